Background: an optimization exercise with open tools, aiming at small area. Do not read the settings as production practice.
In this exercise RTL edits were held to simulation tests only and were not proved equivalent to the original.
Order is by start time. A run may have started before the one above it ended, and the first run may already hold edits.
Some runs may be left out. An edit can pass the tests and still lose a function that they never use.
Power figures rest on the tool's default switching activity, not on a simulated workload. No driver is modelled on the clock port, so clocking that relies on it looks cheaper here than on a real chip.

File: flow/design.v
package parser_pkg;
	localparam int PARS_W       = 512;
	localparam int NUM_RULE     = 8;
	localparam int RULE_ADDR_W  = 3;
	localparam int PIPE_LATENCY = 5;
	typedef logic [7:0]        byte_off_t;
	typedef logic [6:0]        hdr_off_t;
	typedef logic [15:0]       field16_t;
	typedef logic [31:0]       action_t;
	typedef logic [PARS_W-1:0] pars_data_t;
	typedef struct packed {
		logic     valid;
		hdr_off_t off;
	} type_ctl_t;
	typedef struct packed {
		logic       calc;
		hdr_off_t   off;
		logic [7:0] mask;
		logic [7:0] val;
	} len_ctl_t;
	typedef struct packed {
		byte_off_t  pars_off;
		type_ctl_t  type_ctl;
		len_ctl_t   len_ctl;
		pars_data_t pars_data;
	} phv_t;
	typedef struct packed {
		logic     valid;
		field16_t key;
		field16_t mask;
		action_t  action;
	} rule_t;
	typedef rule_t [NUM_RULE-1:0] rule_arr_t;
	typedef struct packed {
		field16_t   type_fld;
		field16_t   len_fld;
		byte_off_t  pars_off;
		len_ctl_t   len_ctl;
		pars_data_t pars_data;
	} fields_t;
	typedef struct packed {
		byte_off_t  next_off;
		logic       hit;
		action_t    action;
		field16_t   type_fld;
		pars_data_t pars_data;
	} result_t;
endpackage
`timescale 1ns/100ps
module field_extract (
	input  parser_pkg::phv_t      phv_i,
	output parser_pkg::field16_t  type_fld_o,
	output parser_pkg::byte_off_t next_off_o
);
	logic [64:0][7:0] b0;
	logic [32:0][7:0] b1;
	logic [16:0][7:0] b2;
	logic  [8:0][7:0] b3;
	logic  [4:0][7:0] b4;
	logic  [2:0][7:0] b5;
	logic  [1:0][7:0] b6;
	logic [8:0] t;
	logic [8:0] l1;
	logic [7:0] len_b;
	logic [7:0] len;
	logic [7:0] scaled;
	logic [7:0] add;
	parser_pkg::len_ctl_t lc;
	assign lc = phv_i.len_ctl;
	for (genvar k = 0; k < 64; k++) begin : g_bytes
		assign b0[k] = phv_i.pars_data[511-8*k -: 8];
	end
	assign b0[64] = 8'h00;
	assign t  = {1'b0, phv_i.pars_off} + {2'b00, phv_i.type_ctl.off};
	assign l1 = {1'b0, phv_i.pars_off} + {2'b00, lc.off} + 9'd1;
	for (genvar k = 0; k < 33; k++) begin : g_s32
		assign b1[k] = t[5] ? b0[k+32] : b0[k];
	end
	for (genvar k = 0; k < 17; k++) begin : g_s16
		assign b2[k] = t[4] ? b1[k+16] : b1[k];
	end
	for (genvar k = 0; k < 9; k++) begin : g_s8
		assign b3[k] = t[3] ? b2[k+8] : b2[k];
	end
	for (genvar k = 0; k < 5; k++) begin : g_s4
		assign b4[k] = t[2] ? b3[k+4] : b3[k];
	end
	for (genvar k = 0; k < 3; k++) begin : g_s2
		assign b5[k] = t[1] ? b4[k+2] : b4[k];
	end
	for (genvar k = 0; k < 2; k++) begin : g_s1
		assign b6[k] = t[0] ? b5[k+1] : b5[k];
	end
	assign type_fld_o = (phv_i.type_ctl.valid && t[8:6] == 3'd0) ? {b6[0], b6[1]} : 16'h0000;
	assign len_b  = (l1[8:6] == 3'd0) ? b0[l1[5:0]] : 8'h00;
	assign len    = len_b & lc.mask;
	assign scaled = len << lc.val[1:0];
	assign add    = lc.calc ? scaled : lc.val;
	assign next_off_o = phv_i.pars_off + add;
endmodule
`timescale 1ns/100ps
module rule_table (
	input  logic                               clk,
	input  logic                               reset,
	input  logic                               rule_wr_i,
	input  logic                               rule_rd_i,
	input  logic [parser_pkg::RULE_ADDR_W-1:0] rule_addr_i,
	input  parser_pkg::rule_t                  rule_data_i,
	output parser_pkg::rule_t                  rule_rdata_o,
	output logic                               rule_rvalid_o,
	output logic [parser_pkg::NUM_RULE*65-1:0] rules_o
);
	logic [parser_pkg::NUM_RULE-1:0] valid_q;
	logic [parser_pkg::NUM_RULE-1:0] rd_sel;
	parser_pkg::field16_t            key_q [parser_pkg::NUM_RULE];
	parser_pkg::field16_t            mask_q [parser_pkg::NUM_RULE];
	parser_pkg::action_t             act_q [parser_pkg::NUM_RULE];
	logic [64:0]                     rd_data;
	always_ff @(posedge clk or negedge reset) begin
		if (!reset) begin
			valid_q <= '0;
		end else if (rule_wr_i) begin
			valid_q[rule_addr_i] <= rule_data_i.valid;
		end
	end
	always_ff @(posedge clk) begin
		if (rule_wr_i) begin
			key_q[rule_addr_i]  <= rule_data_i.key;
			mask_q[rule_addr_i] <= rule_data_i.mask;
			act_q[rule_addr_i]  <= rule_data_i.action;
		end
	end
	for (genvar i = 0; i < parser_pkg::NUM_RULE; i++) begin : g_rules
		assign rules_o[65*i +: 65] = {valid_q[i], key_q[i], mask_q[i], act_q[i]};
		assign rd_sel[i] = (rule_addr_i == i);
	end
	always_comb begin
		rd_data = '0;
		for (int i = 0; i < parser_pkg::NUM_RULE; i++) begin
			rd_data = rd_data | ({65{rd_sel[i]}} & rules_o[65*i +: 65]);
		end
	end
	always_ff @(posedge clk) begin
		rule_rdata_o <= rd_data;
	end
	always_ff @(posedge clk or negedge reset) begin
		if (!reset) begin
			rule_rvalid_o <= 1'b0;
		end else begin
			rule_rvalid_o <= rule_rd_i;
		end
	end
endmodule
`timescale 1ns/100ps
module type_lookup (
	input  parser_pkg::field16_t               type_fld_i,
	input  logic [parser_pkg::NUM_RULE*65-1:0] rules_i,
	output logic [parser_pkg::RULE_ADDR_W-1:0] idx_o,
	output logic                               hit_o
);
	logic [parser_pkg::NUM_RULE-1:0] hitv;
	for (genvar i = 0; i < parser_pkg::NUM_RULE; i++) begin : g_rule
		assign hitv[i] = rules_i[65*i+64] &&
			((type_fld_i & rules_i[65*i+32 +: 16]) == rules_i[65*i+48 +: 16]);
	end
	always_comb begin
		idx_o = '0;
		for (int i = 0; i < parser_pkg::NUM_RULE; i++) begin
			if (hitv[i]) begin
				idx_o = i[parser_pkg::RULE_ADDR_W-1:0];
			end
		end
	end
	assign hit_o = |hitv;
endmodule
`timescale 1ns/100ps
module phv_assemble (
	input  logic [parser_pkg::RULE_ADDR_W-1:0] idx_i,
	input  logic                               hit_i,
	input  logic [parser_pkg::NUM_RULE*65-1:0] rules_i,
	output parser_pkg::action_t                action_o
);
	always_comb begin
		action_o = '0;
		for (int i = 0; i < parser_pkg::NUM_RULE; i++) begin
			action_o = action_o |
				({32{hit_i && idx_i == i}} & rules_i[65*i +: 32]);
		end
	end
endmodule
`timescale 1ns/100ps
module parser_stage (
	input  logic                               clk,
	input  logic                               reset,
	input  parser_pkg::phv_t                   phv_in_i,
	input  logic                               phv_in_valid_i,
	input  logic                               rule_wr_i,
	input  logic                               rule_rd_i,
	input  logic [parser_pkg::RULE_ADDR_W-1:0] rule_addr_i,
	input  parser_pkg::rule_t                  rule_data_i,
	output parser_pkg::result_t                phv_out_o,
	output logic                               phv_out_valid_o,
	output parser_pkg::rule_t                  rule_rdata_o,
	output logic                               rule_rvalid_o
);
	localparam int D = parser_pkg::PIPE_LATENCY;
	logic [parser_pkg::NUM_RULE*65-1:0] rules;
	parser_pkg::field16_t  type_fld;
	parser_pkg::byte_off_t next_off;
	logic [D:1]                   valid_q;
	parser_pkg::pars_data_t       data_q [1:D];
	parser_pkg::field16_t         type_q [1:D];
	parser_pkg::byte_off_t        noff_q [1:D];
	logic [parser_pkg::RULE_ADDR_W-1:0] idx;
	logic                               hit;
	logic [parser_pkg::RULE_ADDR_W-1:0] idx3_q;
	logic                               hit3_q;
	parser_pkg::action_t                action;
	parser_pkg::action_t                act4_q, act5_q;
	logic                               hit4_q, hit5_q;
	field_extract u_decode (
		.phv_i      (phv_in_i),
		.type_fld_o (type_fld),
		.next_off_o (next_off)
	);
	rule_table u_rules (
		.clk           (clk),
		.reset         (reset),
		.rule_wr_i     (rule_wr_i),
		.rule_rd_i     (rule_rd_i),
		.rule_addr_i   (rule_addr_i),
		.rule_data_i   (rule_data_i),
		.rule_rdata_o  (rule_rdata_o),
		.rule_rvalid_o (rule_rvalid_o),
		.rules_o       (rules)
	);
	always_ff @(posedge clk or negedge reset) begin
		if (!reset) begin
			valid_q <= '0;
		end else begin
			valid_q <= {valid_q[D-1:1], phv_in_valid_i};
		end
	end
	always_ff @(posedge clk) begin
		data_q[1] <= phv_in_i.pars_data;
		type_q[1] <= type_fld;
		noff_q[1] <= next_off;
		for (int s = 2; s <= D; s++) begin
			data_q[s] <= data_q[s-1];
			type_q[s] <= type_q[s-1];
			noff_q[s] <= noff_q[s-1];
		end
	end
	type_lookup u_execute (
		.type_fld_i (type_q[2]),
		.rules_i    (rules),
		.idx_o      (idx),
		.hit_o      (hit)
	);
	phv_assemble u_result (
		.idx_i    (idx3_q),
		.hit_i    (hit3_q),
		.rules_i  (rules),
		.action_o (action)
	);
	always_ff @(posedge clk) begin
		idx3_q <= idx;
		hit3_q <= hit;
		act4_q <= action;
		hit4_q <= hit3_q;
		act5_q <= act4_q;
		hit5_q <= hit4_q;
	end
	assign phv_out_o       = {noff_q[D], hit5_q, act5_q, type_q[D], data_q[D]};
	assign phv_out_valid_o = valid_q[D];
endmodule
File: flow/run.sh
#!/bin/bash
# synth_recipe.tcl (not shown) runs the flow's synth.tcl, then flattens the netlist and writes it again
# the make line also repeats each setting of config.mk as NAME=value (left out here)
make -C /OpenROAD-flow-scripts/flow DESIGN_CONFIG=/design/flow/config.mk WORK_HOME=/design/flow/orfs CLKGATE_MAP_FILE= SYNTH_SCRIPT=/design/flow/synth_recipe.tcl finish
File: flow/config.mk
export PLATFORM = sky130hd
export DESIGN_NAME = parser_stage
export DESIGN_NICKNAME = parser_stage
export VERILOG_FILES = /design/flow/design.v
export SDC_FILE = /design/flow/constraint.sdc
export NUM_CORES = 4
export LEC_CHECK = 0
export CAP_MARGIN = 20
export CORE_MARGIN = 2
export CORE_UTILIZATION = 60
export PLACE_DENSITY = 0.7
export SLEW_MARGIN = 20
File: flow/constraint.sdc
create_clock -name core_clock -period 6.0 [get_ports {clk}]
set_input_delay 1.2000 -clock core_clock [delete_from_list [all_inputs] [get_ports {clk}]]
set_output_delay 1.2000 -clock core_clock [all_outputs]
set_load 0.01 [all_outputs]
==> flow_metrics.env, run 1 <==
export IMPL_cts_buffers=313
export IMPL_critPathMaxFanout=5
export IMPL_cts_tree="built"
export IMPL_slowest_stage="fa_4"
export IMPL_min_delay_start="data_q[2][302]"
export IMPL_grt_pass1_vias=52600
export IMPL_drv_cap=0
export IMPL_nFillCells=8175
export IMPL_clk_pin_slew_ps=70
export IMPL_crit_path_end_kind="register"
export IMPL_path_cells="clkdlybuf4s50_1 -> inv_1 -> ha_1 -> inv_1 -> fa_4 -> a211oi_1 -> nor3b_1 -> or2_2 -> buf_12 -> mux4_2 -> mux2i_1 -> o22ai_1 -> a32oi_1 -> o21ai_0 -> ha_1 -> a21o_1 -> a21oi_1 -> o21bai_1 -> a21oi_1 -> nor2b_1 -> o21ai_0 -> nand2b_1 -> xnor2_1 -> xnor2_1"
export IMPL_drive_gt1_share_pct=14.6
export IMPL_vias_per_cell=5.88
export IMPL_routed_wl_um=314000
export IMPL_yosys_top_cells_area="dfxtp_1, edfxtp_1, mux4_2"
export IMPL_pre_cts_slack_ps=-445
export IMPL_min_period_over_period_pct=94.4
export IMPL_synth_edf_count=512
export IMPL_synthFlopType="dfxtp_1"
export IMPL_synth_most_common_cell="dfxtp_1"
export IMPL_root_buffer="clkbuf_16"
export IMPL_setup_viol=0
export IMPL_synth_nets=5890
export IMPL_crit_arrival_ps=6400
export IMPL_pin_count=1261
export IMPL_cts_max_level=5
export IMPL_ys_ff_latch=3341
export IMPL_synth_top_area_share_pct=63.3
export IMPL_p_leak_nw=44.5
export IMPL_antenna_found_initial=133
export IMPL_grtUsageTotal_pct=41.0
export IMPL_hold_ws_ps=269
export IMPL_async_reset_ff_share_pct=0.419
export IMPL_ys_seq_area_share_pct=81.0
export IMPL_skew_ps=72.5
export IMPL_io_buffers=1260
export IMPL_ctsResizeCount=0
export IMPL_min_to="data_q[3][302]"
export IMPL_routedWlPerCell_um=34.8
export IMPL_finalNetCount=7450
export IMPL_grt_max_degree=54
export IMPL_postRouteAntennaNets=0
export IMPL_gp_congestion=0.975
export IMPL_startpoint_type="input port"
export IMPL_rsz0062_at_grt="false"
export IMPL_drc=0
export IMPL_powerDensity_nw_per_um2=417
export IMPL_placed_cell_area_um2=105000
export IMPL_outcome="no timing/DRC/antenna violations"
export IMPL_fmaxAchievable_mhz=176
export IMPL_hold_viol=0
export IMPL_yosys_warnings=10
export IMPL_timing_slew_headroom_pct=22.6
export IMPL_final_setup_worst_slack_ps=333
export IMPL_avgSynthCellArea_um2=17.0
export IMPL_period_minus_slack_ps=5670
export IMPL_clock_path_buffers=4
export IMPL_stdcell_area_um2=115000
export IMPL_synth_largest_area_cell="dfxtp_1"
export IMPL_netlist_area_um2=89000
export IMPL_postCtsSetupBuffers=0
export IMPL_drt_iter0_drc=6107
export IMPL_worstReg2RegEnd="idx3_q[0]"
export IMPL_worst_pin_slew_ps=1160
export IMPL_synth_cell_types=76
export IMPL_initial_utilization_pct=60.3
export IMPL_die_area_um2=151000
export IMPL_hold_depth=0
export IMPL_via_count=53100
export IMPL_worst_r2r_startpoint="type_q[2][4]"
export IMPL_drv_slew=0
export IMPL_area_delta_synth_final_pct=29.6
export IMPL_grt_pass1_wl_um=422000
export IMPL_cp_slowest_stage_delay_ps=450
export IMPL_fp_row_count=141
export IMPL_core_um2=147000
export IMPL_numClockSinks=3341
export IMPL_ctsHoldBuffers=0
export IMPL_utilization_pct=78.2
export IMPL_ir_worst_vdd_mv=0.367
export IMPL_insertion_delay_ps=910
export IMPL_firstDrtPassIters=9
export IMPL_r2r_cells=9
export IMPL_worst_ep_required_time_ps=6730
export IMPL_hpwl_um=230000
export IMPL_crit_family="compound AO/OA/AOI/OAI gates"
export IMPL_crit_type="input port to register"
export IMPL_syn_inst=5234
export IMPL_dieWidth_um=389
export IMPL_die_h_um=389
export IMPL_regToRegSetupSlack_ps=3330
export IMPL_hp_class="register to register"
export IMPL_synth_common_cells="dfxtp_1, edfxtp_1, nand2_1"
export IMPL_grt_overflow_total=0
export IMPL_cp_num_buf_inv=4
[metal layers]
metal  vias up  GRT usage [%]  wire (µm)
met1     26300           45.3     102000
met5         -              0        474
li1      22000              -          -
met2      3732           66.5     149000
met3      1014           12.8      34200
met4        74           30.5      28100
[worst max-delay path by stage]
| stage | start | endpoint | cells past startpoint |
|---|---|---|---|
| floorplan | rule_addr_i[2] | u_rules.act_q[5][0] | 6 |
| global placement | phv_in_i[544] | noff_q[1][7] | 24 |
| detailed placement | phv_in_i[544] | noff_q[1][7] | 24 |
| CTS | phv_in_i[544] | noff_q[1][7] | 24 |
| global route | phv_in_i[544] | noff_q[1][7] | 24 |
| finish | phv_in_i[544] | noff_q[1][7] | 24 |
[final cells by class]
cell class / instances / area (µm²) / share of cell area (%)
Antenna cell: 78 / 195 / 0.169
Clock buffer: 434 / 9040 / 7.84
Clock inverter: 113 / 1040 / 0.903
Inverter: 20 / 75.1 / 0.0651
Multi-Input combinational cell: 1678 / 16200 / 14.1
Sequential cell: 3341 / 72100 / 62.5
Tap cell: 1930 / 2410 / 2.09
Timing Repair Buffer: 1440 / 14200 / 12.4
[where the power goes]
part / switching [mW] / internal [mW]
clock network: 8.20 / 11.1
logic: 2.37 / 2.01
registers: 0.455 / 23.9
total: 11.0 / 37.1
[registers in the layout (all words and copies together) (netlist names), 3 cells and up]
register / count
u_rules.key_q: 128
u_rules.mask_q: 128
data_q: 2560
act4_q: 32
idx3_q: 3
u_rules.valid_q: 8
type_q: 80
u_rules.rule_rdata_o: 65
noff_q: 40
act5_q: 32
u_rules.act_q: 256
valid_q: 5
[metrics by stage]
| stage | TNS (ps) | power [mW] | std cells |
|---|---|---|---|
| 2_1_floorplan | 0 | 26.6 | 5234 |
| 3_3_place_gp | -621 | 29.1 | 8409 |
| 3_5_place_dp | -590 | 29.1 | 8409 |
| 4_1_cts | 0 | 48.1 | 8956 |
| 5_1_grt | 0 | 49.2 | 8998 |
| 6_report | 0 | 48.1 | 9034 |
[worst reg2reg max path, cell delays in order (launching register included)]
cell	delay (ps)
dfxtp_1	530
nand2_1	130
xnor2_1	220
nor4_1	480
nand2_1	140
or4_1	530
a21oi_1	170
nor2_1	60
nor2_1	110
o21bai_1	130
[layout by cell type, fill, tap and decap left out, types with 19 or more instances in the layout]
cell type        count
o211ai_1            31
dfxtp_1           2815
inv_1               19
diode_2             78
nand2_1            293
o22ai_1             42
clkbuf_1            55
o21ai_0             28
nor2_1              31
mux4_2             262
a22oi_1            194
buf_12              23
clkbuf_16          322
mux2_2              35
edfxtp_1           512
nand3b_1            35
xnor2_1             42
buf_4              158
nand3_1             56
a222oi_1            72
clkbuf_8            55
ha_1                23
clkdlybuf4s50_1   1259
xor2_1              92
a21oi_1             26
clkinv_2            66
mux2i_1            113
nand4_1             66
[logic make-up after synthesis]
group | after synthesis | share of synthesized area [%]
muxes | 414 | 8.46
DFF | 3341 | 81.0
AOI/OAI and AO/OA | 515 | 4.52
xor gates and xnor gates | 142 | 1.43
and+or+nand+nor | 576 | 3.05
buffers and inverters | 215 | 1.11
adders and majority gates | 31 | 0.461
==> run 2, diff against run 1 <==
--- a/flow/design.v
+++ b/flow/design.v
@@ -51,12 +51,6 @@
 	input  parser_pkg::phv_t      phv_i,
-	output parser_pkg::field16_t  type_fld_o,
+	output logic [6:0]            type_at_o,
 	output parser_pkg::byte_off_t next_off_o
 );
-	logic [64:0][7:0] b0;
-	logic [32:0][7:0] b1;
-	logic [16:0][7:0] b2;
-	logic  [8:0][7:0] b3;
-	logic  [4:0][7:0] b4;
-	logic  [2:0][7:0] b5;
-	logic  [1:0][7:0] b6;
+	logic [63:0][7:0] b0;
 	logic [8:0] t;
@@ -72,24 +66,5 @@
 	end
-	assign b0[64] = 8'h00;
 	assign t  = {1'b0, phv_i.pars_off} + {2'b00, phv_i.type_ctl.off};
 	assign l1 = {1'b0, phv_i.pars_off} + {2'b00, lc.off} + 9'd1;
-	for (genvar k = 0; k < 33; k++) begin : g_s32
-		assign b1[k] = t[5] ? b0[k+32] : b0[k];
-	end
-	for (genvar k = 0; k < 17; k++) begin : g_s16
-		assign b2[k] = t[4] ? b1[k+16] : b1[k];
-	end
-	for (genvar k = 0; k < 9; k++) begin : g_s8
-		assign b3[k] = t[3] ? b2[k+8] : b2[k];
-	end
-	for (genvar k = 0; k < 5; k++) begin : g_s4
-		assign b4[k] = t[2] ? b3[k+4] : b3[k];
-	end
-	for (genvar k = 0; k < 3; k++) begin : g_s2
-		assign b5[k] = t[1] ? b4[k+2] : b4[k];
-	end
-	for (genvar k = 0; k < 2; k++) begin : g_s1
-		assign b6[k] = t[0] ? b5[k+1] : b5[k];
-	end
-	assign type_fld_o = (phv_i.type_ctl.valid && t[8:6] == 3'd0) ? {b6[0], b6[1]} : 16'h0000;
+	assign type_at_o = (phv_i.type_ctl.valid && t[8:6] == 3'd0) ? {1'b0, t[5:0]} : 7'd64;
 	assign len_b  = (l1[8:6] == 3'd0) ? b0[l1[5:0]] : 8'h00;
@@ -112,4 +87,6 @@
 );
+	logic                               wr_q;
+	logic [parser_pkg::RULE_ADDR_W-1:0] addr_q;
+	parser_pkg::rule_t                  wdata_q;
 	logic [parser_pkg::NUM_RULE-1:0] valid_q;
-	logic [parser_pkg::NUM_RULE-1:0] rd_sel;
 	parser_pkg::field16_t            key_q [parser_pkg::NUM_RULE];
@@ -117,3 +94,7 @@
 	parser_pkg::action_t             act_q [parser_pkg::NUM_RULE];
-	logic [64:0]                     rd_data;
+	always_ff @(posedge clk) begin
+		wr_q    <= rule_wr_i;
+		addr_q  <= rule_addr_i;
+		wdata_q <= rule_data_i;
+	end
 	always_ff @(posedge clk or negedge reset) begin
@@ -121,11 +102,11 @@
 			valid_q <= '0;
-		end else if (rule_wr_i) begin
-			valid_q[rule_addr_i] <= rule_data_i.valid;
-		end
-	end
-	always_ff @(posedge clk) begin
-		if (rule_wr_i) begin
-			key_q[rule_addr_i]  <= rule_data_i.key;
-			mask_q[rule_addr_i] <= rule_data_i.mask;
-			act_q[rule_addr_i]  <= rule_data_i.action;
+		end else if (wr_q) begin
+			valid_q[addr_q] <= wdata_q.valid;
+		end
+	end
+	always_ff @(posedge clk) begin
+		if (wr_q) begin
+			key_q[addr_q]  <= wdata_q.key;
+			mask_q[addr_q] <= wdata_q.mask;
+			act_q[addr_q]  <= wdata_q.action;
 		end
@@ -134,12 +115,9 @@
 		assign rules_o[65*i +: 65] = {valid_q[i], key_q[i], mask_q[i], act_q[i]};
-		assign rd_sel[i] = (rule_addr_i == i);
 	end
 	always_comb begin
-		rd_data = '0;
+		rule_rdata_o = '0;
 		for (int i = 0; i < parser_pkg::NUM_RULE; i++) begin
-			rd_data = rd_data | ({65{rd_sel[i]}} & rules_o[65*i +: 65]);
-		end
-	end
-	always_ff @(posedge clk) begin
-		rule_rdata_o <= rd_data;
+			rule_rdata_o = rule_rdata_o |
+				({65{addr_q == i}} & rules_o[65*i +: 65]);
+		end
 	end
@@ -155,4 +133,7 @@
 module type_lookup (
+	input  parser_pkg::pars_data_t             data_i,
+	input  logic [6:0]                         type_at_i,
+	input  logic [parser_pkg::NUM_RULE*65-1:0] rules_i,
+	output parser_pkg::field16_t               type_fld_o,
 	input  parser_pkg::field16_t               type_fld_i,
-	input  logic [parser_pkg::NUM_RULE*65-1:0] rules_i,
 	output logic [parser_pkg::RULE_ADDR_W-1:0] idx_o,
@@ -160,3 +141,33 @@
 );
+	logic [64:0][7:0] b0;
+	logic [32:0][7:0] b1;
+	logic [16:0][7:0] b2;
+	logic  [8:0][7:0] b3;
+	logic  [4:0][7:0] b4;
+	logic  [2:0][7:0] b5;
+	logic  [1:0][7:0] b6;
 	logic [parser_pkg::NUM_RULE-1:0] hitv;
+	for (genvar k = 0; k < 64; k++) begin : g_bytes
+		assign b0[k] = data_i[511-8*k -: 8];
+	end
+	assign b0[64] = 8'h00;
+	for (genvar k = 0; k < 33; k++) begin : g_s32
+		assign b1[k] = type_at_i[5] ? b0[k+32] : b0[k];
+	end
+	for (genvar k = 0; k < 17; k++) begin : g_s16
+		assign b2[k] = type_at_i[4] ? b1[k+16] : b1[k];
+	end
+	for (genvar k = 0; k < 9; k++) begin : g_s8
+		assign b3[k] = type_at_i[3] ? b2[k+8] : b2[k];
+	end
+	for (genvar k = 0; k < 5; k++) begin : g_s4
+		assign b4[k] = type_at_i[2] ? b3[k+4] : b3[k];
+	end
+	for (genvar k = 0; k < 3; k++) begin : g_s2
+		assign b5[k] = type_at_i[1] ? b4[k+2] : b4[k];
+	end
+	for (genvar k = 0; k < 2; k++) begin : g_s1
+		assign b6[k] = type_at_i[0] ? b5[k+1] : b5[k];
+	end
+	assign type_fld_o = type_at_i[6] ? 16'h0000 : {b6[0], b6[1]};
 	for (genvar i = 0; i < parser_pkg::NUM_RULE; i++) begin : g_rule
@@ -207,3 +218,3 @@
 	logic [parser_pkg::NUM_RULE*65-1:0] rules;
-	parser_pkg::field16_t  type_fld;
+	logic [6:0]            type_at;
 	parser_pkg::byte_off_t next_off;
@@ -211,14 +222,15 @@
 	parser_pkg::pars_data_t       data_q [1:D];
-	parser_pkg::field16_t         type_q [1:D];
 	parser_pkg::byte_off_t        noff_q [1:D];
+	logic [6:0]                   tat_q  [1:2];
+	parser_pkg::field16_t               type_fld;
 	logic [parser_pkg::RULE_ADDR_W-1:0] idx;
 	logic                               hit;
-	logic [parser_pkg::RULE_ADDR_W-1:0] idx3_q;
-	logic                               hit3_q;
+	parser_pkg::field16_t               type_x, type3_q, type4_q, type5_q;
+	logic [parser_pkg::RULE_ADDR_W-1:0] idx4_q;
+	logic                               hit4_q, hit5_q;
 	parser_pkg::action_t                action;
-	parser_pkg::action_t                act4_q, act5_q;
-	logic                               hit4_q, hit5_q;
+	parser_pkg::action_t                act5_q;
 	field_extract u_decode (
 		.phv_i      (phv_in_i),
-		.type_fld_o (type_fld),
+		.type_at_o  (type_at),
 		.next_off_o (next_off)
@@ -245,13 +257,16 @@
 		data_q[1] <= phv_in_i.pars_data;
-		type_q[1] <= type_fld;
 		noff_q[1] <= next_off;
+		tat_q[1]  <= type_at;
 		for (int s = 2; s <= D; s++) begin
 			data_q[s] <= data_q[s-1];
-			type_q[s] <= type_q[s-1];
 			noff_q[s] <= noff_q[s-1];
 		end
+		tat_q[2]  <= tat_q[1];
 	end
 	type_lookup u_execute (
-		.type_fld_i (type_q[2]),
+		.data_i     (data_q[2]),
+		.type_at_i  (tat_q[2]),
 		.rules_i    (rules),
+		.type_fld_o (type_x),
+		.type_fld_i (type3_q),
 		.idx_o      (idx),
@@ -260,4 +275,4 @@
 	phv_assemble u_result (
-		.idx_i    (idx3_q),
-		.hit_i    (hit3_q),
+		.idx_i    (idx4_q),
+		.hit_i    (hit4_q),
 		.rules_i  (rules),
@@ -266,10 +281,11 @@
 	always_ff @(posedge clk) begin
-		idx3_q <= idx;
-		hit3_q <= hit;
-		act4_q <= action;
-		hit4_q <= hit3_q;
-		act5_q <= act4_q;
-		hit5_q <= hit4_q;
-	end
-	assign phv_out_o       = {noff_q[D], hit5_q, act5_q, type_q[D], data_q[D]};
+		type3_q <= type_x;
+		type4_q <= type3_q;
+		idx4_q  <= idx;
+		hit4_q  <= hit;
+		type5_q <= type4_q;
+		hit5_q  <= hit4_q;
+		act5_q  <= action;
+	end
+	assign phv_out_o       = {noff_q[D], hit5_q, act5_q, type5_q, data_q[D]};
 	assign phv_out_valid_o = valid_q[D];
==> flow/flow/run.sh (new file) <==
#!/bin/bash
# Standard layout with two changes: the port buffers are the smallest
# buffer, and clock tree synthesis clusters more sinks per leaf buffer
# and adds no dummy loads.
set -euo pipefail
export BUFFER_PORTS_ARGS="-buffer_cell sky130_fd_sc_hd__buf_1"
export CTS_ARGS="-sink_clustering_enable -repair_clock_nets -dont_use_dummy_load -sink_clustering_size 30 -sink_clustering_max_diameter 80"
bash standard.sh > standard.log 2>&1
==> flow/standard.sh (new file) <==
#!/bin/bash
# synth_recipe.tcl (not shown) runs the flow's synth.tcl, then flattens the netlist and writes it again
# the make line also repeats each setting of config.mk as NAME=value (left out here)
make -C /OpenROAD-flow-scripts/flow DESIGN_CONFIG=/design/flow/config.mk WORK_HOME=/design/flow/orfs CLKGATE_MAP_FILE= SYNTH_SCRIPT=/design/flow/synth_recipe.tcl "${@:-finish}"
removed: flow/run.sh
==> flow_metrics.env, run 2 <==
export IMPL_largest_reg_flops=2560
export IMPL_avgSynthCellArea_um2=17.1
export IMPL_final_setup_worst_slack_ps=395
export IMPL_regToRegSetupSlack_ps=2470
export IMPL_yosys_mux_area_fraction_pct=10.6
export IMPL_drc=0
export IMPL_drv_slew=0
export IMPL_drt_iter0_drc=6161
export IMPL_nFillCells=10000
export IMPL_grt_overflow_total=0
export IMPL_synth_xor_area_share_pct=1.43
export IMPL_vias_per_cell=5.84
export IMPL_critPathMaxFanout=29
export IMPL_grt_max_degree=85
export IMPL_via_count=49400
export IMPL_mostFrequentLayoutCell="dfxtp_1"
export IMPL_synth_cell_types=63
export IMPL_multi_input_area_um2=16600
export IMPL_synth_common_cells="dfxtp_1, edfxtp_1, nand2_1"
export IMPL_biggestRegsByFlops="data_q x2560, u_rules.act_q x256"
export IMPL_synth_comb_area_leader="multiplexers"
export IMPL_skew_ps=70.5
export IMPL_postCtsSetupBuffers=0
export IMPL_hold_viol=0
export IMPL_synthFlopType="dfxtp_1"
export IMPL_yosys_top_cells_area="dfxtp_1, edfxtp_1, mux4_2"
export IMPL_grt_pass1_vias=46000
export IMPL_regArea_um2=71200
export IMPL_period_minus_slack_ps=5600
export IMPL_final_cell_mix="dfxtp_1, buf_1, edfxtp_1"
export IMPL_pre_cts_slack_ps=-319
export IMPL_die_h_um=388
export IMPL_routedWlPerCell_um=33.6
export IMPL_synth_compound_area_share_pct=3.44
export IMPL_insertion_delay_ps=820
export IMPL_dieWidth_um=388
export IMPL_grtUsageTotal_pct=36.8
export IMPL_numClockSinks=3294
export IMPL_worst_pin_slew_ps=1310
export IMPL_dp_cells=8266
export IMPL_synth_top_area_share_pct=62.6
export IMPL_syn_inst=5176
export IMPL_initial_utilization_pct=60.6
export IMPL_yosys_warnings=10
export IMPL_startpoint_type="input port"
export IMPL_ir_worst_vdd_mv=0.323
export IMPL_synth_largest_area_cell="dfxtp_1"
export IMPL_netlist_area_um2=88600
export IMPL_cts_tree="built"
export IMPL_fin_cells=8451
export IMPL_root_buffer="clkbuf_16"
export IMPL_clock_path_buffers=3
export IMPL_antenna_found_initial=121
export IMPL_die_area_um2=151000
export IMPL_tns_ps=0
export IMPL_worst_ep_required_time_ps=6670
export IMPL_ys_seq_area_share_pct=80.3
export IMPL_io_buffers=1260
export IMPL_hpwl_um=220000
export IMPL_clk_pin_slew_ps=100
export IMPL_fp_row_count=140
export IMPL_finalNetCount=7146
export IMPL_drv_cap=0
export IMPL_rsz0062_at_grt="false"
export IMPL_ys_ff_latch=3294
export IMPL_routed_wl_um=284000
export IMPL_synth_most_common_cell="dfxtp_1"
export IMPL_crit_path_end_kind="register"
export IMPL_setup_viol=0
export IMPL_drive_gt1_share_pct=12.0
export IMPL_cts_max_level=4
export IMPL_postRouteAntennaNets=0
export IMPL_area_delta_synth_final_pct=12.4
export IMPL_yosys_area_share_simple_pct=2.70
export IMPL_ctsResizeCount=0
export IMPL_firstDrtPassIters=8
export IMPL_async_reset_ff_share_pct=0.425
export IMPL_hp_class="register to register"
export IMPL_powerDensity_nw_per_um2=374
export IMPL_fmaxAchievable_mhz=178
export IMPL_pin_count=1261
export IMPL_p_leak_nw=37.1
export IMPL_outcome="no timing/DRC/antenna violations"
export IMPL_cts_buffers=139
export IMPL_synth_edf_count=512
export IMPL_min_period_over_period_pct=93.4
export IMPL_crit_type="input port to register"
export IMPL_power_total_mw=37.2
export IMPL_timing_slew_headroom_pct=12.2
export IMPL_top_register="data_q"
export IMPL_yosys_area_share_adder_pct=0.463
export IMPL_ctsHoldBuffers=0
export IMPL_core_um2=146000
export IMPL_utilization_pct=68.2
export IMPL_gp_congestion=0.998
export IMPL_crit_arrival_ps=6280
export IMPL_synth_nets=5832
export IMPL_grt_pass1_wl_um=375000
-- run 2: changes by cell type after synthesis, sizes merged, moves of 9 or more --
cell,delta
o21ai,-10
a221oi,-14
mux2,+176
nor2,+15
o211ai,-23
dfxtp,-47
a211oi,+21
mux2i,-46
mux4,+15
o22ai,-39
nand3,-17
nor3,+9
nand3b,-35
-- run 2: stage by stage --
stage | hold WS, ps | cell area [µm²]
2_1_floorplan | 310 | 88600
3_3_place_gp | 310 | 95900
3_5_place_dp | 312 | 96000
4_1_cts | 280 | 99400
5_1_grt | 280 | 99500
6_report | 282 | 99600
-- run 2: report_power, final --
part           total (mW)  switching [mW]  internal (mW)
combinational        2.61            1.58           1.03
sequential           24.2           0.636           23.5
clock                10.4            6.24           4.18
total                37.2            8.46           28.8
-- run 2: layer usage --
| metal | global-route usage [%] | wire length (µm) | up-vias |
|---|---|---|---|
| met3 | 9.62 | 33800 | 590 |
| li1 | - | - | 20900 |
| met2 | 55.8 | 127000 | 3297 |
| met4 | 17.3 | 15300 | 66 |
| met5 | 0 | 412 | - |
| met1 | 50.0 | 107000 | 24500 |
-- run 2: cells by family (layout without fill, tap and decap cells) --
| logic type | count (synthesis) | after routing |
|---|---|---|
| muxes | 559 | 559 |
| buffers and inverters | 215 | 1527 |
| AOI/OAI and AO/OA | 394 | 394 |
| adders and majority gates | 31 | 31 |
| DFF | 3294 | 3294 |
| and+or+nand+nor | 542 | 542 |
| other | 0 | 46 |
| xor gates and xnor gates | 141 | 141 |
-- run 2: layout make-up --
cell class,instances,area share (%)
antenna,46,0.116
clock buffer,139,3.49
inverter,19,0.0716
multi-input combinational,1667,16.7
sequential,3294,71.5
tap,1917,2.41
timing repair buffer,1369,5.73
-- run 2: final timing paths --
kind | startpoint | endpoint | cells after the start
max | phv_in_i[528] | noff_q[1][7] | 23
min | noff_q[3][7] | noff_q[4][7] | 0
max reg2reg | tat_q[2][5] | type3_q[6] | 7
min reg2reg | noff_q[3][7] | noff_q[4][7] | 0
max in group asynchronous | reset | u_rules.valid_q[4] | 1
min in group asynchronous | reset | valid_q[1] | 1
-- run 2: critical path: stages --
cell	delay, ps
buf_1	80
inv_1	130
ha_1	170
inv_1	50
fa_4	860
buf_12	230
mux4_2	340
mux2i_1	420
mux2i_1	150
mux2i_1	340
o32ai_1	240
mux2i_1	260
o22ai_1	140
ha_1	310
a21o_1	180
a21oi_1	200
o21bai_1	90
a21oi_1	200
nor2b_1	70
o21ai_0	200
nand2b_1	100
xnor2_1	140
xnor2_1	150
==> run 3, diff against run 2 <==
==> flow/run.sh (new file) <==
#!/bin/bash
# synth_recipe.tcl (not shown) runs the flow's synth.tcl, then flattens the netlist and writes it again
# the make line also repeats each setting of config.mk as NAME=value (left out here)
make -C /OpenROAD-flow-scripts/flow DESIGN_CONFIG=/design/flow/config.mk WORK_HOME=/design/flow/orfs CLKGATE_MAP_FILE= SYNTH_SCRIPT=/design/flow/synth_recipe.tcl finish
--- a/flow/config.mk
+++ b/flow/config.mk
@@ -10,2 +10,4 @@
 export CORE_UTILIZATION = 60
+export CTS_CLUSTER_DIAMETER = 80
+export CTS_CLUSTER_SIZE = 30
 export PLACE_DENSITY = 0.7
removed: flow/flow/run.sh
removed: flow/standard.sh
==> flow_metrics.env, run 3 <==
export IMPL_routed_wl_um=298000
export IMPL_min_to="data_q[4][398]"
export IMPL_seqPwrFrac_pct=62.6
export IMPL_drv_cap=0
export IMPL_grt_max_degree=71
export IMPL_final_setup_worst_slack_ps=417
export IMPL_clkPwrFrac_pct=29.0
export IMPL_tns_ps=0
export IMPL_worst_r2r_startpoint="tat_q[2][5]"
export IMPL_yosys_warnings=10
export IMPL_hold_viol=0
export IMPL_postCtsSetupBuffers=0
export IMPL_cp_num_buf_inv=4
export IMPL_drc=0
export IMPL_numClockSinks=3294
export IMPL_mostFrequentLayoutCell="dfxtp_1"
export IMPL_critPathMaxFanout=20
export IMPL_setup_viol=0
export IMPL_cts_max_level=4
export IMPL_switching_share_pct=22.9
export IMPL_crit_arrival_ps=6270
export IMPL_crit_family="compound AO/OA/AOI/OAI gates"
export IMPL_synth_edf_count=512
export IMPL_hp_class="register to register"
export IMPL_p_leak_nw=40.8
export IMPL_worstReg2RegEnd="type3_q[5]"
export IMPL_path_depth=23
export IMPL_drt_iter0_drc=6342
export IMPL_timing_slew_headroom_pct=16.6
export IMPL_dieWidth_um=388
export IMPL_fp_row_count=140
export IMPL_area_delta_synth_final_pct=22.3
export IMPL_biggestRegsByFlops="data_q x2560, u_rules.act_q x256"
export IMPL_cts_buffers=136
export IMPL_p_switching_mw=8.85
export IMPL_root_buffer="clkbuf_16"
export IMPL_path_cells="clkdlybuf4s50_1 -> inv_1 -> ha_1 -> inv_1 -> fa_4 -> buf_4 -> mux4_2 -> nand2_1 -> nand4_1 -> nand4_1 -> o32ai_1 -> mux2i_1 -> o22ai_1 -> ha_1 -> a21o_1 -> a21oi_1 -> o21bai_1 -> a21oi_1 -> nor2b_1 -> o21ai_0 -> nand2b_1 -> xnor2_1 -> xnor2_1"
export IMPL_drive_gt1_share_pct=12.7
export IMPL_nFillCells=9088
export IMPL_top_register="data_q"
export IMPL_final_cell_mix="dfxtp_1, clkdlybuf4s50_1, edfxtp_1"
export IMPL_die_area_um2=151000
export IMPL_core_um2=146000
export IMPL_cts_tree="built"
export IMPL_io_buffers=1260
export IMPL_outcome="no timing/DRC/antenna violations"
export IMPL_startpoint_type="input port"
export IMPL_insertion_delay_ps=800
export IMPL_netlist_area_um2=88600
export IMPL_grt_overflow_total=0
export IMPL_r2r_cells=9
export IMPL_fmaxAchievable_mhz=179
export IMPL_ctsResizeCount=0
export IMPL_hold_depth=0
export IMPL_clk_pin_slew_ps=100
export IMPL_antenna_found_initial=125
export IMPL_firstDrtPassIters=9
export IMPL_syn_inst=5176
export IMPL_die_h_um=388
export IMPL_async_reset_ff_share_pct=0.425
export IMPL_slowest_stage="fa_4"
export IMPL_drv_slew=0
export IMPL_synth_common_cells="dfxtp_1, edfxtp_1, nand2_1"
export IMPL_regArea_um2=71200
export IMPL_initial_utilization_pct=60.6
export IMPL_synth_top_area_share_pct=62.6
export IMPL_worst_ep_required_time_ps=6690
export IMPL_pin_count=1261
export IMPL_powerDensity_nw_per_um2=357
export IMPL_worst_pin_slew_ps=1240
export IMPL_power_total_mw=38.6
export IMPL_hpwl_um=232000
export IMPL_ys_seq_area_share_pct=80.3
export IMPL_rsz0062_at_grt="false"
export IMPL_synth_most_common_cell="dfxtp_1"
export IMPL_largest_reg_flops=2560
export IMPL_yosys_top_cells_area="dfxtp_1, edfxtp_1, mux4_2"
export IMPL_min_period_over_period_pct=93.1
export IMPL_ys_ff_latch=3294
export IMPL_synthFlopType="dfxtp_1"
export IMPL_multi_input_area_um2=16600
export IMPL_regToRegSetupSlack_ps=2290
export IMPL_grtUsageTotal_pct=38.8
export IMPL_skew_ps=28.0
export IMPL_grt_pass1_vias=47900
export IMPL_avgSynthCellArea_um2=17.1
export IMPL_synth_cell_types=63
export IMPL_min_delay_start="data_q[3][398]"
export IMPL_grt_pass1_wl_um=395000
export IMPL_clock_path_buffers=3
export IMPL_ctsHoldBuffers=0
export IMPL_period_minus_slack_ps=5580
export IMPL_hold_ws_ps=320
export IMPL_ir_worst_vdd_mv=0.297
export IMPL_synth_nets=5832
export IMPL_gp_congestion=0.998
export IMPL_finalNetCount=7161
export IMPL_synth_largest_area_cell="dfxtp_1"
export IMPL_utilization_pct=74.1
export IMPL_p_comb_share_pct=8.4
export IMPL_crit_path_end_kind="register"
export IMPL_crit_type="input port to register"
export IMPL_internal_power_mw=29.8
export IMPL_routedWlPerCell_um=34.9
export IMPL_postRouteAntennaNets=0
export IMPL_cp_slowest_stage_delay_ps=840
export IMPL_vias_per_cell=5.84
export IMPL_pre_cts_slack_ps=-420
export IMPL_via_count=49900
## run 3: cell counts after synthesis
No cell type changed its count.
## run 3: kinds of logic (layout without fill, tap and decap cells)
group	count (synthesis)	count (layout)	synth area share [%]
AO/OA/AOI/OAI	394	394	3.44
XOR/XNOR	141	141	1.43
adder cells (fa/ha/maj)	31	31	0.463
buffers and inverters	215	1606	1.05
flip-flops	3294	3294	80.3
multiplexers	559	559	10.6
other	0	66	0
AND/OR/NAND/NOR	542	542	2.70
## run 3: power by group through the flow
stage | Clock [mW] | Sequential [mW] | Combinational [mW]
final | 11.2 | 24.2 | 3.25
after global routing | 12.0 | 24.3 | 3.34
after CTS | 11.2 | 24.2 | 3.22
after detailed placement | 0 | 24.7 | 3.21
after global placement | 0 | 24.6 | 3.19
after floorplan | 0 | 24.4 | 1.26
## run 3: final cells by class
type,count,share of cell area (%)
diodes,66,0.152
clock buffers,172,3.48
clock inverters,28,0.330
inverters,19,0.0659
multi-input cells,1667,15.4
flip-flops and latches,3294,65.7
well taps,1917,2.21
repair buffers,1387,12.7
## run 3: routing by layer
metal  share of wire [%]  routed length (µm)  global-route usage (%)  vias to the layer above
li1                    -                   -                       -                    21000
met1                  37              110000                    49.7                    24900
met2                  46              136000                    60.0                     3215
met3                  12               34400                    11.9                      636
met4                 5.9               17500                    19.6                       72
met5                0.15                 461                       0                        -
## run 3: worst register-to-register path: cells and delay by family (launching register included)
family	cells	cell delay, ps
AO/OA/AOI/OAI	5	1510
flip-flops	1	840
AND/OR/NAND/NOR	4	1140
## run 3: worst max-delay path by stage
| stage | to | slack, ps | start |
|---|---|---|---|
| after global placement | noff_q[1][7] | -420 | phv_in_i[544] |
| final | noff_q[1][7] | 420 | phv_in_i[544] |
| after CTS | noff_q[1][7] | 430 | phv_in_i[544] |
| after floorplan | u_rules.act_q[4][0] | -360 | u_rules.addr_q[2] |
| after global routing | noff_q[1][7] | 100 | phv_in_i[544] |
| after detailed placement | noff_q[1][7] | -420 | phv_in_i[544] |
## run 3: metrics by stage
stage | std cells | area (µm²)
2_1_floorplan | 5176 | 88600
3_3_place_gp | 8284 | 104000
3_5_place_dp | 8284 | 104000
4_1_cts | 8484 | 108000
5_1_grt | 8523 | 108000
6_report | 8550 | 108000
==> run 4, diff against run 3 <==
--- a/flow/design.v
+++ b/flow/design.v
@@ -69,3 +69,12 @@
 	assign type_at_o = (phv_i.type_ctl.valid && t[8:6] == 3'd0) ? {1'b0, t[5:0]} : 7'd64;
-	assign len_b  = (l1[8:6] == 3'd0) ? b0[l1[5:0]] : 8'h00;
+	logic [63:0] lsel;
+	for (genvar j = 0; j < 64; j++) begin : g_dec
+		assign lsel[j] = (l1 == j);
+	end
+	always_comb begin
+		len_b = '0;
+		for (int j = 0; j < 64; j++) begin
+			len_b = len_b | ({8{lsel[j]}} & b0[j]);
+		end
+	end
 	assign len    = len_b & lc.mask;
==> flow/flow/run.sh (new file) <==
#!/bin/bash
# Standard layout with two changes: the port buffers are the smallest
# buffer, and clock tree synthesis clusters more sinks per leaf buffer
# and adds no dummy loads.
set -euo pipefail
export BUFFER_PORTS_ARGS="-buffer_cell sky130_fd_sc_hd__buf_1"
export CTS_ARGS="-sink_clustering_enable -repair_clock_nets -dont_use_dummy_load -sink_clustering_size 30 -sink_clustering_max_diameter 80"
bash standard.sh > standard.log 2>&1
==> flow/standard.sh (new file) <==
#!/bin/bash
# synth_recipe.tcl (not shown) runs the flow's synth.tcl, then flattens the netlist and writes it again
# the make line also repeats each setting of config.mk as NAME=value (left out here)
make -C /OpenROAD-flow-scripts/flow DESIGN_CONFIG=/design/flow/config.mk WORK_HOME=/design/flow/orfs CLKGATE_MAP_FILE= SYNTH_SCRIPT=/design/flow/synth_recipe.tcl "${@:-finish}"
--- a/flow/config.mk
+++ b/flow/config.mk
@@ -10,4 +10,2 @@
 export CORE_UTILIZATION = 60
-export CTS_CLUSTER_DIAMETER = 80
-export CTS_CLUSTER_SIZE = 30
 export PLACE_DENSITY = 0.7
removed: flow/run.sh
==> flow_metrics.env, run 4 <==
export IMPL_switching_share_pct=23.5
export IMPL_avgSynthCellArea_um2=16.2
export IMPL_yosys_area_share_simple_pct=3.38
export IMPL_cts_tree="built"
export IMPL_synthFlopType="dfxtp_1"
export IMPL_nFillCells=9825
export IMPL_yosys_mux_area_fraction_pct=5.09
export IMPL_rsz0062_at_grt="false"
export IMPL_fp_row_count=140
export IMPL_critPathMaxFanout=5
export IMPL_syn_inst=5412
export IMPL_p_switching_mw=8.81
export IMPL_core_um2=146000
export IMPL_seqPwrFrac_pct=64.5
export IMPL_timing_slew_headroom_pct=19.0
export IMPL_synth_nets=6068
export IMPL_synth_comb_area_leader="compound AO/OA/AOI/OAI gates"
export IMPL_cts_buffers=133
export IMPL_worst_pin_slew_ps=1220
export IMPL_die_h_um=387
export IMPL_biggestRegsByFlops="data_q x2560, u_rules.act_q x256"
export IMPL_ctsHoldBuffers=0
export IMPL_yosys_top_cells_area="dfxtp_1, edfxtp_1, mux4_2"
export IMPL_min_delay_start="data_q[1][267]"
export IMPL_clkPwrFrac_pct=27.3
export IMPL_min_period_over_period_pct=95.6
export IMPL_routedWlPerCell_um=36.9
export IMPL_worstReg2RegEnd="type3_q[14]"
export IMPL_synth_largest_area_cell="dfxtp_1"
export IMPL_crit_path_end_kind="register"
export IMPL_io_buffers=1260
export IMPL_final_setup_worst_slack_ps=267
export IMPL_root_buffer="clkbuf_16"
export IMPL_crit_type="input port to register"
export IMPL_hold_viol=0
export IMPL_min_to="data_q[2][267]"
export IMPL_finalNetCount=7579
export IMPL_synth_cell_types=84
export IMPL_yosys_area_share_adder_pct=0.467
export IMPL_clock_path_buffers=3
export IMPL_routed_wl_um=328000
export IMPL_cts_max_level=4
export IMPL_mostFrequentLayoutCell="dfxtp_1"
export IMPL_firstDrtPassIters=10
export IMPL_grtUsageTotal_pct=42.8
export IMPL_postRouteAntennaNets=0
export IMPL_utilization_pct=69.2
export IMPL_vias_per_cell=6.16
export IMPL_synth_xor_area_share_pct=1.39
export IMPL_top_register="data_q"
export IMPL_clk_pin_slew_ps=100
export IMPL_synth_top_area_share_pct=63.1
export IMPL_synth_most_common_cell="dfxtp_1"
export IMPL_drt_iter0_drc=8286
export IMPL_pin_count=1261
export IMPL_insertion_delay_ps=810
export IMPL_grt_pass1_vias=51200
export IMPL_fin_cells=8883
export IMPL_worst_r2r_startpoint="tat_q[2][4]"
export IMPL_hold_depth=0
export IMPL_area_delta_synth_final_pct=14.7
export IMPL_outcome="no timing/DRC/antenna violations"
export IMPL_dp_cells=8701
export IMPL_startpoint_type="input port"
export IMPL_antenna_found_initial=105
export IMPL_hpwl_um=257000
export IMPL_internal_power_mw=28.6
export IMPL_setup_viol=0
export IMPL_final_cell_mix="dfxtp_1, buf_1, edfxtp_1"
export IMPL_drc=0
export IMPL_p_leak_nw=37.5
export IMPL_regToRegSetupSlack_ps=2300
export IMPL_p_comb_share_pct=8.2
export IMPL_skew_ps=73.7
export IMPL_worst_ep_required_time_ps=6710
export IMPL_yosys_warnings=11
export IMPL_r2r_cells=5
export IMPL_async_reset_ff_share_pct=0.425
export IMPL_pre_cts_slack_ps=-682
export IMPL_grt_max_degree=85
export IMPL_dieWidth_um=387
export IMPL_grt_pass1_wl_um=429000
export IMPL_die_area_um2=149000
export IMPL_period_minus_slack_ps=5730
export IMPL_power_total_mw=37.4
export IMPL_drv_slew=0
export IMPL_synth_common_cells="dfxtp_1, edfxtp_1, a22oi_1"
export IMPL_via_count=54700
export IMPL_largest_reg_flops=2560
export IMPL_ys_seq_area_share_pct=81.0
export IMPL_drv_cap=0
export IMPL_initial_utilization_pct=60.3
export IMPL_hp_class="register to register"
export IMPL_ys_ff_latch=3294
export IMPL_powerDensity_nw_per_um2=371
export IMPL_numClockSinks=3294
export IMPL_tns_ps=0
export IMPL_synth_edf_count=512
export IMPL_drive_gt1_share_pct=10.7
export IMPL_fmaxAchievable_mhz=174
export IMPL_grt_overflow_total=0
export IMPL_synth_compound_area_share_pct=7.42
export IMPL_crit_arrival_ps=6450
export IMPL_netlist_area_um2=87800
export IMPL_gp_congestion=1.07
export IMPL_ir_worst_vdd_mv=0.336
run 4: what timing repair did:
item,4_1_cts,5_1_grt
setup buffers,0,4
endpoints found under the setup margin,0,2
gates resized for setup,0,11
run 4: logic make-up after synthesis:
kind of cell | Yosys count
compound gates | 821
buf+inv | 264
mux | 263
fa+ha+maj | 31
flops | 3294
xor+xnor | 139
simple gates | 600
run 4: worst max-delay path, cell delays in order:
cell and delay (ps):
buf_1 120, inv_1 90, ha_1 200, inv_1 80, fa_2 240, a211oi_4 100
nor3_1 630, nor2_1 160, buf_4 190, o21ai_0 160, or2_4 220, buf_4 200
buf_4 150, o22ai_1 90, a311o_1 270, or4_1 460, nor3_1 300, buf_4 170
o31a_1 160, mux2i_1 90, mux2_2 280, ha_1 300, inv_1 40, o21bai_1 160
a21oi_1 100, xnor2_1 170, xnor2_1 130
run 4: layout make-up:
class / instances / area (µm²) / area share, %
clock buffers: 133 / 3330 / 3.30
multi-input cells: 1854 / 15900 / 15.8
inverters: 32 / 121 / 0.120
well taps: 1917 / 2400 / 2.38
repair buffers: 1608 / 7700 / 7.64
diodes: 45 / 113 / 0.112
flip-flops and latches: 3294 / 71200 / 70.6
run 4: through the flow:
step / area (µm²) / hold WS, ps
after CTS: 101000 / 264
after global routing: 101000 / 258
after global placement: 97200 / 309
after floorplan: 87800 / 310
after detailed placement: 97200 / 312
final: 101000 / 269
run 4: worst max-delay path by stage:
stage / startpoint / end / slack, ps / depth (start not counted)
after global routing: phv_in_i[544] / noff_q[1][7] / 10 / 26
after floorplan: phv_in_i[528] / noff_q[1][7] / 160 / 27
final: phv_in_i[544] / noff_q[1][7] / 270 / 27
after global placement: phv_in_i[544] / noff_q[1][7] / -520 / 27
after CTS: phv_in_i[544] / noff_q[1][7] / 120 / 27
after detailed placement: phv_in_i[544] / noff_q[1][7] / -680 / 27
run 4: metal layers:
metal  up-vias  GRT usage (%)  wire length, µm
met5         -              0              423
met4        58           23.5            21500
met1     27300           54.6           119000
met3       815           11.5            36800
li1      22600              -                -
met2      3994           66.8           150000
run 4: power by group through the flow:
stage / sequential [mW] / combinational, mW / clock, mW
final: 24.1 / 3.06 / 10.2
after floorplan: 24.4 / 1.06 / 0
after global placement: 24.6 / 2.94 / 0
after global routing: 24.2 / 3.08 / 10.9
after detailed placement: 24.6 / 2.94 / 0
after CTS: 24.1 / 2.95 / 10.2
==> run 5, diff against run 4 <==
--- a/flow/design.v
+++ b/flow/design.v
@@ -52,3 +52,3 @@
 	output logic [6:0]            type_at_o,
-	output parser_pkg::byte_off_t next_off_o
+	output parser_pkg::byte_off_t len_add_o
 );
@@ -82,3 +82,3 @@
 	assign add    = lc.calc ? scaled : lc.val;
-	assign next_off_o = phv_i.pars_off + add;
+	assign len_add_o = add;
 endmodule
@@ -162,21 +162,20 @@
 	assign b0[64] = 8'h00;
-	for (genvar k = 0; k < 33; k++) begin : g_s32
-		assign b1[k] = type_at_i[5] ? b0[k+32] : b0[k];
+	logic [7:0] ta, tb;
+	logic [8:0][7:0] ts;
+	for (genvar j = 0; j < 8; j++) begin : g_dec
+		assign ta[j] = (type_at_i[6:3] == j);
+		assign tb[j] = (type_at_i[2:0] == j);
 	end
-	for (genvar k = 0; k < 17; k++) begin : g_s16
-		assign b2[k] = type_at_i[4] ? b1[k+16] : b1[k];
-	end
-	for (genvar k = 0; k < 9; k++) begin : g_s8
-		assign b3[k] = type_at_i[3] ? b2[k+8] : b2[k];
-	end
-	for (genvar k = 0; k < 5; k++) begin : g_s4
-		assign b4[k] = type_at_i[2] ? b3[k+4] : b3[k];
-	end
-	for (genvar k = 0; k < 3; k++) begin : g_s2
-		assign b5[k] = type_at_i[1] ? b4[k+2] : b4[k];
-	end
-	for (genvar k = 0; k < 2; k++) begin : g_s1
-		assign b6[k] = type_at_i[0] ? b5[k+1] : b5[k];
+	always_comb begin
+		ts = '0;
+		for (int a = 0; a < 8; a++) begin
+			for (int k = 0; k < 9; k++) begin
+				ts[k] = ts[k] | ({8{ta[a]}} & b0[(8*a+k > 64) ? 64 : 8*a+k]);
+			end
+		end
+		type_fld_o = '0;
+		for (int k = 0; k < 8; k++) begin
+			type_fld_o = type_fld_o | ({16{tb[k]}} & {ts[k], ts[k+1]});
+		end
 	end
-	assign type_fld_o = type_at_i[6] ? 16'h0000 : {b6[0], b6[1]};
 	for (genvar i = 0; i < parser_pkg::NUM_RULE; i++) begin : g_rule
@@ -228,6 +227,7 @@
 	logic [6:0]            type_at;
-	parser_pkg::byte_off_t next_off;
+	parser_pkg::byte_off_t len_add;
+	parser_pkg::byte_off_t off1_q, add1_q;
 	logic [D:1]                   valid_q;
 	parser_pkg::pars_data_t       data_q [1:D];
-	parser_pkg::byte_off_t        noff_q [1:D];
+	parser_pkg::byte_off_t        noff_q [2:D];
 	logic [6:0]                   tat_q  [1:2];
@@ -244,3 +244,3 @@
 		.type_at_o  (type_at),
-		.next_off_o (next_off)
+		.len_add_o  (len_add)
 	);
@@ -266,3 +266,5 @@
 		data_q[1] <= phv_in_i.pars_data;
-		noff_q[1] <= next_off;
+		off1_q    <= phv_in_i.pars_off;
+		add1_q    <= len_add;
+		noff_q[2] <= off1_q + add1_q;
 		tat_q[1]  <= type_at;
@@ -270,2 +272,4 @@
 			data_q[s] <= data_q[s-1];
+		end
+		for (int s = 3; s <= D; s++) begin
 			noff_q[s] <= noff_q[s-1];
==> flow/flow/run.sh (replaced) <==
#!/bin/bash
# Standard layout with two changes: the port buffers are the smallest
# buffer, and clock tree synthesis clusters more sinks per leaf buffer
# and adds no dummy loads.
set -euo pipefail
export BUFFER_PORTS_ARGS="-buffer_cell sky130_fd_sc_hd__buf_1"
export CTS_ARGS="-sink_clustering_enable -repair_clock_nets -dont_use_dummy_load -sink_clustering_size 30 -sink_clustering_max_diameter 100"
bash standard.sh > standard.log 2>&1
==> flow_metrics.env, run 5 <==
export IMPL_synthFlopType="dfxtp_1"
export IMPL_worst_pin_slew_ps=1300
export IMPL_io_buffers=1260
export IMPL_final_cell_mix="dfxtp_1, buf_1, a22oi_1"
export IMPL_cp_num_buf_inv=3
export IMPL_drive_gt1_share_pct=5.67
export IMPL_root_buffer="clkbuf_16"
export IMPL_clk_pin_slew_ps=110
export IMPL_routed_wl_um=356000
export IMPL_fp_row_count=140
export IMPL_synth_largest_area_cell="dfxtp_1"
export IMPL_routedWlPerCell_um=40.2
export IMPL_dieWidth_um=386
export IMPL_synth_edf_count=512
export IMPL_crit_type="register to output pin"
export IMPL_cp_slowest_stage_delay_ps=980
export IMPL_slowest_stage="o21ai_0"
export IMPL_hold_viol=0
export IMPL_startpoint_type="register"
export IMPL_synth_top_area_share_pct=63.6
export IMPL_clock_path_buffers=3
export IMPL_period_minus_slack_ps=5480
export IMPL_syn_inst=5651
export IMPL_ir_worst_vdd_mv=0.329
export IMPL_drc=0
export IMPL_top_register="data_q"
export IMPL_synth_compound_area_share_pct=10.2
export IMPL_setup_viol=0
export IMPL_worst_ep_required_time_ps=4800
export IMPL_regArea_um2=71300
export IMPL_yosys_top_cells_area="dfxtp_1, edfxtp_1, a22oi_1"
export IMPL_fmaxAchievable_mhz=183
export IMPL_numClockSinks=3302
export IMPL_grtUsageTotal_pct=46.5
export IMPL_stdcell_area_um2=98300
export IMPL_cts_max_level=3
export IMPL_dp_cells=8688
export IMPL_ys_ff_latch=3302
export IMPL_die_area_um2=149000
export IMPL_synth_nets=6307
export IMPL_insertion_delay_ps=820
export IMPL_firstDrtPassIters=10
export IMPL_rsz0062_at_grt="false"
export IMPL_ctsHoldBuffers=0
export IMPL_largest_reg_flops=2560
export IMPL_gp_congestion=1.04
export IMPL_yosys_warnings=11
export IMPL_finalNetCount=7550
export IMPL_async_reset_ff_share_pct=0.424
export IMPL_min_period_over_period_pct=91.3
export IMPL_mostFrequentLayoutCell="dfxtp_1"
export IMPL_synth_common_cells="dfxtp_1, a22oi_1, edfxtp_1"
export IMPL_yosys_mux_area_fraction_pct=1.09
export IMPL_vias_per_cell=6.46
export IMPL_tns_ps=0
export IMPL_skew_ps=121
export IMPL_p_leak_nw=36.1
export IMPL_grt_pass1_wl_um=456000
export IMPL_cts_tree="built"
export IMPL_crit_arrival_ps=4280
export IMPL_crit_family="buffers and inverters"
export IMPL_path_cells="inv_2 -> buf_4 -> a221oi_1 -> o21ai_0 -> buf_1"
export IMPL_drv_slew=0
export IMPL_outcome="no timing/DRC/antenna violations"
export IMPL_netlist_area_um2=87400
export IMPL_grt_pass1_vias=51800
export IMPL_avgSynthCellArea_um2=15.5
export IMPL_synth_xor_area_share_pct=1.43
export IMPL_cts_buffers=121
export IMPL_ys_seq_area_share_pct=81.5
export IMPL_crit_path_end_kind="output pin"
export IMPL_hp_class="register to register"
export IMPL_drt_iter0_drc=8748
export IMPL_pin_count=1261
export IMPL_grt_max_degree=82
export IMPL_hold_ws_ps=230
export IMPL_critPathMaxFanout=50
export IMPL_ctsResizeCount=0
export IMPL_synth_comb_area_leader="compound AO/OA/AOI/OAI gates"
export IMPL_synth_cell_types=91
export IMPL_grt_overflow_total=0
export IMPL_powerDensity_nw_per_um2=373
export IMPL_timing_slew_headroom_pct=13.5
export IMPL_area_delta_synth_final_pct=12.4
export IMPL_postCtsSetupBuffers=0
export IMPL_multi_input_area_um2=15400
export IMPL_yosys_area_share_adder_pct=0.469
export IMPL_drv_cap=0
export IMPL_initial_utilization_pct=60.2
export IMPL_utilization_pct=67.7
export IMPL_placed_cell_area_um2=95100
export IMPL_biggestRegsByFlops="data_q x2560, u_rules.act_q x256"
export IMPL_core_um2=145000
export IMPL_synth_most_common_cell="dfxtp_1"
export IMPL_hpwl_um=276000
export IMPL_postRouteAntennaNets=0
export IMPL_yosys_area_share_simple_pct=3.83
export IMPL_via_count=57300
export IMPL_antenna_found_initial=107
export IMPL_nFillCells=10300
export IMPL_die_h_um=386
export IMPL_fin_cells=8871
[run 5: layer usage]
| metal | wire [µm] | global-route usage (%) | part of all wire (%) | vias up |
|---|---|---|---|---|
| li1 | - | - | - | 23100 |
| met2 | 154000 | 69.0 | 43 | 4652 |
| met4 | 32200 | 33.9 | 9.0 | 56 |
| met1 | 124000 | 57.9 | 35 | 28400 |
| met5 | 356 | 0 | 0.10 | - |
| met3 | 45900 | 14.1 | 13 | 1096 |
[run 5: where the power goes]
group	switching [mW]	total (mW)	internal (mW)	leakage (nW)
combinational	1.94	2.64	0.704	6.40
clock	6.15	9.77	3.62	1.49
sequential	0.626	24.2	23.6	28.2
total	8.72	36.7	27.9	36.1
[run 5: cell type report]
cell class	count	share of cell area, %
Antenna cell	62	0.158
Clock buffer	121	3.08
Inverter	36	0.137
Multi-Input combinational cell	2053	15.7
Sequential cell	3302	72.5
Tap cell	1917	2.44
Timing Repair Buffer	1380	5.98
[run 5: kinds of logic after synthesis]
group	count (synthesis)
muxes	89
AOI/OAI and AO/OA	1136
xor gates and xnor gates	142
buffers and inverters	296
and+or+nand+nor	655
adders and majority gates	31
DFF	3302
[run 5: worst paths after layout]
check / start / to / slack, ps / cells past startpoint
max in group asynchronous: reset / u_rules.valid_q[0] / 4910 / 1
hold / removal: data_q[3][277] / data_q[4][277] / 230 / 0
hold reg to reg: data_q[3][277] / data_q[4][277] / 230 / 0
setup / recovery: u_rules.addr_q[2] / rule_rdata_o[3] / 520 / 5
min in group asynchronous: reset / u_rules.valid_q[4] / 500 / 1
setup reg to reg: u_rules.addr_q[2] / u_rules.act_q[1][25] / 1570 / 5
[run 5: worst register-to-register path: cells and delay by family (launching register included)]
| family | cells | cell delay (ps) |
|---|---|---|
| buffers and inverters | 3 | 2140 |
| AND/OR/NAND/NOR | 2 | 1340 |
| flip-flops | 1 | 550 |
[run 5: per-stage QoR]
step	total power, mW	worst slack [ps]
2_1_floorplan	25.4	373
3_3_place_gp	27.2	153
3_5_place_dp	27.2	116
4_1_cts	36.4	825
5_1_grt	37.4	608
6_report	36.7	524
==> run 6, diff against run 5 <==
--- a/flow/config.mk
+++ b/flow/config.mk
@@ -7,3 +7,3 @@
 export LEC_CHECK = 0
-export CAP_MARGIN = 20
+export CAP_MARGIN = 10
 export CORE_MARGIN = 2
@@ -11,2 +11,2 @@
 export PLACE_DENSITY = 0.7
-export SLEW_MARGIN = 20
+export SLEW_MARGIN = 10
==> flow_metrics.env, run 6 <==
export IMPL_cp_startpoint="phv_in_i[547]"
export IMPL_area_delta_synth_final_pct=12.3
export IMPL_routedWlPerCell_um=40.0
export IMPL_clk_pin_slew_ps=110
export IMPL_die_area_um2=149000
export IMPL_io_buffers=1260
export IMPL_crit_type="input port to register"
export IMPL_dieWidth_um=386
export IMPL_postCtsSetupBuffers=0
export IMPL_netlist_area_um2=87400
export IMPL_hpwl_um=275000
export IMPL_critPathMaxFanout=30
export IMPL_utilization_pct=67.6
export IMPL_via_count=57100
export IMPL_outcome="no timing/DRC/antenna violations"
export IMPL_die_h_um=386
export IMPL_grtUsageTotal_pct=46.4
export IMPL_min_to="data_q[5][394]"
export IMPL_clock_path_buffers=3
export IMPL_grt_max_degree=82
export IMPL_routed_wl_um=355000
export IMPL_insertion_delay_ps=850
export IMPL_ctsHoldBuffers=0
export IMPL_synth_largest_area_cell="dfxtp_1"
export IMPL_synth_most_common_cell="dfxtp_1"
export IMPL_drt_iter0_drc=8827
export IMPL_firstDrtPassIters=10
export IMPL_timing_slew_headroom_pct=5.51
export IMPL_async_reset_ff_share_pct=0.424
export IMPL_cts_buffers=121
export IMPL_setup_viol=0
export IMPL_top_register="data_q"
export IMPL_vias_per_cell=6.43
export IMPL_startpoint_type="input port"
export IMPL_cts_tree="built"
export IMPL_min_period_over_period_pct=90.7
export IMPL_pin_count=1261
export IMPL_mostFrequentLayoutCell="dfxtp_1"
export IMPL_worst_r2r_startpoint="u_rules.addr_q[2]"
export IMPL_seqPwrFrac_pct=66.1
export IMPL_grt_pass1_vias=51900
export IMPL_fp_row_count=140
export IMPL_p_switching_mw=8.74
export IMPL_clkPwrFrac_pct=26.7
export IMPL_synth_edf_count=512
export IMPL_drv_cap=0
export IMPL_synth_nets=6307
export IMPL_numClockSinks=3302
export IMPL_synthFlopType="dfxtp_1"
export IMPL_gp_congestion=1.04
export IMPL_worst_pin_slew_ps=1420
export IMPL_internal_power_mw=27.9
export IMPL_drive_gt1_share_pct=5.59
export IMPL_ys_seq_area_share_pct=81.5
export IMPL_synth_compound_area_share_pct=10.2
export IMPL_switching_share_pct=23.8
export IMPL_ys_ff_latch=3302
export IMPL_fmaxAchievable_mhz=184
export IMPL_final_cell_mix="dfxtp_1, buf_1, a22oi_1"
export IMPL_powerDensity_nw_per_um2=374
export IMPL_regToRegSetupSlack_ps=1600
export IMPL_r2r_cells=5
export IMPL_antenna_found_initial=111
export IMPL_largest_reg_flops=2560
export IMPL_hp_class="register to register"
export IMPL_yosys_area_share_simple_pct=3.83
export IMPL_avgSynthCellArea_um2=15.5
export IMPL_worstReg2RegEnd="u_rules.act_q[1][11]"
export IMPL_synth_top_area_share_pct=63.6
export IMPL_crit_path_end_kind="register"
export IMPL_root_buffer="clkbuf_16"
export IMPL_worst_ep_required_time_ps=6690
export IMPL_grt_overflow_total=0
export IMPL_synth_comb_area_leader="compound AO/OA/AOI/OAI gates"
export IMPL_crit_arrival_ps=6130
export IMPL_skew_ps=131
export IMPL_hold_viol=0
export IMPL_ir_worst_vdd_mv=0.349
export IMPL_core_um2=145000
export IMPL_yosys_area_share_adder_pct=0.469
export IMPL_tns_ps=0
export IMPL_period_minus_slack_ps=5440
export IMPL_postRouteAntennaNets=0
export IMPL_p_leak_nw=36.0
export IMPL_hold_depth=0
export IMPL_min_delay_start="data_q[4][394]"
export IMPL_finalNetCount=7544
export IMPL_hold_ws_ps=254
export IMPL_synth_cell_types=91
export IMPL_yosys_top_cells_area="dfxtp_1, edfxtp_1, a22oi_1"
export IMPL_rsz0062_at_grt="false"
export IMPL_yosys_mux_area_fraction_pct=1.09
export IMPL_syn_inst=5651
export IMPL_synth_xor_area_share_pct=1.43
export IMPL_initial_utilization_pct=60.2
export IMPL_p_comb_share_pct=7.2
export IMPL_grt_pass1_wl_um=454000
export IMPL_cts_max_level=3
export IMPL_drv_slew=0
export IMPL_yosys_warnings=11
export IMPL_biggestRegsByFlops="data_q x2560, u_rules.act_q x256"
export IMPL_ctsResizeCount=0
export IMPL_drc=0
export IMPL_synth_common_cells="dfxtp_1, a22oi_1, edfxtp_1"
run 6: power by group through the flow:
stage / Clock, mW / Sequential [mW] / Combinational [mW]
3_5_place_dp: 0 / 24.7 / 2.52
5_1_grt: 10.4 / 24.3 / 2.64
3_3_place_gp: 0 / 24.7 / 2.52
4_1_cts: 9.70 / 24.2 / 2.53
6_report: 9.80 / 24.2 / 2.64
2_1_floorplan: 0 / 24.5 / 0.928
run 6: worst max-delay path, stage by stage:
cell       delay (ps)
buf_1             110
ha_1              970
xor2_1            340
nand2_1           340
nand3_4           290
buf_12            270
a222oi_1          420
a2bb2oi_1         320
nand4_1           180
a221oi_1          300
a41oi_1           560
and4_1            450
a221o_1           260
run 6: cell type report:
type | instances | area, µm²
clock buffer | 121 | 3030
timing repair buffer | 1374 | 5720
inverter | 36 | 135
antenna | 75 | 188
multi-input combinational | 2053 | 15400
fill | 10300 | 47100
sequential | 3302 | 71300
tap | 1917 | 2400
run 6: cell families (layout without fill, tap and decap cells):
logic type	after synthesis	after routing
DFF	3302	3302
AOI/OAI and AO/OA	1136	1136
xor gates and xnor gates	142	142
muxes	89	89
adders and majority gates	31	31
and+or+nand+nor	655	655
buffers and inverters	296	1531
other	0	75
run 6: routing by layer:
layer  global-route usage, %  wire [µm]  up-vias
li1                        -          -    23100
met1                    57.5     125000    28400
met2                    67.9     152000     4517
met3                    14.4      44400     1054
met4                    35.8      33300       44
met5                       0        328        -
run 6: how the worst max path moves through the flow:
stage	endpoint	slack, ps	depth (start not counted)
detailed placement	add1_q[3]	120	16
finish	add1_q[2]	560	13
global route	rule_rdata_o[2]	620	6
global placement	add1_q[3]	150	16
CTS	rule_rdata_o[3]	790	6
floorplan	u_rules.act_q[4][0]	370	3
run 6: stage by stage:
step | std cells | worst slack (ps) | cell area [µm²] | total power [mW]
floorplan | 5651 | 373 | 87400 | 25.4
global placement | 8682 | 153 | 94900 | 27.2
detailed placement | 8682 | 118 | 94900 | 27.2
CTS | 8803 | 789 | 98000 | 36.4
global route | 8828 | 623 | 98000 | 37.4
finish | 8878 | 557 | 98200 | 36.7
==> run 7, diff against run 6 <==
--- a/flow/design.v
+++ b/flow/design.v
@@ -69,12 +69,3 @@
 	assign type_at_o = (phv_i.type_ctl.valid && t[8:6] == 3'd0) ? {1'b0, t[5:0]} : 7'd64;
-	logic [63:0] lsel;
-	for (genvar j = 0; j < 64; j++) begin : g_dec
-		assign lsel[j] = (l1 == j);
-	end
-	always_comb begin
-		len_b = '0;
-		for (int j = 0; j < 64; j++) begin
-			len_b = len_b | ({8{lsel[j]}} & b0[j]);
-		end
-	end
+	assign len_b  = (l1[8:6] == 3'd0) ? b0[l1[5:0]] : 8'h00;
 	assign len    = len_b & lc.mask;
@@ -151,8 +142,2 @@
 	logic [64:0][7:0] b0;
-	logic [32:0][7:0] b1;
-	logic [16:0][7:0] b2;
-	logic  [8:0][7:0] b3;
-	logic  [4:0][7:0] b4;
-	logic  [2:0][7:0] b5;
-	logic  [1:0][7:0] b6;
 	logic [parser_pkg::NUM_RULE-1:0] hitv;
==> flow_metrics.env, run 7 <==
export IMPL_outcome="no timing/DRC/antenna violations"
export IMPL_hold_viol=0
export IMPL_utilization_pct=67.7
export IMPL_nFillCells=10100
export IMPL_cp_startpoint="u_rules.addr_q[0]"
export IMPL_use_met1_pct=50.5
export IMPL_final_cell_mix="dfxtp_1, buf_1, edfxtp_1"
export IMPL_die_area_um2=148000
export IMPL_ir_worst_vdd_mv=0.303
export IMPL_drive_gt1_share_pct=5.87
export IMPL_firstDrtPassIters=13
export IMPL_synth_edf_count=512
export IMPL_cts_max_level=3
export IMPL_synth_largest_area_cell="dfxtp_1"
export IMPL_hpwl_um=241000
export IMPL_synth_nets=5913
export IMPL_period_minus_slack_ps=5220
export IMPL_pin_count=1261
export IMPL_largest_reg_flops=2560
export IMPL_ys_ff_latch=3302
export IMPL_dieWidth_um=385
export IMPL_cts_buffers=120
export IMPL_powerDensity_nw_per_um2=374
export IMPL_initial_utilization_pct=60.6
export IMPL_crit_type="register to output pin"
export IMPL_placed_cell_area_um2=94300
export IMPL_crit_arrival_ps=4020
export IMPL_via_count=51700
export IMPL_die_h_um=385
export IMPL_ctsResizeCount=0
export IMPL_yosys_warnings=10
export IMPL_synth_common_cells="dfxtp_1, edfxtp_1, a22oi_1"
export IMPL_r2r_cells=10
export IMPL_synth_top_area_share_pct=63.7
export IMPL_skew_ps=57.4
export IMPL_p_leak_nw=36.2
export IMPL_top_register="data_q"
export IMPL_mostFrequentLayoutCell="dfxtp_1"
export IMPL_routedWlPerCell_um=37.0
export IMPL_drv_slew=0
export IMPL_ys_seq_area_share_pct=81.8
export IMPL_critPathMaxFanout=67
export IMPL_postRouteAntennaNets=0
export IMPL_biggestRegsByFlops="data_q x2560, u_rules.act_q x256"
export IMPL_grt_max_degree=93
export IMPL_postCtsSetupBuffers=0
export IMPL_crit_end="rule_rdata_o[5]"
export IMPL_finalNetCount=7144
export IMPL_gr_max_usage_layer="met2"
export IMPL_async_reset_ff_share_pct=0.424
export IMPL_grt_pass1_vias=48400
export IMPL_clk_pin_slew_ps=110
export IMPL_routed_wl_um=312000
export IMPL_avgSynthCellArea_um2=16.6
export IMPL_startpoint_type="register"
export IMPL_numClockSinks=3302
export IMPL_worstReg2RegEnd="type3_q[9]"
export IMPL_multi_input_area_um2=15100
export IMPL_fp_row_count=139
export IMPL_regToRegSetupSlack_ps=2510
export IMPL_grt_pass1_wl_um=405000
export IMPL_worst_r2r_startpoint="tat_q[2][3]"
export IMPL_hp_class="register to register"
export IMPL_tns_ps=0
export IMPL_area_delta_synth_final_pct=11.8
export IMPL_ctsHoldBuffers=0
export IMPL_clock_path_buffers=3
export IMPL_worst_ep_required_time_ps=4800
export IMPL_regArea_um2=71300
export IMPL_drv_cap=0
export IMPL_syn_inst=5257
export IMPL_core_um2=144000
export IMPL_synthFlopType="dfxtp_1"
export IMPL_drc=0
export IMPL_insertion_delay_ps=780
export IMPL_vias_per_cell=6.12
export IMPL_io_buffers=1260
export IMPL_synth_cell_types=82
export IMPL_timing_slew_headroom_pct=12.9
export IMPL_antenna_found_initial=91
export IMPL_worst_pin_slew_ps=1300
export IMPL_root_buffer="clkbuf_16"
export IMPL_cts_tree="built"
export IMPL_crit_path_end_kind="output pin"
export IMPL_rsz0062_at_grt="false"
export IMPL_grt_overflow_total=0
export IMPL_gr_usage_met2_pct=62.8
export IMPL_drt_iter0_drc=7646
export IMPL_netlist_area_um2=87200
export IMPL_power_total_mw=36.4
export IMPL_synth_most_common_cell="dfxtp_1"
export IMPL_min_period_over_period_pct=87.1
export IMPL_grtUsageTotal_pct=41.1
export IMPL_setup_viol=0
export IMPL_stdcell_area_um2=97400
export IMPL_fmaxAchievable_mhz=191
export IMPL_gp_congestion=0.986
export IMPL_yosys_top_cells_area="dfxtp_1, edfxtp_1, mux4_2"
export IMPL_grtUsageMet3_pct=10.2
[run 7: metal layers]
| layer | wire length [µm] | up-vias |
|---|---|---|
| met1 | 109000 | 25700 |
| met3 | 34200 | 802 |
| met4 | 28400 | 50 |
| li1 | - | 21500 |
| met5 | 347 | - |
| met2 | 140000 | 3621 |
[run 7: critical path, stage by stage (launching register included)]
cell      delay [ps]
dfxtp_1          460
inv_1            230
ha_4             800
buf_4            770
a222oi_1         260
mux2i_1          220
a221o_1          250
buf_1            180
[run 7: cell type report]
type	instances	area share (%)
Inverter	24	0.0938
Timing Repair Buffer	1331	5.51
Clock buffer	120	3.08
Antenna cell	54	0.139
Sequential cell	3302	73.2
Tap cell	1903	2.44
Multi-Input combinational cell	1709	15.5
[run 7: logic make-up after synthesis]
logic type	count (synthesis)	share of synthesized area, %
AO/OA/AOI/OAI	734	6.96
XOR/XNOR	142	1.47
adder cells (fa/ha/maj)	31	0.471
buffers and inverters	246	1.21
flip-flops	3302	81.8
multiplexers	286	5.19
AND/OR/NAND/NOR	516	2.91
[run 7: metrics by stage]
step | hold slack (ps) | std cells | worst slack [ps]
global placement | 310 | 8267 | 1060
detailed placement | 312 | 8268 | 1040
CTS | 287 | 8388 | 929
global route | 277 | 8404 | 684
finish | 286 | 8443 | 777
floorplan | 310 | 5257 | 414
[run 7: report_power, final]
part           internal [mW]  switching [mW]  total [mW]  leakage [nW]
clock                   3.59            6.16        9.75          1.48
sequential              23.6           0.652        24.3          28.2
combinational          0.846            1.59        2.43          6.47
total                   28.0            8.40        36.4          36.2
[run 7: how the worst min path moves through the flow]
stage,start,end,slack [ps],cells past startpoint
CTS,data_q[2][289],data_q[3][289],290,0
global route,data_q[2][289],data_q[3][289],280,0
floorplan,data_q[1][0],data_q[2][0],310,0
detailed placement,data_q[4][182],data_q[5][182],310,0
global placement,data_q[1][266],data_q[2][266],310,0
finish,data_q[2][289],data_q[3][289],290,0
==> run 8, diff against run 7 <==
--- a/flow/config.mk
+++ b/flow/config.mk
@@ -9,4 +9,4 @@
 export CORE_MARGIN = 2
-export CORE_UTILIZATION = 60
-export PLACE_DENSITY = 0.7
+export CORE_UTILIZATION = 66
+export PLACE_DENSITY = 0.76
 export SLEW_MARGIN = 10
==> flow_metrics.env, run 8 <==
export IMPL_gp_congestion=1.03
export IMPL_antenna_found_initial=120
export IMPL_initial_utilization_pct=66.4
export IMPL_timing_slew_headroom_pct=11.2
export IMPL_worst_ep_required_time_ps=4800
export IMPL_clk_pin_slew_ps=120
export IMPL_routedWlPerCell_um=37.7
export IMPL_dieWidth_um=367
export IMPL_grtUsageTotal_pct=45.5
export IMPL_outcome="no timing/DRC/antenna violations"
export IMPL_stdcell_area_um2=97300
export IMPL_clock_path_buffers=3
export IMPL_mostFrequentLayoutCell="dfxtp_1"
export IMPL_die_h_um=367
export IMPL_worst_pin_slew_ps=1330
export IMPL_root_buffer="clkbuf_16"
export IMPL_ctsHoldBuffers=0
export IMPL_postRouteAntennaNets=0
export IMPL_yosys_top_cells_area="dfxtp_1, edfxtp_1, mux4_2"
export IMPL_syn_inst=5257
export IMPL_routed_wl_um=314000
export IMPL_largest_reg_flops=2560
export IMPL_top_register="data_q"
export IMPL_setup_viol=0
export IMPL_drive_gt1_share_pct=5.89
export IMPL_slowest_stage="buf_4"
export IMPL_die_area_um2=135000
export IMPL_hold_viol=0
export IMPL_final_setup_worst_slack_ps=749
export IMPL_dp_cells=8123
export IMPL_rsz0062_at_grt="false"
export IMPL_yosys_warnings=10
export IMPL_grt_max_degree=90
export IMPL_hpwl_um=241000
export IMPL_netlist_area_um2=87200
export IMPL_power_total_mw=36.5
export IMPL_fp_row_count=133
export IMPL_finalNetCount=7146
export IMPL_postCtsSetupBuffers=0
export IMPL_numClockSinks=3302
export IMPL_synth_common_cells="dfxtp_1, edfxtp_1, a22oi_1"
export IMPL_synth_nets=5913
export IMPL_startpoint_type="register"
export IMPL_drv_slew=0
export IMPL_powerDensity_nw_per_um2=375
export IMPL_skew_ps=66.6
export IMPL_ys_seq_area_share_pct=81.8
export IMPL_grt_overflow_total=0
export IMPL_cp_slowest_stage_delay_ps=790
export IMPL_cts_tree="built"
export IMPL_grt_pass1_wl_um=411000
export IMPL_core_um2=131000
export IMPL_cts_buffers=120
export IMPL_via_count=52700
export IMPL_synth_cell_types=82
export IMPL_synth_largest_area_cell="dfxtp_1"
export IMPL_synth_edf_count=512
export IMPL_biggestRegsByFlops="data_q x2560, u_rules.act_q x256"
export IMPL_pre_cts_slack_ps=848
export IMPL_pin_count=1261
export IMPL_avgSynthCellArea_um2=16.6
export IMPL_tns_ps=0
export IMPL_insertion_delay_ps=790
export IMPL_ctsResizeCount=0
export IMPL_ir_worst_vdd_mv=0.311
export IMPL_final_cell_mix="dfxtp_1, buf_1, edfxtp_1"
export IMPL_hp_class="register to register"
export IMPL_nFillCells=8181
export IMPL_async_reset_ff_share_pct=0.424
export IMPL_drt_iter0_drc=8911
export IMPL_period_minus_slack_ps=5250
export IMPL_vias_per_cell=6.35
export IMPL_io_buffers=1260
export IMPL_p_leak_nw=36.2
export IMPL_synthFlopType="dfxtp_1"
export IMPL_crit_path_end_kind="output pin"
export IMPL_synth_top_area_share_pct=63.7
export IMPL_firstDrtPassIters=14
export IMPL_area_delta_synth_final_pct=11.6
export IMPL_critPathMaxFanout=67
export IMPL_grt_pass1_vias=49900
export IMPL_synth_most_common_cell="dfxtp_1"
export IMPL_fin_cells=8311
export IMPL_path_cells="inv_1 -> ha_4 -> buf_4 -> a222oi_1 -> mux2i_1 -> a221o_1 -> buf_1"
export IMPL_ys_ff_latch=3302
export IMPL_crit_type="register to output pin"
export IMPL_cts_max_level=3
export IMPL_placed_cell_area_um2=94100
export IMPL_drc=0
export IMPL_crit_arrival_ps=4050
export IMPL_drv_cap=0
export IMPL_min_period_over_period_pct=87.5
export IMPL_fmaxAchievable_mhz=190
## run 8: critical path, delay by kind of cell (launching register included)
family / cells / cell delay, ps
flip-flops: 1 / 450
multiplexers: 1 / 250
adder cells (fa/ha/maj): 1 / 750
buffers and inverters: 3 / 1180
AO/OA/AOI/OAI: 2 / 520
## run 8: layer usage
layer	part of all wire (%)	GRT usage (%)	vias up
met5	0.24	0.962	-
met4	10	37.3	86
met3	12	14.2	1043
met2	44	68.7	4260
met1	33	53.7	25900
li1	-	-	21500
## run 8: layout make-up
| type | count | area [µm²] | share of cell area (%) |
|---|---|---|---|
| diodes | 68 | 170 | 0.175 |
| clock buffers | 120 | 3000 | 3.09 |
| inverters | 24 | 91.3 | 0.0939 |
| multi-input cells | 1709 | 15100 | 15.6 |
| flip-flops and latches | 3302 | 71300 | 73.3 |
| well taps | 1755 | 2200 | 2.26 |
| repair buffers | 1333 | 5390 | 5.54 |
## run 8: kinds of logic (layout without fill, tap and decap cells)
group,Yosys count,after routing,share of synthesized area (%)
mux,286,286,5.19
flops,3302,3302,81.8
other cells,0,68,0
compound gates,734,734,6.96
buf+inv,246,1477,1.21
simple gates,516,516,2.91
fa+ha+maj,31,31,0.471
xor+xnor,142,142,1.47
## run 8: metrics by stage
step / hold WS, ps / util (%)
after global placement: 310 / 71.7
after detailed placement: 312 / 71.7
after global routing: 266 / 74.0
final: 273 / 74.1
after floorplan: 310 / -
after CTS: 275 / 74.0
## run 8: final timing paths
| kind | cells after the start | slack [ps] | endpoint | startpoint |
|---|---|---|---|---|
| max in group asynchronous | 1 | 4990 | u_rules.valid_q[0] | reset |
| hold / removal | 0 | 270 | data_q[4][241] | data_q[3][241] |
| setup / recovery | 7 | 750 | rule_rdata_o[25] | u_rules.addr_q[0] |
| min in group asynchronous | 1 | 480 | valid_q[1] | reset |
| setup reg to reg | 10 | 1920 | type3_q[9] | tat_q[2][6] |
| hold reg to reg | 0 | 270 | data_q[4][241] | data_q[3][241] |
## run 8: power breakdown
| group | switching (mW) | internal, mW | total (mW) | leakage (nW) |
|---|---|---|---|---|
| registers | 0.673 | 23.6 | 24.3 | 28.2 |
| logic | 1.58 | 0.846 | 2.43 | 6.49 |
| clock network | 6.17 | 3.59 | 9.76 | 1.48 |
| total | 8.42 | 28.0 | 36.5 | 36.2 |
==> run 9, diff against run 8 <==
==> flow/run.sh (new file) <==
#!/bin/bash
# synth_recipe.tcl (not shown) runs the flow's synth.tcl, then flattens the netlist and writes it again
# the make line also repeats each setting of config.mk as NAME=value (left out here)
make -C /OpenROAD-flow-scripts/flow DESIGN_CONFIG=/design/flow/config.mk WORK_HOME=/design/flow/orfs CLKGATE_MAP_FILE= SYNTH_SCRIPT=/design/flow/synth_recipe.tcl finish
--- a/flow/config.mk
+++ b/flow/config.mk
@@ -9,4 +9,6 @@
 export CORE_MARGIN = 2
-export CORE_UTILIZATION = 66
-export PLACE_DENSITY = 0.76
+export CORE_UTILIZATION = 60
+export CTS_CLUSTER_DIAMETER = 100
+export CTS_CLUSTER_SIZE = 30
+export PLACE_DENSITY = 0.7
 export SLEW_MARGIN = 10
removed: flow/flow/run.sh
removed: flow/standard.sh
==> flow_metrics.env, run 9 <==
export IMPL_outcome="no timing/DRC/antenna violations"
export IMPL_pin_count=1261
export IMPL_ir_worst_vdd_mv=0.264
export IMPL_ctsResizeCount=0
export IMPL_yosys_mux_area_fraction_pct=5.19
export IMPL_powerDensity_nw_per_um2=354
export IMPL_drc=0
export IMPL_top_register="data_q"
export IMPL_worst_ep_required_time_ps=4800
export IMPL_synthFlopType="dfxtp_1"
export IMPL_clk_pin_slew_ps=120
export IMPL_drv_slew=0
export IMPL_mostFrequentLayoutCell="dfxtp_1"
export IMPL_ys_seq_area_share_pct=81.8
export IMPL_synth_largest_area_cell="dfxtp_1"
export IMPL_initial_utilization_pct=60.6
export IMPL_yosys_warnings=10
export IMPL_synth_comb_area_leader="compound AO/OA/AOI/OAI gates"
export IMPL_grt_pass1_wl_um=414000
export IMPL_slowest_stage="buf_4"
export IMPL_ctsHoldBuffers=0
export IMPL_root_buffer="clkbuf_16"
export IMPL_netlist_area_um2=87200
export IMPL_clock_path_buffers=3
export IMPL_rsz0062_at_grt="false"
export IMPL_antenna_found_initial=95
export IMPL_yosys_top_cells_area="dfxtp_1, edfxtp_1, mux4_2"
export IMPL_synth_nets=5913
export IMPL_cp_slowest_stage_delay_ps=790
export IMPL_placed_cell_area_um2=102000
export IMPL_hpwl_um=247000
export IMPL_async_reset_ff_share_pct=0.424
export IMPL_tns_ps=0
export IMPL_hold_viol=0
export IMPL_cts_buffers=120
export IMPL_synth_top_area_share_pct=63.7
export IMPL_ys_ff_latch=3302
export IMPL_period_minus_slack_ps=5600
export IMPL_largest_reg_flops=2560
export IMPL_p_leak_nw=39.7
export IMPL_cts_max_level=3
export IMPL_critPathMaxFanout=67
export IMPL_crit_path_end_kind="output pin"
export IMPL_path_cells="inv_1 -> ha_4 -> buf_4 -> a222oi_1 -> mux2i_1 -> a221o_1 -> clkdlybuf4s50_1"
export IMPL_synth_xor_area_share_pct=1.47
export IMPL_postRouteAntennaNets=0
export IMPL_synth_common_cells="dfxtp_1, edfxtp_1, a22oi_1"
export IMPL_crit_arrival_ps=4400
export IMPL_timing_slew_headroom_pct=12.7
export IMPL_die_h_um=385
export IMPL_final_cell_mix="dfxtp_1, clkdlybuf4s50_1, edfxtp_1"
export IMPL_area_delta_synth_final_pct=21.2
export IMPL_synth_compound_area_share_pct=6.96
export IMPL_finalNetCount=7158
export IMPL_vias_per_cell=6.10
export IMPL_drt_iter0_drc=7891
export IMPL_drv_cap=0
export IMPL_numClockSinks=3302
export IMPL_io_buffers=1260
export IMPL_avgSynthCellArea_um2=16.6
export IMPL_crit_type="register to output pin"
export IMPL_die_area_um2=148000
export IMPL_insertion_delay_ps=800
export IMPL_synth_most_common_cell="dfxtp_1"
export IMPL_grtUsageTotal_pct=42.0
export IMPL_grt_max_degree=81
export IMPL_dieWidth_um=385
export IMPL_synth_edf_count=512
export IMPL_grt_pass1_vias=49100
export IMPL_cts_tree="built"
export IMPL_synth_cell_types=82
export IMPL_worst_pin_slew_ps=1300
export IMPL_min_period_over_period_pct=93.4
export IMPL_syn_inst=5257
export IMPL_routedWlPerCell_um=37.5
export IMPL_biggestRegsByFlops="data_q x2560, u_rules.act_q x256"
export IMPL_utilization_pct=73.5
export IMPL_yosys_area_share_simple_pct=2.91
export IMPL_skew_ps=32.6
export IMPL_drive_gt1_share_pct=6.15
export IMPL_stdcell_area_um2=106000
export IMPL_via_count=52000
export IMPL_power_total_mw=37.4
export IMPL_setup_viol=0
export IMPL_yosys_area_share_adder_pct=0.471
export IMPL_core_um2=144000
export IMPL_fp_row_count=139
export IMPL_gp_congestion=1.01
export IMPL_hp_class="register to register"
export IMPL_firstDrtPassIters=9
export IMPL_fmaxAchievable_mhz=179
export IMPL_postCtsSetupBuffers=0
export IMPL_startpoint_type="register"
export IMPL_routed_wl_um=320000
export IMPL_grt_overflow_total=0
-- run 9: changes by cell type in the layout (fill, tap and decap cells not counted), moves of 2 or more --
cell / change
inv_16: +3
buf_1: -1260
buf_4: +14
clkdlybuf4s50_1: +1260
clkbuf_1: +31
diode_2: +6
buf_12: -2
-- run 9: logic make-up after synthesis --
| family | count (synthesis) |
|---|---|
| flops | 3302 |
| compound gates | 734 |
| simple gates | 516 |
| mux | 286 |
| buf+inv | 246 |
| xor+xnor | 142 |
| fa+ha+maj | 31 |
-- run 9: critical path: cells and delay by family (launching register included) --
kind,cells,cell delay (ps)
buffers and inverters,3,1570
adders and majority gates,1,770
AOI/OAI and AO/OA,2,490
DFF,1,450
muxes,1,260
-- run 9: final timing paths --
kind                                    from  cells after the start               endpoint  slack (ps)
min                            data_q[1][52]                      0          data_q[2][52]         310
min in group asynchronous              reset                      1     u_rules.valid_q[4]         820
max reg2reg                      tat_q[2][5]                     10             type3_q[9]        2270
max                        u_rules.addr_q[0]                      7       rule_rdata_o[20]         400
min reg2reg                    data_q[1][52]                      0          data_q[2][52]         310
max in group asynchronous              reset                      1  u_rules.rule_rvalid_o        4740
-- run 9: through the flow --
| step | std cells | setup slack, ps | hold WS [ps] |
|---|---|---|---|
| final | 8515 | 399 | 309 |
| after global routing | 8463 | 274 | 314 |
| after CTS | 8441 | 462 | 312 |
| after detailed placement | 8283 | 277 | 312 |
| after global placement | 8283 | 382 | 310 |
| after floorplan | 5257 | 414 | 310 |
-- run 9: power by group --
part	total [mW]	switching (mW)	leakage, nW	internal, mW
Sequential	24.2	0.633	28.2	23.6
Clock	10.1	6.34	1.58	3.74
Combinational	3.06	1.63	9.95	1.44
Total	37.4	8.60	39.7	28.8
-- run 9: layout make-up --
cell class                 instances  area [µm²]
inverter                          24        91.3
antenna                           74         185
clock buffer                     152        3140
sequential                      3302       71300
tap                             1903        2380
clock inverter                     6         115
multi-input combinational       1709       15100
timing repair buffer            1345       13300
fill                            9065       38100
-- run 9: routing by layer --
metal	share of wire, %	track usage (%)	routed length, µm
met4	8.9	30.7	28400
met3	11	10.6	35800
met1	34	50.7	110000
met5	0.12	0	387
met2	45	65.7	145000
==> run 10, diff against run 9 <==
==> flow/flow/run.sh (new file) <==
#!/bin/bash
# Standard layout with three changes:
#  - synthesis maps the logic with an area-oriented ABC script
#    (flow/abc_area.script, used in place of ORFS's abc_speed.script;
#    every other ORFS script is used as is, from a copy of the folder);
#  - the port buffers are the smallest buffer;
#  - clock tree synthesis clusters more sinks per leaf buffer and adds
#    no dummy loads.
set -euo pipefail
here=$(pwd)
rm -rf "$here/orfs_scripts"
cp -r "$FLOW_HOME/scripts" "$here/orfs_scripts"
cp "$here/flow/abc_area.script" "$here/orfs_scripts/abc_speed.script"
export SCRIPTS_DIR="$here/orfs_scripts"
export BUFFER_PORTS_ARGS="-buffer_cell sky130_fd_sc_hd__buf_1"
export CTS_ARGS="-sink_clustering_enable -repair_clock_nets -dont_use_dummy_load -sink_clustering_size 30 -sink_clustering_max_diameter 100"
bash standard.sh > standard.log 2>&1
==> flow/flow/abc_area.script (new file) <==
strash
&get -n
&fraig -x
&put
scorr
dc2
strash
&get -n
&dch -f
&nf -R 1000
&put
topo
stime -c
dnsize -c
==> flow/standard.sh (new file) <==
#!/bin/bash
# synth_recipe.tcl (not shown) runs the flow's synth.tcl, then flattens the netlist and writes it again
# the make line also repeats each setting of config.mk as NAME=value (left out here)
make -C /OpenROAD-flow-scripts/flow DESIGN_CONFIG=/design/flow/config.mk WORK_HOME=/design/flow/orfs CLKGATE_MAP_FILE= SYNTH_SCRIPT=/design/flow/synth_recipe.tcl "${@:-finish}"
--- a/flow/config.mk
+++ b/flow/config.mk
@@ -10,4 +10,2 @@
 export CORE_UTILIZATION = 60
-export CTS_CLUSTER_DIAMETER = 100
-export CTS_CLUSTER_SIZE = 30
 export PLACE_DENSITY = 0.7
removed: flow/run.sh
==> flow_metrics.env, run 10 <==
export IMPL_syn_inst=4978
export IMPL_dp_cells=8200
export IMPL_cts_tree="built"
export IMPL_routed_wl_um=297000
export IMPL_synth_largest_area_cell="dfxtp_1"
export IMPL_yosys_warnings=10
export IMPL_dieWidth_um=380
export IMPL_slowest_stage="nor2b_4"
export IMPL_cts_max_level=3
export IMPL_clock_path_buffers=3
export IMPL_hold_ws_ps=250
export IMPL_numClockSinks=3302
export IMPL_postRouteAntennaNets=0
export IMPL_clk_pin_slew_ps=100
export IMPL_path_cells="ha_1 -> nor2b_4 -> buf_12 -> a222oi_1 -> nand3_1 -> buf_1"
export IMPL_biggestRegsByFlops="data_q x2560, u_rules.act_q x256"
export IMPL_cts_buffers=120
export IMPL_drv_cap=0
export IMPL_final_cell_mix="dfxtp_1, buf_1, edfxtp_1"
export IMPL_synth_most_common_cell="dfxtp_1"
export IMPL_tns_ps=0
export IMPL_stdcell_area_um2=96100
export IMPL_fmaxAchievable_mhz=207
export IMPL_synth_edf_count=512
export IMPL_die_h_um=380
export IMPL_root_buffer="clkbuf_16"
export IMPL_cp_num_buf_inv=2
export IMPL_grtUsageTotal_pct=39.8
export IMPL_hpwl_um=226000
export IMPL_crit_type="register to output pin"
export IMPL_critPathMaxFanout=36
export IMPL_die_area_um2=144000
export IMPL_cp_slowest_stage_delay_ps=940
export IMPL_min_period_over_period_pct=80.5
export IMPL_yosys_top_cells_area="dfxtp_1, edfxtp_1, mux4_2"
export IMPL_timing_slew_headroom_pct=14.3
export IMPL_skew_ps=84.2
export IMPL_largest_reg_flops=2560
export IMPL_hp_class="register to register"
export IMPL_hold_viol=0
export IMPL_finalNetCount=7088
export IMPL_nFillCells=9757
export IMPL_ys_ff_latch=3302
export IMPL_outcome="no timing/DRC/antenna violations"
export IMPL_setup_viol=0
export IMPL_grt_overflow_total=0
export IMPL_antenna_found_initial=125
export IMPL_routedWlPerCell_um=35.5
export IMPL_postCtsSetupBuffers=0
export IMPL_synth_top_area_share_pct=65.5
export IMPL_io_buffers=1260
export IMPL_ctsHoldBuffers=0
export IMPL_rsz0062_at_grt="false"
export IMPL_p_leak_nw=35.6
export IMPL_fp_row_count=138
export IMPL_crit_arrival_ps=3630
export IMPL_worst_ep_required_time_ps=4800
export IMPL_synth_nets=5634
export IMPL_synthFlopType="dfxtp_1"
export IMPL_ir_worst_vdd_mv=0.343
export IMPL_pin_count=1261
export IMPL_area_delta_synth_final_pct=13.2
export IMPL_grt_pass1_vias=47500
export IMPL_mostFrequentLayoutCell="dfxtp_1"
export IMPL_vias_per_cell=6.14
export IMPL_fin_cells=8374
export IMPL_via_count=51400
export IMPL_power_total_mw=36.2
export IMPL_netlist_area_um2=84900
export IMPL_async_reset_ff_share_pct=0.424
export IMPL_ys_seq_area_share_pct=84.0
export IMPL_placed_cell_area_um2=92900
export IMPL_top_register="data_q"
export IMPL_drv_slew=0
export IMPL_avgSynthCellArea_um2=17.0
export IMPL_core_um2=141000
export IMPL_crit_family="simple AND/OR/NAND/NOR gates"
export IMPL_drt_iter0_drc=9173
export IMPL_insertion_delay_ps=810
export IMPL_startpoint_type="register"
export IMPL_utilization_pct=68.2
export IMPL_grt_pass1_wl_um=392000
export IMPL_firstDrtPassIters=11
export IMPL_gp_congestion=0.992
export IMPL_drc=0
export IMPL_powerDensity_nw_per_um2=377
export IMPL_period_minus_slack_ps=4830
export IMPL_ctsResizeCount=0
export IMPL_final_setup_worst_slack_ps=1170
export IMPL_worst_pin_slew_ps=1280
export IMPL_crit_path_end_kind="output pin"
export IMPL_drive_gt1_share_pct=5.82
export IMPL_initial_utilization_pct=60.2
export IMPL_pre_cts_slack_ps=1050
export IMPL_grt_max_degree=68
export IMPL_synth_cell_types=53
export IMPL_synth_common_cells="dfxtp_1, edfxtp_1, a222oi_1"
[run 10: cell types whose count changed in the layout (fill, tap and decap cells not counted), sizes merged, moves of 87 or more]
cell	before	now
a222oi	157	303
a22oi	336	192
buf	85	1333
clkdlybuf4s50	1260	0
mux2i	150	28
nand3	54	141
[run 10: power by group]
part / internal (mW) / switching (mW) / total (mW)
Clock: 3.59 / 6.14 / 9.73
Combinational: 0.753 / 1.43 / 2.19
Sequential: 23.6 / 0.646 / 24.2
Total: 27.9 / 8.22 / 36.2
[run 10: area by class of cell]
type | instances | area [µm²] | area share, %
Tap cell | 1890 | 2360 | 2.46
Inverter | 22 | 82.6 | 0.0860
Multi-Input combinational cell | 1653 | 13800 | 14.4
Sequential cell | 3302 | 71300 | 74.2
Timing Repair Buffer | 1333 | 5380 | 5.60
Clock buffer | 120 | 3000 | 3.13
Antenna cell | 54 | 135 | 0.141
[run 10: final timing paths]
kind | startpoint | end | slack, ps | cells past startpoint
setup / recovery | u_rules.addr_q[1] | rule_rdata_o[46] | 1170 | 6
hold / removal | data_q[1][331] | data_q[2][331] | 250 | 0
setup reg to reg | tat_q[2][6] | type3_q[13] | 2350 | 7
hold reg to reg | data_q[1][331] | data_q[2][331] | 250 | 0
max in group asynchronous | reset | valid_q[3] | 5020 | 1
min in group asynchronous | reset | valid_q[4] | 510 | 1
[run 10: cells by family (layout without fill, tap and decap cells)]
logic type | Yosys count | count (layout) | share of synthesized area [%]
fa+ha+maj | 31 | 31 | 0.484
other cells | 0 | 54 | 0
flops | 3302 | 3302 | 84.0
buf+inv | 23 | 1475 | 0.106
xor+xnor | 72 | 72 | 0.743
compound gates | 758 | 758 | 7.31
mux | 168 | 168 | 3.98
simple gates | 624 | 624 | 3.37
[run 10: layer usage]
| layer | routed length, µm | track usage, % | vias up |
|---|---|---|---|
| met5 | 425 | 0 | - |
| met4 | 17300 | 20.2 | 62 |
| met3 | 37900 | 12.4 | 663 |
| met2 | 131000 | 59.5 | 3969 |
| met1 | 110000 | 52.8 | 25400 |
| li1 | - | - | 21400 |
==> run 11, diff against run 10 <==
--- a/flow/design.v
+++ b/flow/design.v
@@ -69,3 +69,12 @@
 	assign type_at_o = (phv_i.type_ctl.valid && t[8:6] == 3'd0) ? {1'b0, t[5:0]} : 7'd64;
-	assign len_b  = (l1[8:6] == 3'd0) ? b0[l1[5:0]] : 8'h00;
+	logic [63:0] lsel;
+	for (genvar j = 0; j < 64; j++) begin : g_dec
+		assign lsel[j] = (l1 == j);
+	end
+	always_comb begin
+		len_b = '0;
+		for (int j = 0; j < 64; j++) begin
+			len_b = len_b | ({8{lsel[j]}} & b0[j]);
+		end
+	end
 	assign len    = len_b & lc.mask;
@@ -88,2 +97,3 @@
 	logic                               wr_q;
+	logic                               wr_valid_q;
 	logic [parser_pkg::RULE_ADDR_W-1:0] addr_q;
@@ -101,4 +111,11 @@
 		if (!reset) begin
+			wr_valid_q <= 1'b0;
+		end else begin
+			wr_valid_q <= rule_wr_i;
+		end
+	end
+	always_ff @(posedge clk or negedge reset) begin
+		if (!reset) begin
 			valid_q <= '0;
-		end else if (wr_q) begin
+		end else if (wr_valid_q) begin
 			valid_q[addr_q] <= wdata_q.valid;
@@ -137,3 +154,2 @@
 	output parser_pkg::field16_t               type_fld_o,
-	input  parser_pkg::field16_t               type_fld_i,
 	output logic [parser_pkg::RULE_ADDR_W-1:0] idx_o,
@@ -167,3 +183,3 @@
 		assign hitv[i] = rules_i[65*i+64] &&
-			((type_fld_i & rules_i[65*i+32 +: 16]) == rules_i[65*i+48 +: 16]);
+			((type_fld_o & rules_i[65*i+32 +: 16]) == rules_i[65*i+48 +: 16]);
 	end
@@ -217,7 +233,6 @@
 	parser_pkg::byte_off_t        noff_q [2:D];
-	logic [6:0]                   tat_q  [1:2];
-	parser_pkg::field16_t               type_fld;
+	logic [6:0]                   tat_q  [1:3];
 	logic [parser_pkg::RULE_ADDR_W-1:0] idx;
 	logic                               hit;
-	parser_pkg::field16_t               type_x, type3_q, type4_q, type5_q;
+	parser_pkg::field16_t               type_x, type4_q, type5_q;
 	logic [parser_pkg::RULE_ADDR_W-1:0] idx4_q;
@@ -262,9 +277,9 @@
 		tat_q[2]  <= tat_q[1];
+		tat_q[3]  <= tat_q[2];
 	end
 	type_lookup u_execute (
-		.data_i     (data_q[2]),
-		.type_at_i  (tat_q[2]),
+		.data_i     (data_q[3]),
+		.type_at_i  (tat_q[3]),
 		.rules_i    (rules),
 		.type_fld_o (type_x),
-		.type_fld_i (type3_q),
 		.idx_o      (idx),
@@ -279,4 +294,3 @@
 	always_ff @(posedge clk) begin
-		type3_q <= type_x;
-		type4_q <= type3_q;
+		type4_q <= type_x;
 		idx4_q  <= idx;
==> flow_metrics.env, run 11 <==
export IMPL_period_minus_slack_ps=5800
export IMPL_grtUsageTotal_pct=50.1
export IMPL_hold_viol=0
export IMPL_ctsHoldBuffers=0
export IMPL_mostFrequentLayoutCell="dfxtp_1"
export IMPL_utilization_pct=69.5
export IMPL_grt_pass1_vias=51500
export IMPL_drv_slew=0
export IMPL_powerDensity_nw_per_um2=375
export IMPL_largest_reg_flops=2560
export IMPL_clkPwrFrac_pct=27.3
export IMPL_startpoint_type="register"
export IMPL_drive_gt1_share_pct=6.11
export IMPL_firstDrtPassIters=17
export IMPL_placed_cell_area_um2=92500
export IMPL_drt_iter0_drc=12200
export IMPL_crit_type="register to register"
export IMPL_numClockSinks=3294
export IMPL_fp_row_count=136
export IMPL_finalNetCount=7288
export IMPL_stdcell_area_um2=95700
export IMPL_regToRegSetupSlack_ps=200
export IMPL_netlist_area_um2=83400
export IMPL_yosys_warnings=11
export IMPL_synthFlopType="dfxtp_1"
export IMPL_cts_max_level=3
export IMPL_hp_class="register to register"
export IMPL_final_setup_worst_slack_ps=201
export IMPL_drc=0
export IMPL_routedWlPerCell_um=43.0
export IMPL_timing_slew_headroom_pct=22.9
export IMPL_worst_pin_slew_ps=1150
export IMPL_gp_congestion=1.11
export IMPL_synth_most_common_cell="dfxtp_1"
export IMPL_core_um2=138000
export IMPL_via_count=57100
export IMPL_die_h_um=377
export IMPL_synth_cell_types=51
export IMPL_biggestRegsByFlops="data_q x2560, u_rules.act_q x256"
export IMPL_pin_count=1261
export IMPL_p_leak_nw=35.6
export IMPL_synth_nets=5722
export IMPL_fmaxAchievable_mhz=172
export IMPL_power_total_mw=36.0
export IMPL_vias_per_cell=6.71
export IMPL_crit_arrival_ps=6540
export IMPL_insertion_delay_ps=860
export IMPL_critPathMaxFanout=10
export IMPL_seqPwrFrac_pct=67.4
export IMPL_synth_top_area_share_pct=66.4
export IMPL_syn_inst=5066
export IMPL_dieWidth_um=377
export IMPL_crit_path_end_kind="register"
export IMPL_cts_buffers=120
export IMPL_pre_cts_slack_ps=-316
export IMPL_synth_largest_area_cell="dfxtp_1"
export IMPL_root_buffer="clkbuf_16"
export IMPL_p_comb_share_pct=5.3
export IMPL_ir_worst_vdd_mv=0.337
export IMPL_io_buffers=1260
export IMPL_worst_ep_required_time_ps=6750
export IMPL_synth_edf_count=512
export IMPL_nFillCells=9083
export IMPL_async_reset_ff_share_pct=0.455
export IMPL_final_cell_mix="dfxtp_1, buf_1, edfxtp_1"
export IMPL_area_delta_synth_final_pct=14.8
export IMPL_hpwl_um=286000
export IMPL_top_register="data_q"
export IMPL_cts_tree="built"
export IMPL_grt_max_degree=66
export IMPL_die_area_um2=142000
export IMPL_min_period_over_period_pct=96.6
export IMPL_initial_utilization_pct=60.6
export IMPL_skew_ps=139
export IMPL_postRouteAntennaNets=0
export IMPL_antenna_found_initial=115
export IMPL_p_switching_mw=8.36
export IMPL_synth_common_cells="dfxtp_1, edfxtp_1, a222oi_1"
export IMPL_internal_power_mw=27.6
export IMPL_clock_path_buffers=3
export IMPL_ys_seq_area_share_pct=85.3
export IMPL_outcome="no timing/DRC/antenna violations"
export IMPL_ys_ff_latch=3294
export IMPL_setup_viol=0
export IMPL_grt_pass1_wl_um=466000
export IMPL_switching_share_pct=23.3
export IMPL_drv_cap=0
export IMPL_routed_wl_um=366000
export IMPL_rsz0062_at_grt="false"
export IMPL_avgSynthCellArea_um2=16.5
export IMPL_clk_pin_slew_ps=120
export IMPL_grt_overflow_total=0
export IMPL_yosys_top_cells_area="dfxtp_1, edfxtp_1, a222oi_1"
## run 11: cell count changes in the layout (fill, tap and decap cells not counted), sizes merged, moves of 12 or more
| cell | previous run | this run |
|---|---|---|
| mux4 | 135 | 0 |
| a222oi | 303 | 426 |
| buf | 1333 | 1445 |
| nor2 | 82 | 139 |
| a22o | 11 | 42 |
| diode | 54 | 84 |
| a221oi | 34 | 62 |
| mux2i | 28 | 4 |
| nand4 | 33 | 50 |
| nand2 | 264 | 280 |
| a21oi | 59 | 44 |
| and3 | 22 | 37 |
| xnor2 | 40 | 28 |
## run 11: timing repair
| action | CTS | global route |
|---|---|---|
| resized for setup | 0 | 1 |
| setup buffers | 0 | 0 |
| setup endpoints to repair | 0 | 1 |
## run 11: power groups by stage
stage               combinational, mW  sequential, mW  clock, mW
global route                     1.87            24.3       10.4
global placement                 1.81            24.7          0
detailed placement               1.79            24.7          0
finish                           1.91            24.2       9.80
floorplan                       0.435            24.4          0
CTS                              1.80            24.2       9.67
## run 11: cell families after synthesis
group / share of synthesized area, %
AOI/OAI and AO/OA: 9.35
xor gates and xnor gates: 0.546
adders and majority gates: 0.492
buffers and inverters: 0.158
DFF: 85.3
muxes: 0.0885
and+or+nand+nor: 4.06
## run 11: path summary, 6_finish.rpt
kind                           startpoint                 end  depth (start not counted)
setup reg to reg              tat_q[3][5]           idx4_q[0]                         22
setup / recovery              tat_q[3][5]           idx4_q[0]                         22
hold reg to reg            data_q[1][158]      data_q[2][158]                          0
hold / removal             data_q[1][158]      data_q[2][158]                          0
max in group asynchronous           reset  u_rules.wr_valid_q                          1
min in group asynchronous           reset  u_rules.valid_q[2]                          1
## run 11: stage by stage
step           setup TNS (ps)  std cells  hold slack (ps)
2_1_floorplan               0       5066              310
3_3_place_gp            -1720       8304              310
3_5_place_dp            -1510       8304              312
4_1_cts                     0       8424              213
5_1_grt                     0       8447              229
6_report                    0       8508              201
## run 11: cell type report
| type | count | area, µm² | share of cell area [%] |
|---|---|---|---|
| sequential | 3294 | 71100 | 74.3 |
| multi-input combinational | 1738 | 12600 | 13.2 |
| timing repair buffer | 1445 | 6410 | 6.69 |
| clock buffer | 120 | 3000 | 3.14 |
| tap | 1794 | 2240 | 2.34 |
| antenna | 84 | 210 | 0.220 |
| inverter | 33 | 124 | 0.129 |
## run 11: layer usage
metal	track usage (%)	vias to the layer above	part of all wire, %
met5	0.515	-	0.12
met4	33.8	52	8.2
met3	18.3	1311	15
met2	74.4	5594	43
met1	61.2	28000	34
li1	-	22100	-
## run 11: worst max-delay path, cell delays in order (launching register included)
cell and delay (ps):
dfxtp_1 450, nand2b_1 390, nor2_4 240, buf_4 240, a22o_1 240, a221oi_1 320
and3_1 370, o22ai_1 130, nor4_1 960, buf_4 250, clkinv_1 170, buf_4 250
nand2_1 120, o22ai_1 220, a211oi_1 280, buf_4 160, o2111ai_1 120, nor4_1 250
buf_4 170, a21oi_1 30, o21ai_0 170, nand2_1 70, nand2_1 90
==> run 12, diff against run 11 <==
--- a/flow/design.v
+++ b/flow/design.v
@@ -154,2 +154,3 @@
 	output parser_pkg::field16_t               type_fld_o,
+	input  parser_pkg::field16_t               type_fld_i,
 	output logic [parser_pkg::RULE_ADDR_W-1:0] idx_o,
@@ -183,3 +184,3 @@
 		assign hitv[i] = rules_i[65*i+64] &&
-			((type_fld_o & rules_i[65*i+32 +: 16]) == rules_i[65*i+48 +: 16]);
+			((type_fld_i & rules_i[65*i+32 +: 16]) == rules_i[65*i+48 +: 16]);
 	end
@@ -233,6 +234,7 @@
 	parser_pkg::byte_off_t        noff_q [2:D];
-	logic [6:0]                   tat_q  [1:3];
+	logic [6:0]                   tat_q  [1:2];
+	parser_pkg::field16_t               type_fld;
 	logic [parser_pkg::RULE_ADDR_W-1:0] idx;
 	logic                               hit;
-	parser_pkg::field16_t               type_x, type4_q, type5_q;
+	parser_pkg::field16_t               type_x, type3_q, type4_q, type5_q;
 	logic [parser_pkg::RULE_ADDR_W-1:0] idx4_q;
@@ -277,9 +279,9 @@
 		tat_q[2]  <= tat_q[1];
-		tat_q[3]  <= tat_q[2];
 	end
 	type_lookup u_execute (
-		.data_i     (data_q[3]),
-		.type_at_i  (tat_q[3]),
+		.data_i     (data_q[2]),
+		.type_at_i  (tat_q[2]),
 		.rules_i    (rules),
 		.type_fld_o (type_x),
+		.type_fld_i (type3_q),
 		.idx_o      (idx),
@@ -294,3 +296,4 @@
 	always_ff @(posedge clk) begin
-		type4_q <= type_x;
+		type3_q <= type_x;
+		type4_q <= type3_q;
 		idx4_q  <= idx;
==> flow_metrics.env, run 12 <==
export IMPL_biggestRegsByFlops="data_q x2560, u_rules.act_q x256"
export IMPL_die_h_um=377
export IMPL_initial_utilization_pct=60.6
export IMPL_min_delay_start="data_q[4][495]"
export IMPL_mostFrequentLayoutCell="dfxtp_1"
export IMPL_yosys_top_cells_area="dfxtp_1, edfxtp_1, a222oi_1"
export IMPL_cts_max_level=4
export IMPL_yosys_warnings=11
export IMPL_antenna_found_initial=104
export IMPL_clk_pin_slew_ps=100
export IMPL_drt_iter0_drc=12900
export IMPL_cts_buffers=130
export IMPL_hold_ws_ps=278
export IMPL_regToRegSetupSlack_ps=1820
export IMPL_synth_compound_area_share_pct=9.37
export IMPL_postCtsSetupBuffers=0
export IMPL_top_register="data_q"
export IMPL_fmaxAchievable_mhz=178
export IMPL_grt_pass1_wl_um=468000
export IMPL_startpoint_type="input port"
export IMPL_dieWidth_um=377
export IMPL_placed_cell_area_um2=92500
export IMPL_via_count=57200
export IMPL_firstDrtPassIters=14
export IMPL_io_buffers=1260
export IMPL_synth_common_cells="dfxtp_1, edfxtp_1, a222oi_1"
export IMPL_synth_most_common_cell="dfxtp_1"
export IMPL_crit_path_end_kind="register"
export IMPL_r2r_cells=8
export IMPL_routedWlPerCell_um=43.2
export IMPL_synth_comb_area_leader="compound AO/OA/AOI/OAI gates"
export IMPL_regArea_um2=71300
export IMPL_critPathMaxFanout=5
export IMPL_worst_r2r_startpoint="tat_q[2][6]"
export IMPL_synth_largest_area_cell="dfxtp_1"
export IMPL_setup_viol=0
export IMPL_finalNetCount=7291
export IMPL_grt_pass1_vias=52000
export IMPL_hp_class="register to register"
export IMPL_p_leak_nw=35.6
export IMPL_pin_count=1261
export IMPL_powerDensity_nw_per_um2=380
export IMPL_crit_type="input port to register"
export IMPL_worstReg2RegEnd="type3_q[11]"
export IMPL_area_delta_synth_final_pct=14.8
export IMPL_ctsHoldBuffers=0
export IMPL_nFillCells=8983
export IMPL_drive_gt1_share_pct=6.14
export IMPL_outcome="no timing/DRC/antenna violations"
export IMPL_hpwl_um=286000
export IMPL_hold_depth=0
export IMPL_synthFlopType="dfxtp_1"
export IMPL_final_cell_mix="dfxtp_1, buf_1, edfxtp_1"
export IMPL_synth_xor_area_share_pct=0.660
export IMPL_root_buffer="clkbuf_16"
export IMPL_worst_ep_required_time_ps=6600
export IMPL_drc=0
export IMPL_insertion_delay_ps=830
export IMPL_ir_worst_vdd_mv=0.310
export IMPL_hold_viol=0
export IMPL_skew_ps=111
export IMPL_clock_path_buffers=3
export IMPL_vias_per_cell=6.73
export IMPL_synth_cell_types=50
export IMPL_worst_pin_slew_ps=1390
export IMPL_min_period_over_period_pct=93.7
export IMPL_gp_congestion=1.06
export IMPL_power_total_mw=36.4
export IMPL_synth_nets=5723
export IMPL_largest_reg_flops=2560
export IMPL_grt_max_degree=72
export IMPL_avgSynthCellArea_um2=16.5
export IMPL_yosys_area_share_adder_pct=0.491
export IMPL_drv_slew=0
export IMPL_numClockSinks=3303
export IMPL_ys_ff_latch=3303
export IMPL_async_reset_ff_share_pct=0.454
export IMPL_stdcell_area_um2=96000
export IMPL_postRouteAntennaNets=0
export IMPL_drv_cap=0
export IMPL_ctsResizeCount=0
export IMPL_core_um2=138000
export IMPL_synth_edf_count=512
export IMPL_fp_row_count=136
export IMPL_period_minus_slack_ps=5620
export IMPL_grtUsageTotal_pct=50.3
export IMPL_multi_input_area_um2=12600
export IMPL_yosys_mux_area_fraction_pct=0.0269
export IMPL_die_area_um2=142000
export IMPL_yosys_area_share_simple_pct=3.97
export IMPL_rsz0062_at_grt="false"
export IMPL_min_to="data_q[5][495]"
export IMPL_grt_overflow_total=0
export IMPL_synth_top_area_share_pct=66.5
export IMPL_ys_seq_area_share_pct=85.3
export IMPL_netlist_area_um2=83600
export IMPL_routed_wl_um=367000
export IMPL_syn_inst=5067
export IMPL_cts_tree="built"
export IMPL_timing_slew_headroom_pct=7.52
export IMPL_crit_arrival_ps=6220
-- run 12: changes by cell type after synthesis, sizes merged, moves of 9 or more --
| cell | before | now |
|---|---|---|
| dfxtp | 2767 | 2776 |
| a221oi | 62 | 50 |
| a22o | 42 | 28 |
| a22oi | 191 | 207 |
| o22ai | 42 | 53 |
| nor2 | 139 | 155 |
| nand3 | 147 | 121 |
| nand2 | 280 | 263 |
| xor2 | 24 | 35 |
-- run 12: kinds of logic (layout without fill, tap and decap cells) --
logic type / after synthesis / after routing
AO/OA/AOI/OAI: 919 / 919
XOR/XNOR: 63 / 63
adder cells (fa/ha/maj): 31 / 31
buffers and inverters: 30 / 1596
flip-flops: 3303 / 3303
multiplexers: 2 / 2
other: 0 / 72
AND/OR/NAND/NOR: 719 / 719
-- run 12: worst max-delay path, cell delays in order --
cell and delay (ps):
buf_1 120, clkinv_1 90, ha_1 150, clkinv_1 90, fa_1 400, a21o_1 170, a21oi_1 240, o21bai_1 100
a21oi_1 220, nor2b_1 70, o21ai_0 390, buf_4 210, nand2_1 50, nor2_1 400, nand2_1 330, nor2_2 500
a222oi_1 230, nand4_1 150, nor3_1 70, a41oi_1 430, buf_4 240, nor2_1 50, o311ai_0 320
-- run 12: report_power, final --
group / leakage (nW) / switching (mW) / total (mW) / internal [mW]
combinational: 5.76 / 1.47 / 1.90 / 0.434
sequential: 28.2 / 0.694 / 24.3 / 23.6
clock: 1.60 / 6.30 / 10.2 / 3.92
total: 35.6 / 8.46 / 36.4 / 28.0
-- run 12: area by class of cell --
cell class,instances,share of cell area (%)
antenna,72,0.188
inverter,29,0.113
sequential,3303,74.3
tap,1794,2.34
timing repair buffer,1437,6.50
clock buffer,130,3.39
multi-input combinational,1734,13.1
-- run 12: worst max-delay path by stage --
stage	depth (start not counted)	end	startpoint	slack, ps
floorplan	2	u_rules.act_q[1][0]	u_rules.addr_q[0]	500
global placement	25	add1_q[5]	phv_in_i[528]	-550
detailed placement	25	add1_q[5]	phv_in_i[528]	-540
CTS	25	add1_q[5]	phv_in_i[528]	270
global route	23	add1_q[7]	phv_in_i[528]	230
finish	23	add1_q[7]	phv_in_i[528]	380
-- run 12: stage by stage --
| step | setup slack [ps] | std cells | utilization, % | setup TNS (ps) |
|---|---|---|---|---|
| final | 378 | 8499 | 69.6 | 0 |
| after detailed placement | -536 | 8297 | 67.1 | -2550 |
| after global routing | 235 | 8449 | 69.5 | 0 |
| after CTS | 269 | 8427 | 69.5 | 0 |
| after floorplan | 497 | 5067 | - | 0 |
| after global placement | -554 | 8297 | 67.1 | -2750 |
-- run 12: per-layer routing --
metal / GRT usage (%) / routed length, µm
met1: 62.7 / 123000
met2: 72.9 / 155000
met3: 16.0 / 52200
met4: 39.0 / 36400
met5: 0 / 287
==> run 13, diff against run 12 <==
==> flow/run.sh (new file) <==
#!/bin/bash
# synth_recipe.tcl (not shown) runs the flow's synth.tcl, then flattens the netlist and writes it again
# the make line also repeats each setting of config.mk as NAME=value (left out here)
make -C /OpenROAD-flow-scripts/flow DESIGN_CONFIG=/design/flow/config.mk WORK_HOME=/design/flow/orfs CLKGATE_MAP_FILE= SYNTH_SCRIPT=/design/flow/synth_recipe.tcl finish
--- a/flow/config.mk
+++ b/flow/config.mk
@@ -10,2 +10,4 @@
 export CORE_UTILIZATION = 60
+export CTS_CLUSTER_DIAMETER = 80
+export CTS_CLUSTER_SIZE = 30
 export PLACE_DENSITY = 0.7
removed: flow/flow/run.sh
removed: flow/flow/abc_area.script
removed: flow/standard.sh
==> flow_metrics.env, run 13 <==
export IMPL_hp_class="register to register"
export IMPL_postCtsSetupBuffers=0
export IMPL_io_buffers=1260
export IMPL_worst_ep_required_time_ps=4800
export IMPL_root_buffer="clkbuf_16"
export IMPL_dp_cells=8766
export IMPL_outcome="failed layout checks"
export IMPL_netlist_area_um2=87300
export IMPL_final_cell_mix="dfxtp_1, clkdlybuf4s50_1, a22oi_1"
export IMPL_synth_most_common_cell="dfxtp_1"
export IMPL_setup_viol=0
export IMPL_met1_length_um=123000
export IMPL_cts_tree="built"
export IMPL_mostFrequentLayoutCell="dfxtp_1"
export IMPL_routed_wl_um=369000
export IMPL_fin_cells=9044
export IMPL_ctsResizeCount=0
export IMPL_clock_path_buffers=3
export IMPL_via_count=58600
export IMPL_wl_met2_um=158000
export IMPL_synth_cell_types=82
export IMPL_synth_common_cells="dfxtp_1, a22oi_1, edfxtp_1"
export IMPL_critPathMaxFanout=54
export IMPL_biggestRegsByFlops="data_q x2560, u_rules.act_q x256"
export IMPL_routedWlPerCell_um=40.8
export IMPL_placed_cell_area_um2=103000
export IMPL_maxUsedRoutingLayer="met5"
export IMPL_antenna_found_initial=122
export IMPL_p_leak_nw=40.2
export IMPL_firstDrtPassIters=9
export IMPL_hpwl_um=281000
export IMPL_drv_slew=0
export IMPL_vias_per_cell=6.48
export IMPL_worst_pin_slew_ps=1300
export IMPL_grt_pass1_wl_um=475000
export IMPL_timing_slew_headroom_pct=13.5
export IMPL_so_faults="antenna violations"
export IMPL_syn_inst=5695
export IMPL_fp_row_count=139
export IMPL_ctsHoldBuffers=0
export IMPL_pin_count=1261
export IMPL_yosys_warnings=11
export IMPL_async_reset_ff_share_pct=0.454
export IMPL_crit_type="register to output pin"
export IMPL_clk_pin_slew_ps=100
export IMPL_initial_utilization_pct=60.6
export IMPL_synth_edf_count=512
export IMPL_powerDensity_nw_per_um2=361
export IMPL_utilization_pct=74.6
export IMPL_startpoint_type="register"
export IMPL_top_register="data_q"
export IMPL_die_area_um2=149000
export IMPL_stdcell_area_um2=107000
export IMPL_skew_ps=51.5
export IMPL_drc=0
export IMPL_crit_path_end_kind="output pin"
export IMPL_grt_pass1_vias=54600
export IMPL_grt_max_degree=69
export IMPL_synthFlopType="dfxtp_1"
export IMPL_drt_iter0_drc=10800
export IMPL_hold_viol=0
export IMPL_dieWidth_um=385
export IMPL_fmaxAchievable_mhz=185
export IMPL_ys_ff_latch=3303
export IMPL_synth_top_area_share_pct=63.7
export IMPL_grtUsageTotal_pct=48.4
export IMPL_die_h_um=385
export IMPL_finalNetCount=7656
export IMPL_avgSynthCellArea_um2=15.3
export IMPL_grt_overflow_total=0
export IMPL_min_period_over_period_pct=90.3
export IMPL_drive_gt1_share_pct=7.03
export IMPL_postRouteAntennaNets=1
export IMPL_gp_congestion=1.05
export IMPL_largest_reg_flops=2560
export IMPL_drv_cap=0
export IMPL_insertion_delay_ps=840
export IMPL_ys_seq_area_share_pct=81.7
export IMPL_synth_largest_area_cell="dfxtp_1"
export IMPL_cts_max_level=4
export IMPL_core_um2=144000
export IMPL_dr_wl_met3_um=49600
export IMPL_yosys_top_cells_area="dfxtp_1, edfxtp_1, a22oi_1"
export IMPL_cts_buffers=135
export IMPL_synth_nets=6351
export IMPL_rsz0062_at_grt="false"
export IMPL_crit_arrival_ps=4220
export IMPL_numClockSinks=3303
export IMPL_area_delta_synth_final_pct=23.0
export IMPL_ir_worst_vdd_mv=0.323
export IMPL_period_minus_slack_ps=5420
-- run 13: cell types whose count changed in the layout (fill, tap and decap cells not counted), moves of 40 or more --
cell	delta
buf_1	-1260
clkdlybuf4s50_1	+1260
a22oi_1	+349
a222oi_1	-332
nand4_1	+99
mux2_2	+77
xor2_1	+60
nor2_2	-41
o22ai_1	-40
-- run 13: final cells by class --
class,instances,area (µm²)
fill,8759,36600
sequential,3303,71300
tap,1903,2380
clock buffer,169,3630
inverter,27,101
timing repair buffer,1424,14000
antenna,86,215
multi-input combinational,2109,15300
clock inverter,23,408
-- run 13: power by group --
group | switching [mW] | internal [mW] | total, mW
clock | 6.71 | 4.50 | 11.2
sequential | 0.660 | 23.6 | 24.3
combinational | 2.00 | 1.31 | 3.31
-- run 13: critical path, cell delays in order (launching register included) --
cell,delay (ps)
dfxtp_1,590
ha_2,790
buf_12,370
buf_4,370
a22oi_1,120
nor2_1,190
a21oi_1,100
nand3_1,200
clkdlybuf4s50_1,570
-- run 13: worst paths after layout --
path	start	end	slack, ps	cells after the start
worst max-delay path	u_rules.addr_q[0]	rule_rdata_o[25]	580	8
worst min-delay path	data_q[1][36]	data_q[2][36]	310	0
worst max register to register	tat_q[2][5]	type3_q[0]	2310	7
worst min register to register	data_q[1][36]	data_q[2][36]	310	0
max in group asynchronous	reset	u_rules.wr_valid_q	4480	1
min in group asynchronous	reset	u_rules.valid_q[6]	900	1
-- run 13: through the flow --
step	total power, mW	hold WS, ps	worst slack (ps)	TNS (ps)
detailed placement	27.9	312	-79.4	-79.4
finish	38.8	308	580	0
CTS	38.5	302	679	0
global placement	27.8	309	65.6	0
floorplan	25.4	310	-495	-63370
global route	39.5	304	454	0
-- run 13: cells by family after synthesis --
family                     Yosys count  synth area share (%)
DFF                               3303                  81.7
AOI/OAI and AO/OA                 1108                  9.76
and+or+nand+nor                    721                  4.05
buffers and inverters              283                  1.26
xor gates and xnor gates           144                  1.44
muxes                              105                  1.33
adders and majority gates           31                 0.470
-- run 13: metal layers --
metal | vias up | global-route usage, %
met2 | 5336 | 71.2
met3 | 1343 | 15.4
met5 | - | 0
li1 | 23300 | -
met1 | 28500 | 58.4
met4 | 46 | 39.8
==> run 14, diff against run 13 <==
--- a/flow/config.mk
+++ b/flow/config.mk
@@ -9,3 +9,3 @@
 export CORE_MARGIN = 2
-export CORE_UTILIZATION = 60
+export CORE_UTILIZATION = 58
 export CTS_CLUSTER_DIAMETER = 80
==> flow_metrics.env, run 14 <==
export IMPL_critPathMaxFanout=17
export IMPL_postRouteAntennaNets=0
export IMPL_crit_family="compound AO/OA/AOI/OAI gates"
export IMPL_internal_power_mw=29.3
export IMPL_min_period_over_period_pct=92.9
export IMPL_synth_cell_types=82
export IMPL_grtUsageTotal_pct=47.3
export IMPL_synth_edf_count=512
export IMPL_routed_wl_um=372000
export IMPL_core_um2=150000
export IMPL_cp_slowest_stage_delay_ps=820
export IMPL_synth_nets=6351
export IMPL_crit_arrival_ps=6360
export IMPL_startpoint_type="input port"
export IMPL_drv_slew=0
export IMPL_cp_num_buf_inv=4
export IMPL_grt_pass1_wl_um=478000
export IMPL_ys_ff_latch=3303
export IMPL_outcome="no timing/DRC/antenna violations"
export IMPL_seqPwrFrac_pct=62.6
export IMPL_root_buffer="clkbuf_16"
export IMPL_stdcell_area_um2=107000
export IMPL_hp_class="register to register"
export IMPL_grt_pass1_vias=54100
export IMPL_vias_per_cell=6.35
export IMPL_r2r_cells=6
export IMPL_firstDrtPassIters=9
export IMPL_pin_count=1261
export IMPL_setup_viol=0
export IMPL_powerDensity_nw_per_um2=361
export IMPL_crit_type="input port to register"
export IMPL_insertion_delay_ps=850
export IMPL_clkPwrFrac_pct=28.9
export IMPL_syn_inst=5695
export IMPL_worst_pin_slew_ps=1330
export IMPL_hold_depth=0
export IMPL_cts_tree="built"
export IMPL_ys_seq_area_share_pct=81.7
export IMPL_die_h_um=392
export IMPL_area_delta_synth_final_pct=22.9
export IMPL_initial_utilization_pct=58.4
export IMPL_synthFlopType="dfxtp_1"
export IMPL_clock_path_buffers=3
export IMPL_ctsHoldBuffers=0
export IMPL_tns_ps=0
export IMPL_biggestRegsByFlops="data_q x2560, u_rules.act_q x256"
export IMPL_postCtsSetupBuffers=0
export IMPL_largest_reg_flops=2560
export IMPL_gp_congestion=1.04
export IMPL_fp_row_count=142
export IMPL_skew_ps=55.9
export IMPL_antenna_found_initial=115
export IMPL_yosys_top_cells_area="dfxtp_1, edfxtp_1, a22oi_1"
export IMPL_avgSynthCellArea_um2=15.3
export IMPL_cp_startpoint="phv_in_i[544]"
export IMPL_grt_overflow_total=0
export IMPL_p_switching_mw=9.42
export IMPL_finalNetCount=7633
export IMPL_clk_pin_slew_ps=100
export IMPL_ir_worst_vdd_mv=0.343
export IMPL_yosys_warnings=11
export IMPL_p_leak_nw=40.1
export IMPL_drt_iter0_drc=9533
export IMPL_cts_buffers=136
export IMPL_mostFrequentLayoutCell="dfxtp_1"
export IMPL_path_depth=16
export IMPL_drv_cap=0
export IMPL_crit_path_end_kind="register"
export IMPL_synth_top_area_share_pct=63.7
export IMPL_drc=0
export IMPL_p_comb_share_pct=8.5
export IMPL_hold_viol=0
export IMPL_path_cells="clkdlybuf4s50_1 -> inv_1 -> ha_1 -> inv_1 -> fa_2 -> nor2b_2 -> o2111ai_1 -> a32oi_4 -> buf_4 -> a22o_1 -> a221o_1 -> nor3_1 -> o2111ai_1 -> o211ai_1 -> o211ai_1 -> o221a_2"
export IMPL_hpwl_um=288000
export IMPL_via_count=58000
export IMPL_period_minus_slack_ps=5580
export IMPL_synth_most_common_cell="dfxtp_1"
export IMPL_io_buffers=1260
export IMPL_dieWidth_um=392
export IMPL_cts_max_level=4
export IMPL_slowest_stage="nor2b_2"
export IMPL_ctsResizeCount=0
export IMPL_async_reset_ff_share_pct=0.454
export IMPL_final_cell_mix="dfxtp_1, clkdlybuf4s50_1, a22oi_1"
export IMPL_synth_largest_area_cell="dfxtp_1"
export IMPL_synth_common_cells="dfxtp_1, a22oi_1, edfxtp_1"
export IMPL_die_area_um2=154000
export IMPL_routedWlPerCell_um=40.7
export IMPL_fmaxAchievable_mhz=179
export IMPL_top_register="data_q"
export IMPL_switching_share_pct=24.3
export IMPL_min_delay_start="data_q[1][496]"
export IMPL_grt_max_degree=99
export IMPL_numClockSinks=3303
export IMPL_worst_ep_required_time_ps=6780
export IMPL_worst_r2r_startpoint="u_rules.addr_q[2]"
export IMPL_drive_gt1_share_pct=6.89
export IMPL_rsz0062_at_grt="false"
export IMPL_timing_slew_headroom_pct=11.3
export IMPL_placed_cell_area_um2=103000
export IMPL_netlist_area_um2=87300
## run 14: cell counts after synthesis
Identical to the previous run, type by type.
## run 14: kinds of logic after synthesis
group	share of synthesized area, %
flops	81.7
compound gates	9.76
simple gates	4.05
buf+inv	1.26
xor+xnor	1.44
mux	1.33
fa+ha+maj	0.470
## run 14: path summary, 6_finish.rpt
kind	endpoint	slack (ps)
max in group asynchronous	u_rules.valid_q[5]	4500
worst min-delay path	data_q[2][496]	270
min in group asynchronous	valid_q[3]	900
worst max-delay path	add1_q[6]	420
worst max register to register	u_rules.act_q[3][28]	1990
worst min register to register	data_q[2][496]	270
## run 14: worst reg2reg max path, cell delays in order, from the launching register on
cell and delay, ps:
dfxtp_4 660, inv_2 190, buf_4 640, buf_4 550, nand2_1 230, nor2_4 390, buf_4 890
## run 14: layout make-up
class                   count  area [µm²]
well taps                2016        2520
repair buffers           1400       13800
fillers                  9685       42300
flip-flops and latches   3303       71300
diodes                     71         178
inverters                  27         101
multi-input cells        2109       15400
clock inverters            37         532
clock buffers             160        3530
## run 14: per-layer routing
layer | track usage [%] | part of all wire (%)
met4 | 36.2 | 9.3
met2 | 70.1 | 43
met5 | 0 | 0.073
met1 | 58.6 | 35
met3 | 13.8 | 13
## run 14: power groups by stage
stage | registers, mW | logic (mW) | clock network (mW)
after floorplan | 24.5 | 0.912 | 0
after global placement | 24.7 | 3.15 | 0
after detailed placement | 24.7 | 3.15 | 0
after CTS | 24.2 | 3.16 | 11.1
after global routing | 24.3 | 3.28 | 11.9
final | 24.3 | 3.29 | 11.2
## run 14: per-stage QoR
step / power (mW) / instances / hold WS (ps) / setup slack [ps] / util (%)
4_1_cts: 38.5 / 9052 / 289 / 645 / 71.6
3_3_place_gp: 27.8 / 8855 / 310 / -167 / 68.9
5_1_grt: 39.5 / 9088 / 275 / 349 / 71.7
3_5_place_dp: 27.9 / 8855 / 312 / -197 / 68.9
6_report: 38.8 / 9123 / 269 / 424 / 71.8
2_1_floorplan: 25.4 / 5695 / 310 / -495 / -

static timing again, ports no longer ideal:
No port has a modelled driver above. Below, the same layouts with a new extraction and two added sets of constraints.
Step 1, drivers: a clkbuf_16 drives clk and a buf_2 each remaining input, both assumed.
Step 2 adds t to the input delays and takes it off the output delays; t is the mean of the earliest and latest rising clock arrival at the registers after step 1. Input paths then give back, and output paths get back, about the clock's delay inside the block.
a / b / c = ideal ports / drivers / drivers and shift; a / b = the first two.
run | t (ns) | setup WS [ns] | hold slack, ns | worst slew at a driven data input, ns
run 1 | 0.981 | 0.333 / 0.247 / -0.734 | 0.269 / 0.269 / 0.269 | 0.28
run 2 | 0.867 | 0.395 / 0.414 / -0.454 | 0.282 / 0.282 / 0.282 | 0.25
run 3 | 0.881 | 0.417 / 0.440 / -0.441 | 0.320 / 0.320 / 0.320 | 0.25
run 4 | 0.846 | 0.267 / 0.334 / -0.511 | 0.269 / 0.269 / 0.269 | 0.19
run 5 | 0.857 | 0.524 / 0.428 / -0.135 | 0.230 / 0.230 / 0.230 | 0.26
run 6 | 0.872 | 0.557 / 0.579 / -0.269 | 0.254 / 0.254 / 0.254 | 0.23
run 7 | 0.841 | 0.777 / 0.691 / 0.815 | 0.286 / 0.286 / 0.286 | 0.30
run 8 | 0.852 | 0.749 / 0.661 / 0.762 | 0.273 / 0.273 / 0.273 | 0.33
run 9 | 0.884 | 0.399 / 0.302 / 0.183 | 0.309 / 0.309 / 0.309 | 0.33
run 10 | 0.845 | 1.173 / 1.084 / 0.979 | 0.250 / 0.250 / 0.250 | 0.27
run 11 | 0.890 | 0.201 / 0.201 / -0.382 | 0.201 / 0.201 / 0.201 | 0.18
run 12 | 0.872 | 0.378 / 0.443 / -0.429 | 0.278 / 0.278 / 0.278 | 0.18
run 13 | 0.915 | 0.580 / 0.480 / -0.217 | 0.308 / 0.308 / 0.308 | 0.29
run 14 | 0.910 | 0.424 / 0.380 / -0.427 | 0.269 / 0.269 / 0.269 | 0.32
The setup slack of run 1, which loses most, moves by -0.086 ns with the drivers and by -1.067 ns with both steps.
